This design comes from an exercise in tuning for a short achievable clock period on the open sky130 flow, not from production work.
RTL that was checked went through simulation tests only; none was proved equivalent to the original.
The runs stand in the order in which they began. Some may have run side by side, so a run need not build on the results above it, and the first need not be the original design.
The series may have gaps, and a smaller design here may also do less where the tests do not look.
No functional check of the RTL was part of runs 1 and 2.
The clock port is modelled as an ideal driver; clocking choices that lean on that would not hold on a real chip.

==> flow/design.v <==
package mips_pkg;
  typedef logic [31:0] word_t;
  typedef logic [4:0]  reg_addr_t;
  typedef logic [3:0]  alu_op_t;
  typedef logic [5:0]  opcode_t;
  typedef logic [5:0]  funct_t;
  typedef logic [5:0]  mem_addr_t;
  localparam int mem_depth = 64;
  localparam opcode_t op_rtype = 6'd0;
  localparam opcode_t op_lw    = 6'd35;
  localparam opcode_t op_sw    = 6'd43;
  localparam funct_t fn_add = 6'h20;
  localparam funct_t fn_sub = 6'h22;
  localparam funct_t fn_and = 6'h24;
  localparam funct_t fn_or  = 6'h25;
  localparam funct_t fn_nor = 6'h27;
  localparam funct_t fn_slt = 6'h2a;
  localparam alu_op_t alu_and = 4'd0;
  localparam alu_op_t alu_or  = 4'd1;
  localparam alu_op_t alu_add = 4'd2;
  localparam alu_op_t alu_sub = 4'd6;
  localparam alu_op_t alu_slt = 4'd7;
  localparam alu_op_t alu_nor = 4'd12;
  typedef union packed {
    struct packed {
      opcode_t   op;
      reg_addr_t rs;
      reg_addr_t rt;
      reg_addr_t rd;
      logic [4:0] shamt;
      funct_t    funct;
    } r;
    struct packed {
      opcode_t     op;
      reg_addr_t   rs;
      reg_addr_t   rt;
      logic [15:0] imm;
    } i;
  } instr_t;
endpackage
`timescale 1ns/1ps
module fetch_stage (
  input  logic                clk,
  input  logic                clr,
  input  logic                run,
  input  logic                load_we,
  input  logic                load_sel,
  input  mips_pkg::mem_addr_t load_addr,
  input  mips_pkg::word_t     load_data,
  output mips_pkg::word_t     pc,
  output mips_pkg::instr_t    d_inst
);
  mips_pkg::word_t     imem [mips_pkg::mem_depth];
  mips_pkg::mem_addr_t fetch_idx;
  mips_pkg::word_t     fetch_word;
  always_ff @(posedge clk or negedge clr) begin
    if (!clr) begin
      pc <= '0;
    end else if (run) begin
      pc <= pc + 32'd4;
    end
  end
  always_ff @(posedge clk) begin
    if (!run && load_we && !load_sel) begin
      imem[load_addr] <= load_data;
    end
  end
  assign fetch_idx  = pc[7:2];
  assign fetch_word = imem[fetch_idx];
  always_ff @(posedge clk or negedge clr) begin
    if (!clr) begin
      d_inst <= '0;
    end else if (run) begin
      d_inst <= fetch_word;
    end else begin
      d_inst <= '0;
    end
  end
endmodule
`timescale 1ns/1ps
module decode_stage (
  input  logic                clk,
  input  logic                clr,
  input  mips_pkg::instr_t    d_inst,
  input  logic                wb_we,
  input  mips_pkg::reg_addr_t wb_dest,
  input  mips_pkg::word_t     wb_data,
  output logic                e_wreg,
  output logic                e_m2reg,
  output logic                e_wmem,
  output logic                e_aluimm,
  output mips_pkg::alu_op_t   e_aluc,
  output mips_pkg::reg_addr_t e_dest,
  output mips_pkg::word_t     e_qa,
  output mips_pkg::word_t     e_qb,
  output mips_pkg::word_t     e_imm
);
  logic                wreg;
  logic                m2reg;
  logic                wmem;
  logic                aluimm;
  mips_pkg::alu_op_t   aluc;
  mips_pkg::reg_addr_t dest;
  mips_pkg::word_t     imm32;
  mips_pkg::word_t     qa;
  mips_pkg::word_t     qb;
  mips_pkg::word_t     regs [32];
  always_comb begin
    wreg   = 1'b0;
    m2reg  = 1'b0;
    wmem   = 1'b0;
    aluimm = 1'b0;
    aluc   = mips_pkg::alu_add;
    dest   = '0;
    case (d_inst.r.op)
      mips_pkg::op_rtype: begin
        dest = d_inst.r.rd;
        wreg = 1'b1;
        case (d_inst.r.funct)
          mips_pkg::fn_add: aluc = mips_pkg::alu_add;
          mips_pkg::fn_sub: aluc = mips_pkg::alu_sub;
          mips_pkg::fn_and: aluc = mips_pkg::alu_and;
          mips_pkg::fn_or:  aluc = mips_pkg::alu_or;
          mips_pkg::fn_slt: aluc = mips_pkg::alu_slt;
          mips_pkg::fn_nor: aluc = mips_pkg::alu_nor;
          default: begin
            wreg = 1'b0;
            dest = '0;
          end
        endcase
      end
      mips_pkg::op_lw: begin
        wreg   = 1'b1;
        m2reg  = 1'b1;
        aluimm = 1'b1;
        dest   = d_inst.i.rt;
      end
      mips_pkg::op_sw: begin
        wmem   = 1'b1;
        aluimm = 1'b1;
      end
      default: ;
    endcase
  end
  assign imm32 = {{16{d_inst.i.imm[15]}}, d_inst.i.imm};
  assign qa = (d_inst.r.rs == 5'd0) ? 32'd0 :
              (wb_we && wb_dest == d_inst.r.rs) ? wb_data : regs[d_inst.r.rs];
  assign qb = (d_inst.r.rt == 5'd0) ? 32'd0 :
              (wb_we && wb_dest == d_inst.r.rt) ? wb_data : regs[d_inst.r.rt];
  always_ff @(posedge clk) begin
    if (wb_we && wb_dest != '0) begin
      regs[wb_dest] <= wb_data;
    end
  end
  always_ff @(posedge clk or negedge clr) begin
    if (!clr) begin
      e_wreg   <= 1'b0;
      e_m2reg  <= 1'b0;
      e_wmem   <= 1'b0;
      e_aluimm <= 1'b0;
      e_aluc   <= mips_pkg::alu_add;
      e_dest   <= '0;
    end else begin
      e_wreg   <= wreg;
      e_m2reg  <= m2reg;
      e_wmem   <= wmem;
      e_aluimm <= aluimm;
      e_aluc   <= aluc;
      e_dest   <= dest;
    end
  end
  always_ff @(posedge clk) begin
    e_qa  <= qa;
    e_qb  <= qb;
    e_imm <= imm32;
  end
endmodule
`timescale 1ns/1ps
module execute_stage (
  input  logic                clk,
  input  logic                clr,
  input  logic                e_wreg,
  input  logic                e_m2reg,
  input  logic                e_wmem,
  input  logic                e_aluimm,
  input  mips_pkg::alu_op_t   e_aluc,
  input  mips_pkg::reg_addr_t e_dest,
  input  mips_pkg::word_t     e_qa,
  input  mips_pkg::word_t     e_qb,
  input  mips_pkg::word_t     e_imm,
  output logic                m_wreg,
  output logic                m_m2reg,
  output logic                m_wmem,
  output mips_pkg::reg_addr_t m_dest,
  output mips_pkg::word_t     m_result,
  output mips_pkg::word_t     m_qb
);
  mips_pkg::word_t opb;
  mips_pkg::word_t alu_out;
  assign opb = e_aluimm ? e_imm : e_qb;
  always_comb begin
    case (e_aluc)
      mips_pkg::alu_and: alu_out = e_qa & opb;
      mips_pkg::alu_or:  alu_out = e_qa | opb;
      mips_pkg::alu_add: alu_out = e_qa + opb;
      mips_pkg::alu_sub: alu_out = e_qa - opb;
      mips_pkg::alu_slt: alu_out = ($signed(e_qa) < $signed(opb)) ? 32'd1 : 32'd0;
      mips_pkg::alu_nor: alu_out = ~(e_qa | opb);
      default:           alu_out = '0;
    endcase
  end
  always_ff @(posedge clk or negedge clr) begin
    if (!clr) begin
      m_wreg  <= 1'b0;
      m_m2reg <= 1'b0;
      m_wmem  <= 1'b0;
      m_dest  <= '0;
    end else begin
      m_wreg  <= e_wreg;
      m_m2reg <= e_m2reg;
      m_wmem  <= e_wmem;
      m_dest  <= e_dest;
    end
  end
  always_ff @(posedge clk) begin
    m_result <= alu_out;
    m_qb     <= e_qb;
  end
endmodule
`timescale 1ns/1ps
module memory_stage (
  input  logic                clk,
  input  logic                clr,
  input  logic                run,
  input  logic                load_we,
  input  logic                load_sel,
  input  mips_pkg::mem_addr_t load_addr,
  input  mips_pkg::word_t     load_data,
  input  logic                m_wreg,
  input  logic                m_m2reg,
  input  logic                m_wmem,
  input  mips_pkg::reg_addr_t m_dest,
  input  mips_pkg::word_t     m_result,
  input  mips_pkg::word_t     m_qb,
  output logic                wb_we,
  output mips_pkg::reg_addr_t wb_dest,
  output mips_pkg::word_t     wb_data
);
  mips_pkg::word_t     dmem [mips_pkg::mem_depth];
  mips_pkg::mem_addr_t dmem_idx;
  mips_pkg::word_t     mem_word;
  assign dmem_idx = m_result[7:2];
  assign mem_word = dmem[dmem_idx];
  always_ff @(posedge clk) begin
    if (run && m_wmem) begin
      dmem[dmem_idx] <= m_qb;
    end else if (!run && load_we && load_sel) begin
      dmem[load_addr] <= load_data;
    end
  end
  always_ff @(posedge clk or negedge clr) begin
    if (!clr) begin
      wb_we   <= 1'b0;
      wb_dest <= '0;
    end else begin
      wb_we   <= m_wreg;
      wb_dest <= m_dest;
    end
  end
  always_ff @(posedge clk) begin
    wb_data <= m_m2reg ? mem_word : m_result;
  end
endmodule
`timescale 1ns/1ps
module mips_pipeline (
  input  logic                clk,
  input  logic                clr,
  input  logic                run,
  input  logic                load_we,
  input  logic                load_sel,
  input  mips_pkg::mem_addr_t load_addr,
  input  mips_pkg::word_t     load_data,
  output mips_pkg::word_t     pc,
  output logic                wb_we,
  output mips_pkg::reg_addr_t wb_dest,
  output mips_pkg::word_t     wb_data
);
  mips_pkg::instr_t    d_inst;
  logic                e_wreg;
  logic                e_m2reg;
  logic                e_wmem;
  logic                e_aluimm;
  mips_pkg::alu_op_t   e_aluc;
  mips_pkg::reg_addr_t e_dest;
  mips_pkg::word_t     e_qa;
  mips_pkg::word_t     e_qb;
  mips_pkg::word_t     e_imm;
  logic                m_wreg;
  logic                m_m2reg;
  logic                m_wmem;
  mips_pkg::reg_addr_t m_dest;
  mips_pkg::word_t     m_result;
  mips_pkg::word_t     m_qb;
  fetch_stage fetch_stage_inst (
    .clk, .clr, .run, .load_we, .load_sel, .load_addr, .load_data,
    .pc, .d_inst
  );
  decode_stage decode_stage_inst (
    .clk, .clr, .d_inst, .wb_we, .wb_dest, .wb_data,
    .e_wreg, .e_m2reg, .e_wmem, .e_aluimm, .e_aluc, .e_dest, .e_qa, .e_qb, .e_imm
  );
  execute_stage execute_stage_inst (
    .clk, .clr,
    .e_wreg, .e_m2reg, .e_wmem, .e_aluimm, .e_aluc, .e_dest, .e_qa, .e_qb, .e_imm,
    .m_wreg, .m_m2reg, .m_wmem, .m_dest, .m_result, .m_qb
  );
  memory_stage memory_stage_inst (
    .clk, .clr, .run, .load_we, .load_sel, .load_addr, .load_data,
    .m_wreg, .m_m2reg, .m_wmem, .m_dest, .m_result, .m_qb,
    .wb_we, .wb_dest, .wb_data
  );
endmodule
==> flow/run.sh <==
#!/bin/bash
# synth_recipe.tcl (not shown) runs the flow's synth.tcl, then flattens the netlist and writes it again
# the make line also repeats each setting of config.mk as NAME=value (left out here)
make -C /OpenROAD-flow-scripts/flow DESIGN_CONFIG=/design/flow/config.mk WORK_HOME=/design/flow/orfs CLKGATE_MAP_FILE= SYNTH_SCRIPT=/design/flow/synth_recipe.tcl finish
==> flow/config.mk <==
export PLATFORM = sky130hd
export DESIGN_NAME = mips_pipeline
export DESIGN_NICKNAME = mips_pipeline
export VERILOG_FILES = /design/flow/design.v
export SDC_FILE = /design/flow/constraint.sdc
export NUM_CORES = 4
export LEC_CHECK = 0
export CAP_MARGIN = 20
export CORE_MARGIN = 2
export CORE_UTILIZATION = 40
export SLEW_MARGIN = 20
==> flow/constraint.sdc <==
create_clock -name core_clock -period 5.0 [get_ports {clk}]
set_input_delay 1.0000 -clock core_clock [delete_from_list [all_inputs] [get_ports {clk}]]
set_output_delay 1.0000 -clock core_clock [all_outputs]
set_load 0.01 [all_outputs]
==> qor.yml, run 1 <==
outcome: "timing/DRC/antenna clean"
critPathCaptureType: "flip-flop"
wirelength_um: 601900
antenna_found_initial: 79
whs_endpoint: "execute_stage_inst.m_qb[10]"
rows: 269
wl_met2_um: 286100
vias_per_cell: 5.983
topRoutingLayerUsed: "met5"
cp_max_fo: 16
cts_resized: 0
crit_required_ns: 5.91
post_cts_buffers: 0
layout_commonest_cell: "edfxtp_1"
drive_gt1_frac: 0.3306
avgRoutedWirePerCell_um: 33.54
max_slew_margin: 0.2395
rsz0062_at_grt: "false"
worst-path-buf-inv: 2
ys_ff_latch: 5385
die-height_um: 738.8
final_antenna_net_count: 0
yosysWarningCount: 4
max_freq_mhz: 219.2
rr_endpoint: "execute_stage_inst.m_result[30]"
clk_latency_ns: 1.08
cpPeakStageDelay_ns: 0.53
drc_errors: 0
path_common_cell: "buf_4"
wl_met3_um: 51230
initial_core_util: 0.4020
drv_cap: 0
grt_start_max_net_pins: 91
slew_violations: 0
synth_flop_cell: "edfxtp_1"
dieArea_sq_um: 545800
syn_to_final_growth_pct: 15.21
cts.clk_slew.worst_paths_ns: 0.06
synth_enable_flop_cells: 5120
numCtsBuffers: 563
ys_seq_area_frac: 0.7385
start_kind: "flip-flop"
final_cells: 17940
rr_startpoint: "decode_stage_inst.e_aluimm"
crit_family: "compound AO/OA/AOI/OAI gates"
path_cells: "buf_4 > mux2i_1 > ha_1 > and3b_1 > a211oi_1 > o31a_1 > o311ai_0 > buf_4 > a31oi_1 > o31ai_1 > a41oi_1 > o2111a_1 > nor2_1"
io_buffers: 110
design.core.area_sq_um: 537200
fin_skew_ns: 0.09159
initialDrtViolationCount: 14160
final-hold-violation-count: 0
synthesis.area_sq_um: 216000
avgSynthCellArea_sq_um: 22.46
finalSetupTns_ns: 0
min_period_ns: 4.563
final_cell_mix: "edfxtp_1 (5120), mux4_2 (1900), clkbuf_16 (581)"
whs_path_depth: 0
hold_start: "decode_stage_inst.e_qb[10]"
synthArstFlopShare: 0.01653
synthCells: 9616
vias: 107400
hold_path.class: "reg -> reg"
clock-root-buffer: "clkbuf_16"
clockBufferDepth: 4
criticalPathCategory: "reg -> reg"
groute.usage.overall: 0.2163
htreeDepth: 6
grt_pass1_wl_um: 845200
place.gp.congestion: 0.8748
m1WireLength_um: 246800
ios: 113
grt_overflow: 0
reg2reg_depth: 13
fillers: 43920
finalCritPeriodShare: 0.9126
critPathArrivalTime_ns: 5.47
cts_tree: "done"
first_global_vias: 109200
worst-slew-pin-transition_ns: 1.138
placed_cells: 16900
cts_sinks: 5385
hpwl_um: 369000
first_pass_iters: 6
die_w_um: 738.8
crit_slowest_cell: "a211oi_1"
finalSetupViolations: 0
r2r_setup_slack_ns: 0.44
nets: 10440
synth_cell_types: 73
[repair_timing]
item,CTS,global route
setup endpoints to repair,0,0
endpoints found under the hold margin,52,0
hold buffers,1,0
[state kept, by name, summed over array words and instances, names as in the netlist, 5 cells and up]
name                         count
fetch_stage_inst.imem         2048
memory_stage_inst.dmem        2048
decode_stage_inst.regs        1024
decode_stage_inst.e_qa          32
decode_stage_inst.e_qb          32
execute_stage_inst.m_qb         32
execute_stage_inst.m_result     32
fetch_stage_inst.d_inst         32
memory_stage_inst.wb_data       32
fetch_stage_inst.pc             30
decode_stage_inst.e_imm         16
decode_stage_inst.e_dest         5
execute_stage_inst.m_dest        5
memory_stage_inst.wb_dest        5
[cell families (layout without fill, tap and decap cells)]
| kind of cell | Yosys count | after routing | share of synthesized area |
|---|---|---|---|
| DFF | 5385 | 5385 | 0.7385 |
| muxes | 2107 | 2107 | 0.2081 |
| and+or+nand+nor | 772 | 772 | 0.01591 |
| buffers and inverters | 674 | 1761 | 0.01254 |
| AOI/OAI and AO/OA | 499 | 499 | 0.01570 |
| adders and majority gates | 111 | 111 | 0.006500 |
| xor gates and xnor gates | 67 | 67 | 0.002717 |
| other | 1 | 60 | 0.00001736 |
[metrics by stage]
step           hold slack [ns]  worst slack [ns]  utilization  instance area, sq um
6_report                0.3411            0.4370       0.4632                248800
5_1_grt                 0.3063            0.3560       0.4631                248800
4_1_cts                 0.2668            0.6182       0.4630                248700
3_5_place_dp            0.3371            0.3374       0.4297                230800
3_3_place_gp            0.3358            0.3428       0.4297                230800
2_1_floorplan           0.3242            0.9379            -                216100
[synthesized netlist by cell type, drive strengths merged (12+ instances only)]
cell type | number | area, sq um
a211oi | 64 | 480.5
a21oi | 135 | 675.7
a221oi | 53 | 464.2
and2 | 34 | 212.7
and3 | 15 | 93.84
buf | 218 | 996.0
clkbuf | 348 | 1306
dfrtp | 88 | 2202
dfxtp | 176 | 3523
edfxtp | 5120 | 153700
ha | 109 | 1364
inv | 106 | 397.9
mux2 | 59 | 664.4
mux2i | 148 | 1481
mux4 | 1900 | 42790
nand2 | 182 | 683.2
nand2b | 26 | 162.7
nand3 | 27 | 135.1
nand3b | 13 | 97.59
nand4 | 13 | 81.33
nor2 | 375 | 1408
nor2b | 18 | 112.6
nor3 | 18 | 90.09
o211ai | 19 | 142.6
o21ai | 57 | 285.3
o21bai | 21 | 157.7
o221ai | 16 | 140.1
o22ai | 35 | 219.0
o31ai | 12 | 90.09
or3 | 16 | 100.1
xnor2 | 51 | 446.7
xor2 | 16 | 140.1
[worst max path at each step]
stage	from	end	slack [ns]	depth (start not counted)
floorplan	run	memory_stage_inst.dmem[0][0]	0.94	6
finish	decode_stage_inst.e_aluimm	execute_stage_inst.m_result[30]	0.44	13
global route	decode_stage_inst.e_aluimm	execute_stage_inst.m_result[30]	0.36	13
global placement	load_addr[0]	fetch_stage_inst.imem[22][17]	0.34	6
CTS	decode_stage_inst.e_aluimm	execute_stage_inst.m_result[30]	0.62	13
detailed placement	load_addr[0]	fetch_stage_inst.imem[23][17]	0.34	6
[metal layers]
metal / up-vias / GRT usage
met2: 5194 / 0.3438
met5: - / 0.001398
met4: 16 / 0.05960
li1: 42470 / -
met3: 845 / 0.03818
met1: 58830 / 0.3096
[worst register-to-register path: stages, from the launching register on]
cell	delay [ns]
dfrtp_1	0.36
buf_4	0.34
mux2i_1	0.39
ha_1	0.38
and3b_1	0.26
a211oi_1	0.54
o31a_1	0.37
o311ai_0	0.26
buf_4	0.25
a31oi_1	0.45
o31ai_1	0.26
a41oi_1	0.28
o2111a_1	0.21
nor2_1	0.05
[final cells by class]
| type | count | area, sq um | share of cell area |
|---|---|---|---|
| inverters | 108 | 412.9 | 0.001659 |
| multi-input cells | 3590 | 55230 | 0.2220 |
| flip-flops and latches | 5385 | 159600 | 0.6413 |
| clock inverters | 286 | 2569 | 0.01032 |
| well taps | 7181 | 8985 | 0.03611 |
| clock buffers | 726 | 15320 | 0.06156 |
| repair buffers | 641 | 6669 | 0.02680 |
| diodes | 26 | 65.06 | 0.0002615 |
Power of run 1 is not shown: the default activity estimate is doubtful for this run.
==> run 2: changes to the inputs <==
==> flow/design.v (replaced) <==
package mips_pkg;
  typedef logic [31:0] word_t;
  typedef logic [4:0]  reg_addr_t;
  typedef logic [3:0]  alu_op_t;
  typedef logic [5:0]  opcode_t;
  typedef logic [5:0]  funct_t;
  typedef logic [5:0]  mem_addr_t;
  localparam int mem_depth = 64;
  localparam opcode_t op_rtype = 6'd0;
  localparam opcode_t op_lw    = 6'd35;
  localparam opcode_t op_sw    = 6'd43;
  localparam funct_t fn_add = 6'h20;
  localparam funct_t fn_sub = 6'h22;
  localparam funct_t fn_and = 6'h24;
  localparam funct_t fn_or  = 6'h25;
  localparam funct_t fn_nor = 6'h27;
  localparam funct_t fn_slt = 6'h2a;
  localparam alu_op_t alu_and = 4'd0;
  localparam alu_op_t alu_or  = 4'd1;
  localparam alu_op_t alu_add = 4'd2;
  localparam alu_op_t alu_sub = 4'd6;
  localparam alu_op_t alu_slt = 4'd7;
  localparam alu_op_t alu_nor = 4'd12;
  typedef union packed {
    struct packed {
      opcode_t   op;
      reg_addr_t rs;
      reg_addr_t rt;
      reg_addr_t rd;
      logic [4:0] shamt;
      funct_t    funct;
    } r;
    struct packed {
      opcode_t     op;
      reg_addr_t   rs;
      reg_addr_t   rt;
      logic [15:0] imm;
    } i;
  } instr_t;
endpackage
`timescale 1ns/1ps
module fetch_stage (
  input  logic                clk,
  input  logic                clr,
  input  logic                run,
  input  logic                load_we,
  input  logic                load_sel,
  input  mips_pkg::mem_addr_t load_addr,
  input  mips_pkg::word_t     load_data,
  output mips_pkg::word_t     pc,
  output logic                d_valid,
  output mips_pkg::instr_t    d_inst,
  output logic [31:1]         d_rs_oh,
  output logic [31:1]         d_rt_oh
);
  logic [31:2]           pc_q;
  logic [63:0]           fsel_q;
  logic [63:0]           fsel;
  logic [63:0][31:0]     imem;
  mips_pkg::word_t       fetch_word;
  always_ff @(posedge clk or negedge clr) begin
    if (!clr) begin
      pc_q <= '0;
    end else if (run) begin
      pc_q <= pc_q + 30'd1;
    end
  end
  assign pc = {pc_q, 2'b00};
  assign fsel = {fsel_q[63:1], ~fsel_q[0]};
  always_ff @(posedge clk or negedge clr) begin
    if (!clr) begin
      fsel_q <= '0;
    end else if (run) begin
      fsel_q <= {fsel[62:0], fsel[63]} ^ 64'd1;
    end
  end
  for (genvar i = 0; i < mips_pkg::mem_depth; i++) begin : g_imem
    always_ff @(posedge clk) begin
      if (!run && load_we && !load_sel && load_addr == 6'(i)) begin
        imem[i] <= load_data;
      end
    end
  end
  for (genvar b = 0; b < 32; b++) begin : g_rd
    logic [63:0] col;
    for (genvar i = 0; i < mips_pkg::mem_depth; i++) begin : g_col
      assign col[i] = imem[i][b];
    end
    assign fetch_word[b] = |(col & fsel);
  end
  always_ff @(posedge clk or negedge clr) begin
    if (!clr) begin
      d_valid <= 1'b0;
    end else begin
      d_valid <= run;
    end
  end
  always_ff @(posedge clk) begin
    d_inst <= fetch_word;
    for (int j = 1; j < 32; j++) begin
      d_rs_oh[j] <= (fetch_word[25:21] == 5'(j));
      d_rt_oh[j] <= (fetch_word[20:16] == 5'(j));
    end
  end
endmodule
`timescale 1ns/1ps
module decode_stage (
  input  logic                clk,
  input  logic                clr,
  input  logic                d_valid,
  input  mips_pkg::instr_t    d_inst,
  input  logic [31:1]         d_rs_oh,
  input  logic [31:1]         d_rt_oh,
  input  logic [31:1]         wb_wr_oh,
  input  mips_pkg::word_t     wb_wdata,
  output logic                e_wreg,
  output logic                e_m2reg,
  output logic                e_wmem,
  output logic                e_sub,
  output logic                e_slt,
  output logic                e_logic,
  output logic [2:0]          e_lop,
  output mips_pkg::reg_addr_t e_dest,
  output mips_pkg::word_t     e_a,
  output mips_pkg::word_t     e_b,
  output logic [7:0]          e_imm
);
  logic                wreg;
  logic                m2reg;
  logic                wmem;
  logic                is_r;
  logic                is_lw;
  logic                is_sw;
  logic                fn_ok;
  mips_pkg::word_t     qa;
  mips_pkg::word_t     qb;
  logic [31:1][31:0]   regs;
  logic [31:1][31:0]   regs_nx;
  assign is_r  = d_inst.r.op == mips_pkg::op_rtype;
  assign is_lw = d_inst.r.op == mips_pkg::op_lw;
  assign is_sw = d_inst.r.op == mips_pkg::op_sw;
  assign fn_ok = d_inst.r.funct == mips_pkg::fn_add || d_inst.r.funct == mips_pkg::fn_sub ||
                 d_inst.r.funct == mips_pkg::fn_and || d_inst.r.funct == mips_pkg::fn_or  ||
                 d_inst.r.funct == mips_pkg::fn_nor || d_inst.r.funct == mips_pkg::fn_slt;
  assign wreg  = d_valid && ((is_r && fn_ok) || is_lw);
  assign wmem  = d_valid && is_sw;
  assign m2reg = is_lw;
  for (genvar i = 1; i < 32; i++) begin : g_rf
    assign regs_nx[i] = wb_wr_oh[i] ? wb_wdata : regs[i];
    always_ff @(posedge clk) begin
      regs[i] <= regs_nx[i];
    end
  end
  for (genvar b = 0; b < 32; b++) begin : g_rd
    logic [31:1] col;
    for (genvar i = 1; i < 32; i++) begin : g_col
      assign col[i] = regs_nx[i][b];
    end
    assign qa[b] = |(col & d_rs_oh);
    assign qb[b] = |(col & d_rt_oh);
  end
  always_ff @(posedge clk or negedge clr) begin
    if (!clr) begin
      e_wreg <= 1'b0;
      e_wmem <= 1'b0;
    end else begin
      e_wreg <= wreg;
      e_wmem <= wmem;
    end
  end
  always_ff @(posedge clk) begin
    e_m2reg <= m2reg;
    e_sub   <= d_inst.r.funct == mips_pkg::fn_sub || d_inst.r.funct == mips_pkg::fn_slt;
    e_slt   <= d_inst.r.funct == mips_pkg::fn_slt;
    e_logic <= d_inst.r.funct[2];
    e_lop   <= {d_inst.r.funct == mips_pkg::fn_nor, d_inst.r.funct == mips_pkg::fn_or,
                d_inst.r.funct == mips_pkg::fn_and};
    e_dest  <= is_lw ? d_inst.i.rt : d_inst.r.rd;
    e_a     <= qa;
    e_b     <= qb;
    e_imm   <= d_inst.i.imm[7:0];
  end
endmodule
`timescale 1ns/1ps
module execute_stage (
  input  logic                clk,
  input  logic                clr,
  input  logic                e_wreg,
  input  logic                e_m2reg,
  input  logic                e_wmem,
  input  logic                e_sub,
  input  logic                e_slt,
  input  logic                e_logic,
  input  logic [2:0]          e_lop,
  input  mips_pkg::reg_addr_t e_dest,
  input  mips_pkg::word_t     e_a,
  input  mips_pkg::word_t     e_b,
  input  logic [7:0]          e_imm,
  output logic                m_wreg,
  output logic                m_m2reg,
  output logic                m_wmem,
  output mips_pkg::reg_addr_t m_dest,
  output logic [31:1]         m_dest_oh,
  output logic [63:0]         m_addr_oh,
  output logic                m_slt,
  output logic                m_logic,
  output logic                m_sgn_diff,
  output logic                m_a31,
  output logic [15:0]         m_lo,
  output logic                m_c16,
  output logic [15:0]         m_hi0,
  output logic [15:0]         m_hi1,
  output mips_pkg::word_t     m_lres,
  output mips_pkg::word_t     m_qb
);
  logic [16:0] lo_add;
  logic [16:0] lo_sub;
  logic [15:0] hi_add0;
  logic [15:0] hi_add1;
  logic [15:0] hi_sub0;
  logic [15:0] hi_sub1;
  logic [7:0]  addr;
  mips_pkg::word_t lres;
  assign lo_add  = {1'b0, e_a[15:0]} + {1'b0, e_b[15:0]};
  assign lo_sub  = {1'b0, e_a[15:0]} + {1'b0, ~e_b[15:0]} + 17'd1;
  assign hi_add0 = e_a[31:16] + e_b[31:16];
  assign hi_add1 = e_a[31:16] + e_b[31:16] + 16'd1;
  assign hi_sub0 = e_a[31:16] + ~e_b[31:16];
  assign hi_sub1 = e_a[31:16] + ~e_b[31:16] + 16'd1;
  assign lres = ({32{e_lop[0]}} & (e_a & e_b)) |
                ({32{e_lop[1]}} & (e_a | e_b)) |
                ({32{e_lop[2]}} & ~(e_a | e_b));
  assign addr = e_a[7:0] + e_imm;
  always_ff @(posedge clk or negedge clr) begin
    if (!clr) begin
      m_wreg <= 1'b0;
      m_wmem <= 1'b0;
    end else begin
      m_wreg <= e_wreg;
      m_wmem <= e_wmem;
    end
  end
  always_ff @(posedge clk) begin
    m_m2reg    <= e_m2reg;
    m_dest     <= e_dest;
    for (int j = 1; j < 32; j++) m_dest_oh[j] <= (e_dest == 5'(j));
    for (int j = 0; j < 64; j++) m_addr_oh[j] <= (addr[7:2] == 6'(j));
    m_slt      <= e_slt;
    m_logic    <= e_logic;
    m_sgn_diff <= e_a[31] ^ e_b[31];
    m_a31      <= e_a[31];
    m_lo       <= e_sub ? lo_sub[15:0] : lo_add[15:0];
    m_c16      <= e_sub ? lo_sub[16] : lo_add[16];
    m_hi0      <= e_sub ? hi_sub0 : hi_add0;
    m_hi1      <= e_sub ? hi_sub1 : hi_add1;
    m_lres     <= lres;
    m_qb       <= e_b;
  end
endmodule
`timescale 1ns/1ps
module memory_stage (
  input  logic                clk,
  input  logic                clr,
  input  logic                run,
  input  logic                load_we,
  input  logic                load_sel,
  input  mips_pkg::mem_addr_t load_addr,
  input  mips_pkg::word_t     load_data,
  input  logic                m_wreg,
  input  logic                m_m2reg,
  input  logic                m_wmem,
  input  mips_pkg::reg_addr_t m_dest,
  input  logic [31:1]         m_dest_oh,
  input  logic [63:0]         m_addr_oh,
  input  logic                m_slt,
  input  logic                m_logic,
  input  logic                m_sgn_diff,
  input  logic                m_a31,
  input  logic [15:0]         m_lo,
  input  logic                m_c16,
  input  logic [15:0]         m_hi0,
  input  logic [15:0]         m_hi1,
  input  mips_pkg::word_t     m_lres,
  input  mips_pkg::word_t     m_qb,
  output logic                wb_we,
  output mips_pkg::reg_addr_t wb_dest,
  output mips_pkg::word_t     wb_data,
  output logic [31:1]         wb_wr_oh,
  output mips_pkg::word_t     wb_wdata
);
  logic [63:0][31:0]   dmem;
  mips_pkg::word_t     mem_word;
  logic [15:0]         hi;
  logic                slt;
  mips_pkg::word_t     alu;
  mips_pkg::word_t     res;
  for (genvar i = 0; i < mips_pkg::mem_depth; i++) begin : g_dmem
    always_ff @(posedge clk) begin
      if (run && m_wmem && m_addr_oh[i]) begin
        dmem[i] <= m_qb;
      end else if (!run && load_we && load_sel && load_addr == 6'(i)) begin
        dmem[i] <= load_data;
      end
    end
  end
  for (genvar b = 0; b < 32; b++) begin : g_rd
    logic [63:0] col;
    for (genvar i = 0; i < mips_pkg::mem_depth; i++) begin : g_col
      assign col[i] = dmem[i][b];
    end
    assign mem_word[b] = |(col & m_addr_oh);
  end
  assign hi  = m_c16 ? m_hi1 : m_hi0;
  assign slt = m_sgn_diff ? m_a31 : hi[15];
  assign alu = m_logic ? m_lres : m_slt ? {31'd0, slt} : {hi, m_lo};
  assign res = m_m2reg ? mem_word : alu;
  always_ff @(posedge clk or negedge clr) begin
    if (!clr) begin
      wb_we    <= 1'b0;
      wb_wr_oh <= '0;
    end else begin
      wb_we    <= m_wreg;
      wb_wr_oh <= m_wreg ? m_dest_oh : '0;
    end
  end
  always_ff @(posedge clk) begin
    wb_dest  <= m_dest;
    wb_data  <= res;
    wb_wdata <= (mem_word & {32{m_m2reg}}) | (alu & {32{!m_m2reg}});
  end
endmodule
`timescale 1ns/1ps
module mips_pipeline (
  input  logic                clk,
  input  logic                clr,
  input  logic                run,
  input  logic                load_we,
  input  logic                load_sel,
  input  mips_pkg::mem_addr_t load_addr,
  input  mips_pkg::word_t     load_data,
  output mips_pkg::word_t     pc,
  output logic                wb_we,
  output mips_pkg::reg_addr_t wb_dest,
  output mips_pkg::word_t     wb_data
);
  logic                d_valid;
  mips_pkg::instr_t    d_inst;
  logic [31:1]         d_rs_oh;
  logic [31:1]         d_rt_oh;
  logic                e_wreg;
  logic                e_m2reg;
  logic                e_wmem;
  logic                e_sub;
  logic                e_slt;
  logic                e_logic;
  logic [2:0]          e_lop;
  mips_pkg::reg_addr_t e_dest;
  mips_pkg::word_t     e_a;
  mips_pkg::word_t     e_b;
  logic [7:0]          e_imm;
  logic                m_wreg;
  logic                m_m2reg;
  logic                m_wmem;
  mips_pkg::reg_addr_t m_dest;
  logic [31:1]         m_dest_oh;
  logic [63:0]         m_addr_oh;
  logic                m_slt;
  logic                m_logic;
  logic                m_sgn_diff;
  logic                m_a31;
  logic [15:0]         m_lo;
  logic                m_c16;
  logic [15:0]         m_hi0;
  logic [15:0]         m_hi1;
  mips_pkg::word_t     m_lres;
  mips_pkg::word_t     m_qb;
  logic [31:1]         wb_wr_oh;
  mips_pkg::word_t     wb_wdata;
  fetch_stage fetch_stage_inst (
    .clk, .clr, .run, .load_we, .load_sel, .load_addr, .load_data,
    .pc, .d_valid, .d_inst, .d_rs_oh, .d_rt_oh
  );
  decode_stage decode_stage_inst (
    .clk, .clr, .d_valid, .d_inst, .d_rs_oh, .d_rt_oh, .wb_wr_oh, .wb_wdata,
    .e_wreg, .e_m2reg, .e_wmem, .e_sub, .e_slt, .e_logic, .e_lop, .e_dest, .e_a, .e_b, .e_imm
  );
  execute_stage execute_stage_inst (
    .clk, .clr,
    .e_wreg, .e_m2reg, .e_wmem, .e_sub, .e_slt, .e_logic, .e_lop, .e_dest, .e_a, .e_b, .e_imm,
    .m_wreg, .m_m2reg, .m_wmem, .m_dest, .m_dest_oh, .m_addr_oh, .m_slt, .m_logic,
    .m_sgn_diff, .m_a31, .m_lo, .m_c16, .m_hi0, .m_hi1, .m_lres, .m_qb
  );
  memory_stage memory_stage_inst (
    .clk, .clr, .run, .load_we, .load_sel, .load_addr, .load_data,
    .m_wreg, .m_m2reg, .m_wmem, .m_dest, .m_dest_oh, .m_addr_oh, .m_slt, .m_logic,
    .m_sgn_diff, .m_a31, .m_lo, .m_c16, .m_hi0, .m_hi1, .m_lres, .m_qb,
    .wb_we, .wb_dest, .wb_data, .wb_wr_oh, .wb_wdata
  );
endmodule
--- a/flow/config.mk
+++ b/flow/config.mk
@@ -7,5 +7,8 @@
 export LEC_CHECK = 0
+export ABC_CLOCK_PERIOD_IN_PS = 1500
 export CAP_MARGIN = 20
 export CORE_MARGIN = 2
-export CORE_UTILIZATION = 40
+export CORE_UTILIZATION = 55
+export SETUP_SLACK_MARGIN = 2.8
 export SLEW_MARGIN = 20
+export TNS_END_PERCENT = 100
==> run 2 against run 1 <==
  * The flow now stops in global routing
  * Synthesized cell count increased by 56%
  * Synthesized area increased by 4.3%
==> qor.yml, run 2 <==
clock-root-buffer: "clkbuf_16"  # unchanged
yosysMostFrequentCell: "edfxtp_1"  # unchanged
synthCells: 14980  # was 9616
grt_start_max_net_pins: 77
synth_enable_flop_cells: 3904  # was 5120
die-height_um: 644.0  # was 738.8 um
synth_comb_area_leader: "multiplexers"  # unchanged
ys_seq_area_frac: 0.6607  # was 0.7385
rows: 235  # was 269
io_buffers: 110  # unchanged
synth-simple-area-share: 0.03533  # was 0.01591
synthesis.area_sq_um: 225300  # was 216000 sq um
synth_area_leader_cell: "edfxtp_1"  # unchanged
pre_cts_slack_ns: 0.6774  # was 0.3374 ns
initial_core_util: 0.5512  # was 0.4020
clockBufferDepth: 4  # unchanged
avgSynthCellArea_sq_um: 15.04  # was 22.46 sq um
die_w_um: 644.0  # was 738.8 um
synthArstFlopShare: 0.02403  # was 0.01653
yosysWarningCount: 4  # unchanged
synth_cell_types: 73  # unchanged
stop_error: "[ERROR RSZ-0074] Failed to build tree from global routes for pin '_16270_/Y' and net '_06935_' at grid (327750, 286350): found route to 5 pins, expected 6"
ios: 113  # unchanged
post_synth_xor_area_fraction: 0.003721  # was 0.002717
synth_flop_cell: "edfxtp_1"  # unchanged
hpwl_um: 636200  # was 369000 um
htreeDepth: 6  # unchanged
synth_mux_area_frac: 0.1561  # was 0.2081
haltStage: "global routing"
yosys-top-cells-area: "edfxtp_1 (52%), mux2_2 (16%), dfxtp_1 (13%)"  # was edfxtp_1 (71%), mux4_2 (20%), dfxtp_1 (1.6%)
outcome: "aborted with a tool error"  # was timing/DRC/antenna clean
synthAdderAreaFrac: 0.004487  # was 0.006500
place.gp.congestion: 0.9777  # was 0.8748
synth-compound-area-share: 0.1132  # was 0.01570
synth_common_cells: "edfxtp_1 (3904), mux2_2 (3120), dfxtp_1 (1416)"  # was edfxtp_1 (5120), mux4_2 (1900), nor2_1 (375)
ys_ff_latch: 5451  # was 5385
synth_top_area_frac: 0.5204  # was 0.7119
cts_sinks: 5451  # was 5385
numCtsBuffers: 577  # was 563
[run 2: cell count changes after synthesis, sizes merged, moves of 98 or more]
| cell | delta |
|---|---|
| a21oi | -98 |
| a221oi | +777 |
| a22o | +760 |
| a22oi | +1223 |
| buf | +174 |
| clkbuf | +765 |
| dfxtp | +1240 |
| edfxtp | -1216 |
| mux2 | +3061 |
| mux2i | -144 |
| mux4 | -1900 |
| nand3 | +239 |
| nand4 | +391 |
[run 2: cells by family after synthesis]
kind of cell,after synthesis
xor+xnor,94
mux,3124
simple gates,1524
compound gates,3131
fa+ha+maj,79
other cells,1
buf+inv,1579
flops,5451
[run 2: how the worst max path moves through the flow]
| stage | end | slack (ns) | cells past startpoint |
|---|---|---|---|
| 2_1_floorplan | execute_stage_inst.m_hi1[14] | 1.65 | 15 |
| 3_3_place_gp | memory_stage_inst.dmem[170] | 0.39 | 5 |
| 3_5_place_dp | memory_stage_inst.dmem[960] | 0.68 | 5 |
| 4_1_cts | execute_stage_inst.m_hi1[14] | 1.74 | 12 |
[run 2: timing repair]
action | 4_1_cts
gates resized for setup | 2949
hold endpoints to repair | 1
setup buffers | 1365
setup endpoints to repair | 6260
hold buffers | 1
gates cloned | 233
pin swaps | 593
[run 2: through the flow]
| step | hold WS, ns | std cells | utilization | cell area, sq um |
|---|---|---|---|---|
| 3_3_place_gp | 0.3167 | 19730 | 0.5984 | 244600 |
| 3_5_place_dp | 0.3121 | 19740 | 0.5988 | 244700 |
| 2_1_floorplan | 0.3096 | 14980 | - | 238200 |
| 4_1_cts | 0.2136 | 22380 | 0.7227 | 295400 |
==> run 3: changes to the inputs <==
==> flow/design.v (replaced) <==
package mips_pkg;
  typedef logic [31:0] word_t;
  typedef logic [4:0]  reg_addr_t;
  typedef logic [3:0]  alu_op_t;
  typedef logic [5:0]  opcode_t;
  typedef logic [5:0]  funct_t;
  typedef logic [5:0]  mem_addr_t;
  localparam int mem_depth = 64;
  localparam opcode_t op_rtype = 6'd0;
  localparam opcode_t op_lw    = 6'd35;
  localparam opcode_t op_sw    = 6'd43;
  localparam funct_t fn_add = 6'h20;
  localparam funct_t fn_sub = 6'h22;
  localparam funct_t fn_and = 6'h24;
  localparam funct_t fn_or  = 6'h25;
  localparam funct_t fn_nor = 6'h27;
  localparam funct_t fn_slt = 6'h2a;
  localparam alu_op_t alu_and = 4'd0;
  localparam alu_op_t alu_or  = 4'd1;
  localparam alu_op_t alu_add = 4'd2;
  localparam alu_op_t alu_sub = 4'd6;
  localparam alu_op_t alu_slt = 4'd7;
  localparam alu_op_t alu_nor = 4'd12;
  typedef union packed {
    struct packed {
      opcode_t   op;
      reg_addr_t rs;
      reg_addr_t rt;
      reg_addr_t rd;
      logic [4:0] shamt;
      funct_t    funct;
    } r;
    struct packed {
      opcode_t     op;
      reg_addr_t   rs;
      reg_addr_t   rt;
      logic [15:0] imm;
    } i;
  } instr_t;
endpackage
`timescale 1ns/1ps
module fetch_stage (
  input  logic                clk,
  input  logic                clr,
  input  logic                run,
  input  logic                load_we,
  input  logic                load_sel,
  input  mips_pkg::mem_addr_t load_addr,
  input  mips_pkg::word_t     load_data,
  output mips_pkg::word_t     pc,
  output logic [31:1]         f_rs_oh,
  output logic [31:1]         f_rt_oh,
  output logic                d_valid,
  output mips_pkg::instr_t    d_inst
);
  logic [31:2]           pc_q;
  logic [31:2]           pc_inc;
  mips_pkg::mem_addr_t   idx0;
  logic [63:0]           fsel2_q;
  logic [63:0]           fsel2;
  logic [63:0][31:0]     imem;
  mips_pkg::word_t       rd2;
  mips_pkg::word_t       w0;
  mips_pkg::word_t       w1;
  mips_pkg::word_t       w0e;
  mips_pkg::word_t       w1e;
  logic                  fresh;
  logic                  ld_imem;
  logic                  hit0;
  logic                  hit1;
  logic [31:1]           w0_rs_oh;
  logic [31:1]           w0_rt_oh;
  logic [31:1]           m0_rs_oh;
  logic [31:1]           m0_rt_oh;
  logic [31:1]           w1e_rs_oh;
  logic [31:1]           w1e_rt_oh;
  logic [31:1]           ld_rs_oh;
  logic [31:1]           ld_rt_oh;
  always_ff @(posedge clk or negedge clr) begin
    if (!clr) begin
      pc_q   <= '0;
      pc_inc <= 30'd1;
      idx0   <= '0;
    end else if (run) begin
      pc_q   <= pc_inc;
      pc_inc <= pc_inc + 30'd1;
      idx0   <= idx0 + 6'd1;
    end
  end
  assign pc = {pc_q, 2'b00};
  assign fsel2 = {fsel2_q[63:3], ~fsel2_q[2], fsel2_q[1:0]};
  always_ff @(posedge clk or negedge clr) begin
    if (!clr) begin
      fsel2_q <= '0;
    end else if (run) begin
      fsel2_q <= {fsel2[62:0], fsel2[63]} ^ 64'd4;
    end
  end
  assign ld_imem = !run && load_we && !load_sel;
  for (genvar i = 0; i < mips_pkg::mem_depth; i++) begin : g_imem
    always_ff @(posedge clk) begin
      if (ld_imem && load_addr == 6'(i)) begin
        imem[i] <= load_data;
      end
    end
  end
  for (genvar b = 0; b < 32; b++) begin : g_rd
    logic [63:0] col;
    for (genvar i = 0; i < mips_pkg::mem_depth; i++) begin : g_col
      assign col[i] = imem[i][b];
    end
    assign rd2[b] = |(col & fsel2);
  end
  always_ff @(posedge clk or negedge clr) begin
    if (!clr) begin
      fresh <= 1'b0;
    end else begin
      fresh <= 1'b1;
    end
  end
  assign w0e = fresh ? w0 : imem[0];
  assign w1e = fresh ? w1 : imem[1];
  assign hit0 = ld_imem && load_addr == idx0;
  assign hit1 = ld_imem && load_addr == pc_inc[7:2];
  always_ff @(posedge clk) begin
    if (run) begin
      w0 <= w1e;
      w1 <= rd2;
    end else begin
      w0 <= hit0 ? load_data : w0e;
      w1 <= hit1 ? load_data : w1e;
    end
  end
  for (genvar j = 1; j < 32; j++) begin : g_oh
    assign w1e_rs_oh[j] = w1e[25:21] == 5'(j);
    assign w1e_rt_oh[j] = w1e[20:16] == 5'(j);
    assign ld_rs_oh[j]  = load_data[25:21] == 5'(j);
    assign ld_rt_oh[j]  = load_data[20:16] == 5'(j);
  end
  assign f_rs_oh = fresh ? w0_rs_oh : m0_rs_oh;
  assign f_rt_oh = fresh ? w0_rt_oh : m0_rt_oh;
  always_ff @(posedge clk) begin
    if (run) begin
      w0_rs_oh <= w1e_rs_oh;
      w0_rt_oh <= w1e_rt_oh;
    end else begin
      w0_rs_oh <= hit0 ? ld_rs_oh : f_rs_oh;
      w0_rt_oh <= hit0 ? ld_rt_oh : f_rt_oh;
    end
    if (ld_imem && load_addr == 6'd0) begin
      m0_rs_oh <= ld_rs_oh;
      m0_rt_oh <= ld_rt_oh;
    end
  end
  always_ff @(posedge clk or negedge clr) begin
    if (!clr) begin
      d_valid <= 1'b0;
    end else begin
      d_valid <= run;
    end
  end
  always_ff @(posedge clk) begin
    d_inst <= w0e;
  end
endmodule
`timescale 1ns/1ps
module decode_stage (
  input  logic                clk,
  input  logic                clr,
  input  logic [31:1]         f_rs_oh,
  input  logic [31:1]         f_rt_oh,
  input  logic                d_valid,
  input  mips_pkg::instr_t    d_inst,
  input  logic [31:1]         wb_wr_oh,
  input  mips_pkg::word_t     wb_wdata_n,
  output logic                e_wreg,
  output logic                e_m2reg,
  output logic                e_wmem,
  output logic                e_sub,
  output logic                e_slt,
  output logic                e_logic,
  output logic [2:0]          e_lop,
  output mips_pkg::reg_addr_t e_dest,
  output mips_pkg::word_t     e_a,
  output mips_pkg::word_t     e_b,
  output logic [7:0]          e_imm
);
  logic                wreg;
  logic                m2reg;
  logic                wmem;
  logic                is_r;
  logic                is_lw;
  logic                is_sw;
  logic                fn_ok;
  logic [31:1]         d_rs_oh;
  logic [31:1]         d_rt_oh;
  logic                byp_a;
  logic                byp_b;
  logic [31:1][31:0]   regs;
  logic [31:1]         d_rs_sel;
  logic [31:1]         d_rt_sel;
  mips_pkg::word_t     qa;
  mips_pkg::word_t     qb;
  for (genvar i = 1; i < 32; i++) begin : g_rf
    always_ff @(posedge clk) begin
      if (wb_wr_oh[i]) begin
        regs[i] <= ~wb_wdata_n;
      end
    end
  end
  always_ff @(posedge clk) begin
    d_rs_oh <= f_rs_oh;
    d_rt_oh <= f_rt_oh;
  end
  assign d_rs_sel = d_rs_oh & ~wb_wr_oh;
  assign d_rt_sel = d_rt_oh & ~wb_wr_oh;
  assign byp_a    = |(d_rs_oh & wb_wr_oh);
  assign byp_b    = |(d_rt_oh & wb_wr_oh);
  for (genvar b = 0; b < 32; b++) begin : g_rd
    logic [31:1] col;
    for (genvar i = 1; i < 32; i++) begin : g_col
      assign col[i] = regs[i][b];
    end
    assign qa[b] = |(col & d_rs_sel) | (byp_a & !wb_wdata_n[b]);
    assign qb[b] = |(col & d_rt_sel) | (byp_b & !wb_wdata_n[b]);
  end
  assign is_r  = d_inst.r.op == mips_pkg::op_rtype;
  assign is_lw = d_inst.r.op == mips_pkg::op_lw;
  assign is_sw = d_inst.r.op == mips_pkg::op_sw;
  assign fn_ok = d_inst.r.funct == mips_pkg::fn_add || d_inst.r.funct == mips_pkg::fn_sub ||
                 d_inst.r.funct == mips_pkg::fn_and || d_inst.r.funct == mips_pkg::fn_or  ||
                 d_inst.r.funct == mips_pkg::fn_nor || d_inst.r.funct == mips_pkg::fn_slt;
  assign wreg  = d_valid && ((is_r && fn_ok) || is_lw);
  assign wmem  = d_valid && is_sw;
  assign m2reg = is_lw;
  always_ff @(posedge clk or negedge clr) begin
    if (!clr) begin
      e_wreg <= 1'b0;
      e_wmem <= 1'b0;
    end else begin
      e_wreg <= wreg;
      e_wmem <= wmem;
    end
  end
  always_ff @(posedge clk) begin
    e_m2reg <= m2reg;
    e_sub   <= d_inst.r.funct == mips_pkg::fn_sub || d_inst.r.funct == mips_pkg::fn_slt;
    e_slt   <= d_inst.r.funct == mips_pkg::fn_slt;
    e_logic <= d_inst.r.funct[2];
    e_lop   <= {d_inst.r.funct == mips_pkg::fn_nor, d_inst.r.funct == mips_pkg::fn_or,
                d_inst.r.funct == mips_pkg::fn_and};
    e_dest  <= is_lw ? d_inst.i.rt : d_inst.r.rd;
    e_a     <= qa;
    e_b     <= qb;
    e_imm   <= d_inst.i.imm[7:0];
  end
endmodule
`timescale 1ns/1ps
module pfx_add8 (
  input  logic [7:0] a,
  input  logic [7:0] b,
  output logic [7:0] s0,
  output logic [7:0] s1,
  output logic       gg,
  output logic       gp
);
  logic [7:0] x;
  logic [7:0] g [4];
  logic [7:0] p [4];
  assign x    = a ^ b;
  assign g[0] = a & b;
  assign p[0] = a | b;
  for (genvar k = 0; k < 3; k++) begin : g_lvl
    for (genvar i = 0; i < 8; i++) begin : g_bit
      if (i >= (1 << k)) begin : g_op
        assign g[k+1][i] = g[k][i] | (p[k][i] & g[k][i-(1<<k)]);
        assign p[k+1][i] = p[k][i] & p[k][i-(1<<k)];
      end else begin : g_pass
        assign g[k+1][i] = g[k][i];
        assign p[k+1][i] = p[k][i];
      end
    end
  end
  assign s0 = x ^ {g[3][6:0], 1'b0};
  assign s1 = x ^ {g[3][6:0] | p[3][6:0], 1'b1};
  assign gg = g[3][7];
  assign gp = p[3][7];
endmodule
module execute_stage (
  input  logic                clk,
  input  logic                clr,
  input  logic                e_wreg,
  input  logic                e_m2reg,
  input  logic                e_wmem,
  input  logic                e_sub,
  input  logic                e_slt,
  input  logic                e_logic,
  input  logic [2:0]          e_lop,
  input  mips_pkg::reg_addr_t e_dest,
  input  mips_pkg::word_t     e_a,
  input  mips_pkg::word_t     e_b,
  input  logic [7:0]          e_imm,
  output logic                m_wreg,
  output mips_pkg::reg_addr_t m_dest,
  output logic [31:1]         m_dest_oh,
  output logic [63:0]         m_rd_oh,
  output logic [63:0]         m_wr_oh,
  output logic                m_slt,
  output logic                m_sgn_diff,
  output logic                m_a31,
  output logic                m_t31_0,
  output logic                m_t31_1,
  output logic                m_c8,
  output logic [3:1]          m_gg,
  output logic [3:1]          m_gp,
  output mips_pkg::word_t     m_s0,
  output logic [31:8]         m_s1,
  output mips_pkg::word_t     m_lres,
  output mips_pkg::word_t     m_qb
);
  logic [31:0] add_s0;
  logic [31:0] add_s1;
  logic [31:0] sub_s0;
  logic [31:0] sub_s1;
  logic [3:0]  add_gg;
  logic [3:0]  add_gp;
  logic [3:0]  sub_gg;
  logic [3:0]  sub_gp;
  logic        c2;
  logic        c5;
  logic        lo_g;
  logic        lo_p;
  logic [2:0]  lo_s0;
  logic [2:0]  lo_s1;
  logic [2:0]  hi_s0;
  logic [2:0]  hi_s1;
  logic [7:0]  lo_oh;
  logic [7:0]  hi_oh;
  logic        is_arith;
  logic        do_add;
  logic        do_sub;
  for (genvar k = 0; k < 4; k++) begin : g_byte
    pfx_add8 u_add (.a(e_a[8*k+:8]), .b(e_b[8*k+:8]),  .s0(add_s0[8*k+:8]), .s1(add_s1[8*k+:8]),
                    .gg(add_gg[k]), .gp(add_gp[k]));
    pfx_add8 u_sub (.a(e_a[8*k+:8]), .b(~e_b[8*k+:8]), .s0(sub_s0[8*k+:8]), .s1(sub_s1[8*k+:8]),
                    .gg(sub_gg[k]), .gp(sub_gp[k]));
  end
  assign is_arith = !e_logic && !e_slt && !e_m2reg;
  assign do_add   = is_arith && !e_sub;
  assign do_sub   = is_arith && e_sub;
  assign c2    = (e_a[1] & e_imm[1]) | ((e_a[1] | e_imm[1]) & e_a[0] & e_imm[0]);
  assign lo_s0 = e_a[4:2] + e_imm[4:2];
  assign lo_s1 = e_a[4:2] + e_imm[4:2] + 3'd1;
  assign hi_s0 = e_a[7:5] + e_imm[7:5];
  assign hi_s1 = e_a[7:5] + e_imm[7:5] + 3'd1;
  assign lo_g  = (e_a[4] & e_imm[4]) | ((e_a[4] | e_imm[4]) & (e_a[3] & e_imm[3])) |
                 ((e_a[4] | e_imm[4]) & (e_a[3] | e_imm[3]) & (e_a[2] & e_imm[2]));
  assign lo_p  = (e_a[4] | e_imm[4]) & (e_a[3] | e_imm[3]) & (e_a[2] | e_imm[2]);
  assign c5    = lo_g | (lo_p & c2);
  for (genvar j = 0; j < 8; j++) begin : g_half
    assign lo_oh[j] = c2 ? (lo_s1 == 3'(j)) : (lo_s0 == 3'(j));
    assign hi_oh[j] = c5 ? (hi_s1 == 3'(j)) : (hi_s0 == 3'(j));
  end
  always_ff @(posedge clk or negedge clr) begin
    if (!clr) begin
      m_wreg  <= 1'b0;
      m_wr_oh <= '0;
    end else begin
      m_wreg  <= e_wreg;
      for (int j = 0; j < 64; j++) m_wr_oh[j] <= e_wmem && hi_oh[j/8] && lo_oh[j%8];
    end
  end
  always_ff @(posedge clk) begin
    m_dest     <= e_dest;
    for (int j = 1; j < 32; j++) m_dest_oh[j] <= (e_dest == 5'(j));
    for (int j = 0; j < 64; j++) m_rd_oh[j] <= e_m2reg && hi_oh[j/8] && lo_oh[j%8];
    m_slt      <= e_slt && !e_m2reg;
    m_sgn_diff <= e_a[31] ^ e_b[31];
    m_a31      <= e_a[31];
    m_t31_0    <= sub_s0[31];
    m_t31_1    <= sub_s1[31];
    m_c8       <= e_sub ? (sub_gg[0] | sub_gp[0]) : add_gg[0];
    m_gg       <= e_sub ? sub_gg[3:1] : add_gg[3:1];
    m_gp       <= e_sub ? sub_gp[3:1] : add_gp[3:1];
    m_s0[7:0]  <= ({8{do_add}} & add_s0[7:0]) | ({8{do_sub}} & sub_s1[7:0]);
    m_s0[31:8] <= ({24{do_add}} & add_s0[31:8]) | ({24{do_sub}} & sub_s0[31:8]);
    m_s1       <= ({24{do_add}} & add_s1[31:8]) | ({24{do_sub}} & sub_s1[31:8]);
    m_lres     <= ({32{e_lop[0] && !e_m2reg}} & (e_a & e_b)) |
                  ({32{e_lop[1] && !e_m2reg}} & (e_a | e_b)) |
                  ({32{e_lop[2] && !e_m2reg}} & ~(e_a | e_b));
    m_qb       <= e_b;
  end
endmodule
`timescale 1ns/1ps
module memory_stage (
  input  logic                clk,
  input  logic                clr,
  input  logic                run,
  input  logic                load_we,
  input  logic                load_sel,
  input  mips_pkg::mem_addr_t load_addr,
  input  mips_pkg::word_t     load_data,
  input  logic                m_wreg,
  input  mips_pkg::reg_addr_t m_dest,
  input  logic [31:1]         m_dest_oh,
  input  logic [63:0]         m_rd_oh,
  input  logic [63:0]         m_wr_oh,
  input  logic                m_slt,
  input  logic                m_sgn_diff,
  input  logic                m_a31,
  input  logic                m_t31_0,
  input  logic                m_t31_1,
  input  logic                m_c8,
  input  logic [3:1]          m_gg,
  input  logic [3:1]          m_gp,
  input  mips_pkg::word_t     m_s0,
  input  logic [31:8]         m_s1,
  input  mips_pkg::word_t     m_lres,
  input  mips_pkg::word_t     m_qb,
  output logic                wb_we,
  output mips_pkg::reg_addr_t wb_dest,
  output mips_pkg::word_t     wb_data,
  output logic [31:1]         wb_wr_oh,
  output mips_pkg::word_t     wb_wdata_n
);
  logic [63:0][31:0]   dmem;
  mips_pkg::word_t     mem_word;
  mips_pkg::word_t     wdat;
  logic                c16;
  logic                c24;
  logic                slt;
  mips_pkg::word_t     sum;
  mips_pkg::word_t     res;
  assign wdat = run ? m_qb : load_data;
  for (genvar i = 0; i < mips_pkg::mem_depth; i++) begin : g_dmem
    logic we;
    assign we = run ? m_wr_oh[i] : (load_we && load_sel && load_addr == 6'(i));
    always_ff @(posedge clk) begin
      if (we) begin
        dmem[i] <= wdat;
      end
    end
  end
  for (genvar b = 0; b < 32; b++) begin : g_rd
    logic [63:0] col;
    for (genvar i = 0; i < mips_pkg::mem_depth; i++) begin : g_col
      assign col[i] = dmem[i][b];
    end
    assign mem_word[b] = |(col & m_rd_oh);
  end
  assign c16 = m_gg[1] | (m_gp[1] & m_c8);
  assign c24 = m_gg[2] | (m_gp[2] & m_gg[1]) | (m_gp[2] & m_gp[1] & m_c8);
  assign sum = {c24 ? m_s1[31:24] : m_s0[31:24],
                c16 ? m_s1[23:16] : m_s0[23:16],
                m_c8 ? m_s1[15:8] : m_s0[15:8],
                m_s0[7:0]};
  assign slt = m_slt && (m_sgn_diff ? m_a31 : (c24 ? m_t31_1 : m_t31_0));
  assign res = mem_word | m_lres | sum | {31'd0, slt};
  always_ff @(posedge clk or negedge clr) begin
    if (!clr) begin
      wb_we    <= 1'b0;
      wb_wr_oh <= '0;
    end else begin
      wb_we    <= m_wreg;
      wb_wr_oh <= m_wreg ? m_dest_oh : '0;
    end
  end
  always_ff @(posedge clk) begin
    wb_dest    <= m_dest;
    wb_data    <= res;
    wb_wdata_n <= ~res;
  end
endmodule
`timescale 1ns/1ps
module mips_pipeline (
  input  logic                clk,
  input  logic                clr,
  input  logic                run,
  input  logic                load_we,
  input  logic                load_sel,
  input  mips_pkg::mem_addr_t load_addr,
  input  mips_pkg::word_t     load_data,
  output mips_pkg::word_t     pc,
  output logic                wb_we,
  output mips_pkg::reg_addr_t wb_dest,
  output mips_pkg::word_t     wb_data
);
  logic [31:1]         f_rs_oh;
  logic [31:1]         f_rt_oh;
  logic                d_valid;
  mips_pkg::instr_t    d_inst;
  logic                e_wreg;
  logic                e_m2reg;
  logic                e_wmem;
  logic                e_sub;
  logic                e_slt;
  logic                e_logic;
  logic [2:0]          e_lop;
  mips_pkg::reg_addr_t e_dest;
  mips_pkg::word_t     e_a;
  mips_pkg::word_t     e_b;
  logic [7:0]          e_imm;
  logic                m_wreg;
  mips_pkg::reg_addr_t m_dest;
  logic [31:1]         m_dest_oh;
  logic [63:0]         m_rd_oh;
  logic [63:0]         m_wr_oh;
  logic                m_slt;
  logic                m_sgn_diff;
  logic                m_a31;
  logic                m_t31_0;
  logic                m_t31_1;
  logic                m_c8;
  logic [3:1]          m_gg;
  logic [3:1]          m_gp;
  mips_pkg::word_t     m_s0;
  logic [31:8]         m_s1;
  mips_pkg::word_t     m_lres;
  mips_pkg::word_t     m_qb;
  logic [31:1]         wb_wr_oh;
  mips_pkg::word_t     wb_wdata_n;
  fetch_stage fetch_stage_inst (
    .clk, .clr, .run, .load_we, .load_sel, .load_addr, .load_data,
    .pc, .f_rs_oh, .f_rt_oh, .d_valid, .d_inst
  );
  decode_stage decode_stage_inst (
    .clk, .clr, .f_rs_oh, .f_rt_oh, .d_valid, .d_inst, .wb_wr_oh, .wb_wdata_n,
    .e_wreg, .e_m2reg, .e_wmem, .e_sub, .e_slt, .e_logic, .e_lop, .e_dest, .e_a, .e_b, .e_imm
  );
  execute_stage execute_stage_inst (
    .clk, .clr,
    .e_wreg, .e_m2reg, .e_wmem, .e_sub, .e_slt, .e_logic, .e_lop, .e_dest, .e_a, .e_b, .e_imm,
    .m_wreg, .m_dest, .m_dest_oh, .m_rd_oh, .m_wr_oh, .m_slt,
    .m_sgn_diff, .m_a31, .m_t31_0, .m_t31_1, .m_c8, .m_gg, .m_gp, .m_s0, .m_s1, .m_lres, .m_qb
  );
  memory_stage memory_stage_inst (
    .clk, .clr, .run, .load_we, .load_sel, .load_addr, .load_data,
    .m_wreg, .m_dest, .m_dest_oh, .m_rd_oh, .m_wr_oh, .m_slt,
    .m_sgn_diff, .m_a31, .m_t31_0, .m_t31_1, .m_c8, .m_gg, .m_gp, .m_s0, .m_s1, .m_lres, .m_qb,
    .wb_we, .wb_dest, .wb_data, .wb_wr_oh, .wb_wdata_n
  );
endmodule
==> flow/flow/run.sh (new file) <==
#!/bin/bash
# Standard ORFS layout with these changes:
# - at clock tree synthesis (see post_cts.tcl) the clock port drives the
#   tree's first level directly instead of through a root buffer, and timing
#   repair after CTS steps its target up in stages;
# - a few slow cells are kept out of synthesis and repair: the single-size
#   a222oi, the 4-high series stacks (or4, nor4, a2111, o2111) and the adder
#   cells, so abc builds those functions from faster gates.
set -euo pipefail
HERE=$(pwd)
PLAT_DU=$(make -s -C $FLOW_HOME DESIGN_CONFIG=$HERE/config.mk WORK_HOME=$HERE/orfs print-DONT_USE_CELLS 2>/dev/null | sed 's/^DONT_USE_CELLS = //')
EXTRA_DU="sky130_fd_sc_hd__a222oi_1 sky130_fd_sc_hd__or4_* sky130_fd_sc_hd__or4b_* sky130_fd_sc_hd__or4bb_*
 sky130_fd_sc_hd__nor4_* sky130_fd_sc_hd__nor4b_* sky130_fd_sc_hd__nor4bb_* sky130_fd_sc_hd__a2111oi_*
 sky130_fd_sc_hd__o2111ai_* sky130_fd_sc_hd__a2111o_* sky130_fd_sc_hd__o2111a_* sky130_fd_sc_hd__ha_*
 sky130_fd_sc_hd__fa_* sky130_fd_sc_hd__fah_*"
DU="$(echo $PLAT_DU $EXTRA_DU)"
echo "DONT_USE_CELLS = $DU" > $HERE/flow_dont_use.log
export POST_CTS_TCL=$HERE/flow/post_cts.tcl
export SETUP_SLACK_MARGIN=${SETUP_SLACK_MARGIN:-2.8}
bash standard.sh POST_CTS_TCL=$POST_CTS_TCL SKIP_CTS_REPAIR_TIMING=1 REMOVE_ABC_BUFFERS=1 \
  SETUP_SLACK_MARGIN=$SETUP_SLACK_MARGIN TNS_END_PERCENT=100 "DONT_USE_CELLS=$DU" finish > $HERE/flow_make.log 2>&1
==> flow/flow/post_cts.tcl (new file) <==
# Runs inside ORFS's cts.tcl after clock_tree_synthesis and detailed placement.

set block [ord::get_db_block]
set clknet [[$block findBTerm clk] getNet]
set cits [$clknet getITerms]
if {[llength $cits] == 1} {
  set root [[lindex $cits 0] getInst]
  set onet ""
  foreach it [$root getITerms] {
    if {[$it isOutputSignal]} { set onet [$it getNet] }
  }
  set sinks {}
  foreach it [$onet getITerms] {
    if {[$it getInst] != $root} { lappend sinks $it }
  }
  if {[llength $sinks] <= 4 && [llength [$onet getBTerms]] == 0} {
    puts "post_cts: removing root clock buffer [$root getName], [llength $sinks] loads move to the clock port"
    foreach it [$root getITerms] { if {[$it getNet] != "NULL"} { $it disconnect } }
    foreach it $sinks { $it disconnect; $it connect $clknet }
    odb::dbInst_destroy $root
    odb::dbNet_destroy $onet
  } else {
    puts "post_cts: root has [llength $sinks] loads, left as is"
  }
}

estimate_parasitics -placement
report_clock_latency

# Setup repair in steps towards the target margin, then hold
foreach m {1.5 2.0 2.3 2.6} {
  if {$m < $::env(SETUP_SLACK_MARGIN)} {
    repair_timing -setup -setup_margin $m -repair_tns 100 -match_cell_footprint -verbose
  }
}
repair_timing_helper

detailed_placement
check_placement -verbose
estimate_parasitics -placement
report_worst_slack -max
report_worst_slack -min
==> flow/standard.sh (new file) <==
#!/bin/bash
# synth_recipe.tcl (not shown) runs the flow's synth.tcl, then flattens the netlist and writes it again
# the make line also repeats each setting of config.mk as NAME=value (left out here)
make -C /OpenROAD-flow-scripts/flow DESIGN_CONFIG=/design/flow/config.mk WORK_HOME=/design/flow/orfs CLKGATE_MAP_FILE= SYNTH_SCRIPT=/design/flow/synth_recipe.tcl "${@:-finish}"
--- a/flow/config.mk
+++ b/flow/config.mk
@@ -7,8 +7,5 @@
 export LEC_CHECK = 0
-export ABC_CLOCK_PERIOD_IN_PS = 1500
 export CAP_MARGIN = 20
 export CORE_MARGIN = 2
-export CORE_UTILIZATION = 55
-export SETUP_SLACK_MARGIN = 2.8
+export CORE_UTILIZATION = 45
 export SLEW_MARGIN = 20
-export TNS_END_PERCENT = 100
removed: flow/run.sh
==> run 3 against run 2 <==
  * Synthesized area decreased by 5.6%
  * Synthesized cell count decreased by 14%
  * The run now finishes clean
==> qor.yml, run 3 <==
slew_violations: 0
grt-busiest-layer: "met2"
met3_usage: 0.1767
rr_startpoint: "execute_stage_inst.m_rd_oh[59]"
cts_sinks: 5772  # was 5451
layout_commonest_cell: "edfxtp_1"
die_w_um: 691.5  # was 644.0 um
drive_gt1_frac: 0.2510
worst-slew-pin-transition_ns: 1.178
first_pass_iters: 13
fillers: 36010
hold_path.class: "in -> async"
drc_errors: 0
setup_ws_ns: 2.462
yosysWarningCount: 7  # was 4
ys_seq_area_frac: 0.7820  # was 0.6607
avgSynthCellArea_sq_um: 16.52  # was 15.04 sq um
drv_cap: 0
finalCritPeriodShare: 0.5077
io_buffers: 110  # unchanged
ff_latch_area_sq_um: 167000
groute.usage.overall: 0.4053
placed_cells: 19130  # was 19740
rr_endpoint: "memory_stage_inst.wb_data[29]"
design.core.area_sq_um: 470700
criticalPathCategory: "reg -> reg"
start_kind: "flip-flop"
critPathCaptureType: "flip-flop"
ys_ff_latch: 5772  # was 5451
grt_use_met1: 0.5065
regMostFlops: "memory_stage_inst.dmem"
place_area_sq_um: 227100  # was 244700 sq um
place.gp.congestion: 0.9753  # was 0.9777
min_period_ns: 2.538
hpwl_um: 552300  # was 636200 um
die-height_um: 691.5  # was 644.0 um
synth_common_cells: "edfxtp_1 (4958), a22oi_1 (2271), nand4_1 (697)"  # was edfxtp_1 (3904), mux2_2 (3120), dfxtp_1 (1416)
initial_core_util: 0.4519  # was 0.5512
multi_input_area_sq_um: 48040
finalSetupViolations: 0
max_freq_mhz: 394.0
final_cell_mix: "edfxtp_1 (4958), a22oi_1 (2198), buf_4 (950)"
nets: 14340
max_slew_margin: 0.2149
outcome: "timing/DRC/antenna clean"  # was aborted with a tool error
final_antenna_net_count: 0
pre_cts_slack_ns: 0.6149  # was 0.6774 ns
grt_overflow: 0
rsz0062_at_grt: "true"
final_cell_area_sq_um: 260900
wirelength_um: 1013000
final-hold-violation-count: 0
synthCells: 12880  # was 14980
syn_to_final_growth_pct: 22.66
met2_usage: 0.5531
critPathArrivalTime_ns: 3.20
clk_latency_ns: 0.83
synth_top_area_frac: 0.6999  # was 0.5204
initialDrtViolationCount: 34330
largest_reg_flops: 2048
reg2reg_depth: 6
rows: 252  # was 235
yosys-top-cells-area: "edfxtp_1 (70%), a22oi_1 (8.0%), dfxtp_1 (5.5%)"  # was edfxtp_1 (52%), mux2_2 (16%), dfxtp_1 (13%)
cts.clk_slew.worst_paths_ns: 0.06
synth_enable_flop_cells: 4958  # was 3904
vias_per_cell: 7.481
dieArea_sq_um: 478200
synthArstFlopShare: 0.04002  # was 0.02403
synth_flop_cell: "edfxtp_1"  # unchanged
cts_tree: "done"
top_regs: "memory_stage_inst.dmem (2048), fetch_stage_inst.imem (1856), decode_stage_inst.regs (992)"
final_cells: 21100
first_global_vias: 145300
yosysMostFrequentCell: "edfxtp_1"  # unchanged
fin_skew_ns: 0.06327
synthesis.area_sq_um: 212700  # was 225300 sq um
synth_cell_types: 69  # was 73
grt_pass1_wl_um: 1308000
crit_required_ns: 5.66
r2r_setup_slack_ns: 2.46
vias: 157900
synth_area_leader_cell: "edfxtp_1"  # unchanged
whs_ns: 0.07677
antenna_found_initial: 83
avgRoutedWirePerCell_um: 47.99
cp_max_fo: 6
ios: 113  # unchanged
grt_start_max_net_pins: 79
run 3: changes by cell type after synthesis, moves of 179 or more:
cell	before	now
edfxtp_1	3904	4958
a22oi_1	1225	2271
buf_1	381	132
mux2_2	3120	232
nand4_1	404	697
clkbuf_1	1113	634
nand3_1	264	56
dfxtp_1	1416	583
a221oi_1	830	284
a22o_1	765	356
o21ai_0	98	277
run 3: per-stage QoR:
| step | setup TNS (ns) | util |
|---|---|---|
| 2_1_floorplan | -1250.01 | - |
| 3_3_place_gp | 0 | 0.4824 |
| 3_5_place_dp | 0 | 0.4824 |
| 5_1_grt | 0 | 0.5540 |
| 6_report | 0 | 0.5542 |
run 3: how the worst max path moves through the flow:
stage / start / endpoint / slack (ns) / cells past startpoint
3_5_place_dp: load_addr[1] / memory_stage_inst.dmem[397] / 0.61 / 6
6_report: execute_stage_inst.m_rd_oh[59] / memory_stage_inst.wb_data[29] / 2.46 / 6
5_1_grt: decode_stage_inst.e_a[0] / execute_stage_inst.m_rd_oh[30] / 2.53 / 11
3_3_place_gp: load_addr[0] / memory_stage_inst.dmem[408] / 0.65 / 6
2_1_floorplan: run / fetch_stage_inst.w0_rs_oh[4] / -1.84 / 6
run 3: worst max-delay path, cell delays in order, from the launching register on:
cell and delay (ns):
dfxtp_4 0.47, buf_12 0.20, a22oi_2 0.35, nand4_1 0.16
nor2_1 0.13, nand4_1 0.54, or2_4 0.51
run 3: final cells by class:
type / count / area share
sequential: 5772 / 0.6402
clock inverter: 272 / 0.01017
tap: 6223 / 0.02984
antenna: 81 / 0.0007769
clock buffer: 823 / 0.06466
inverter: 116 / 0.001784
multi-input combinational: 6192 / 0.1841
timing repair buffer: 1623 / 0.06847
run 3: metal layers:
layer  part of all wire  vias up
li1                   -    55950
met1               0.32    78060
met2               0.40    18780
met3               0.19     5016
met4               0.10       58
met5             0.0011        -
run 3: kinds of logic after synthesis:
group                    Yosys count  share of synthesized area
AO/OA/AOI/OAI                   3629                     0.1262
buffers and inverters            917                    0.01649
AND/OR/NAND/NOR                 2050                    0.05080
adder cells (fa/ha/maj)           29                   0.001382
other                              2                 0.00003531
XOR/XNOR                         122                   0.005023
flip-flops                      5772                     0.7820
multiplexers                     355                    0.01807
Power of run 3 is not shown: the default activity estimate is doubtful for this run.
==> run 4: changes to the inputs <==
--- a/flow/design.v
+++ b/flow/design.v
@@ -329,11 +329,5 @@
   logic        c2;
-  logic        c5;
-  logic        lo_g;
-  logic        lo_p;
-  logic [2:0]  lo_s0;
-  logic [2:0]  lo_s1;
-  logic [2:0]  hi_s0;
-  logic [2:0]  hi_s1;
-  logic [7:0]  lo_oh;
-  logic [7:0]  hi_oh;
+  logic [1:0]  eq2;
+  logic [1:0]  eq [8][2];
+  logic [63:0] hit;
   logic        is_arith;
@@ -350,14 +344,17 @@
   assign do_sub   = is_arith && e_sub;
-  assign c2    = (e_a[1] & e_imm[1]) | ((e_a[1] | e_imm[1]) & e_a[0] & e_imm[0]);
-  assign lo_s0 = e_a[4:2] + e_imm[4:2];
-  assign lo_s1 = e_a[4:2] + e_imm[4:2] + 3'd1;
-  assign hi_s0 = e_a[7:5] + e_imm[7:5];
-  assign hi_s1 = e_a[7:5] + e_imm[7:5] + 3'd1;
-  assign lo_g  = (e_a[4] & e_imm[4]) | ((e_a[4] | e_imm[4]) & (e_a[3] & e_imm[3])) |
-                 ((e_a[4] | e_imm[4]) & (e_a[3] | e_imm[3]) & (e_a[2] & e_imm[2]));
-  assign lo_p  = (e_a[4] | e_imm[4]) & (e_a[3] | e_imm[3]) & (e_a[2] | e_imm[2]);
-  assign c5    = lo_g | (lo_p & c2);
-  for (genvar j = 0; j < 8; j++) begin : g_half
-    assign lo_oh[j] = c2 ? (lo_s1 == 3'(j)) : (lo_s0 == 3'(j));
-    assign hi_oh[j] = c5 ? (hi_s1 == 3'(j)) : (hi_s0 == 3'(j));
+  assign c2 = (e_a[1] & e_imm[1]) | ((e_a[1] | e_imm[1]) & e_a[0] & e_imm[0]);
+  assign eq2[1] = e_a[2] ^ e_imm[2] ^ c2;
+  assign eq2[0] = !eq2[1];
+  for (genvar i = 3; i < 8; i++) begin : g_eq
+    for (genvar kp = 0; kp < 2; kp++) begin : g_kp
+      logic cin;
+      assign cin = kp ? (e_a[i-1] & e_imm[i-1]) : (e_a[i-1] | e_imm[i-1]);
+      assign eq[i][kp][1] = e_a[i] ^ e_imm[i] ^ cin;
+      assign eq[i][kp][0] = !eq[i][kp][1];
+    end
+  end
+  for (genvar j = 0; j < 64; j++) begin : g_hit
+    assign hit[j] = eq2[j%2] && eq[3][j%2][(j/2)%2] && eq[4][(j/2)%2][(j/4)%2] &&
+                    eq[5][(j/4)%2][(j/8)%2] && eq[6][(j/8)%2][(j/16)%2] &&
+                    eq[7][(j/16)%2][(j/32)%2];
   end
@@ -369,3 +366,3 @@
       m_wreg  <= e_wreg;
-      for (int j = 0; j < 64; j++) m_wr_oh[j] <= e_wmem && hi_oh[j/8] && lo_oh[j%8];
+      m_wr_oh <= {64{e_wmem}} & hit;
     end
@@ -375,3 +372,3 @@
     for (int j = 1; j < 32; j++) m_dest_oh[j] <= (e_dest == 5'(j));
-    for (int j = 0; j < 64; j++) m_rd_oh[j] <= e_m2reg && hi_oh[j/8] && lo_oh[j%8];
+    m_rd_oh <= {64{e_m2reg}} & hit;
     m_slt      <= e_slt && !e_m2reg;
==> run 4 against run 3 <==
  * Still clean
  * Register-to-register slack improved by 0.15 ns
  * Largest cell class unchanged
  * Via count decreased by 1.0%
  * Global-route usage decreased by 0.37 points
  * Clock skew increased by 0.050 ns
  * Critical path depth decreased by 5
  * Highest routed layer unchanged
  * Cell count decreased by 0.82%
  * Critical path type is now reg -> out
  * Final area decreased by 1.3%
==> qor.yml, run 4 <==
outcome: "timing/DRC/antenna clean"  # unchanged
layout_commonest_cell: "edfxtp_1"  # unchanged
cts_tree: "done"  # unchanged
fin_skew_ns: 0.1133  # was 0.06327 ns
cts.clk_slew.worst_paths_ns: 0.06  # about the same
die-height_um: 691.5  # about the same
io_buffers: 110  # unchanged
rows: 252  # unchanged
final_cell_mix: "edfxtp_1 (4958), a22oi_1 (2133), buf_4 (834)"  # was edfxtp_1 (4958), a22oi_1 (2198), buf_4 (950)
synth_top_area_frac: 0.7001  # was 0.6999
groute.usage.overall: 0.4016  # was 0.4053
grt_pass1_wl_um: 1295000  # was 1308000 um
crit_slowest_cell: "dfxtp_4"  # was nand4_1
first_global_vias: 144100  # was 145300
crit_family: "flip-flops"  # was simple AND/OR/NAND/NOR gates
nets: 14180  # was 14340
final_antenna_net_count: 0  # unchanged
cpPeakStageDelay_ns: 0.48  # was 0.54 ns
drc_errors: 0  # unchanged
ys_seq_area_frac: 0.7821  # was 0.7820
max_slew_margin: 0.1534  # was 0.2149
clk_latency_ns: 0.90  # was 0.83 ns
ios: 113  # unchanged
first_pass_iters: 12  # was 13
max_freq_mhz: 398.5  # was 394.0 MHz
top_regs: "memory_stage_inst.dmem (2048), fetch_stage_inst.imem (1856), decode_stage_inst.regs (992)"  # unchanged
drive_gt1_frac: 0.2326  # was 0.2510
regMostFlops: "memory_stage_inst.dmem"  # unchanged
final_cell_area_sq_um: 257600  # was 260900 sq um
synth_area_leader_cell: "edfxtp_1"  # unchanged
syn_to_final_growth_pct: 21.14  # was 22.66%
synth_enable_flop_cells: 4958  # unchanged
finalSetupViolations: 0  # unchanged
final-hold-violation-count: 0  # unchanged
finalCritPeriodShare: 0.5018  # was 0.5077
path_cells: "buf_6"  # was buf_12 > a22oi_2 > nand4_1 > nor2_1 > nand4_1 > or2_4
drv_cap: 0  # unchanged
worst-path-buf-inv: 1  # unchanged
initial_core_util: 0.4518  # was 0.4519
die_w_um: 691.5  # about the same
initialDrtViolationCount: 32990  # was 34330
design.core.area_sq_um: 470700  # unchanged
yosys-top-cells-area: "edfxtp_1 (70%), a22oi_1 (7.7%), dfxtp_1 (5.5%)"  # was edfxtp_1 (70%), a22oi_1 (8.0%), dfxtp_1 (5.5%)
vias_per_cell: 7.468  # was 7.481
hold_path.class: "in -> async"  # unchanged
crit_required_ns: 4.00  # was 5.66 ns
rr_startpoint: "memory_stage_inst.wb_wr_oh[17]"  # was execute_stage_inst.m_rd_oh[59]
synth_cell_types: 75  # was 69
synth_common_cells: "edfxtp_1 (4958), a22oi_1 (2193), nand4_1 (686)"  # was edfxtp_1 (4958), a22oi_1 (2271), nand4_1 (697)
wirelength_um: 1001000  # was 1013000 um
synthesis.area_sq_um: 212700  # about the same
avgSynthCellArea_sq_um: 16.45  # was 16.52 sq um
antenna_found_initial: 74  # was 83
avgRoutedWirePerCell_um: 47.82  # was 47.99 um
vias: 156300  # was 157900
reg2reg_depth: 9  # was 6
hpwl_um: 551400  # was 552300 um
cts_sinks: 5772  # unchanged
grt_overflow: 0  # unchanged
place_area_sq_um: 226900  # was 227100 sq um
synth_flop_cell: "edfxtp_1"  # unchanged
critPathCaptureType: "output pin"  # was flip-flop
critPathArrivalTime_ns: 1.51  # was 3.20 ns
ys_ff_latch: 5772  # unchanged
cp_max_fo: 1  # was 6
yosysWarningCount: 8  # was 7
start_kind: "flip-flop"  # unchanged
r2r_setup_slack_ns: 2.61  # was 2.46 ns
yosysMostFrequentCell: "edfxtp_1"  # unchanged
grt_start_max_net_pins: 89  # was 79
worst-slew-pin-transition_ns: 1.270  # was 1.178 ns
criticalPathCategory: "reg -> out"  # was reg -> reg
largest_reg_flops: 2048  # unchanged
synthCells: 12930  # was 12880
min_period_ns: 2.509  # was 2.538 ns
dieArea_sq_um: 478100  # was 478200 sq um
rr_endpoint: "decode_stage_inst.e_b[22]"  # was memory_stage_inst.wb_data[29]
synthArstFlopShare: 0.04002  # unchanged
slew_violations: 0  # unchanged
rsz0062_at_grt: "true"  # unchanged
place.gp.congestion: 1.004  # was 0.9753
## run 4: changes by cell type after synthesis, moves of 8 or more
cell      change
nor3_1        +8
nand4_1      -11
and3_1       -92
clkbuf_1     -22
o21ai_1      +10
nand2b_1     +12
a22oi_1      -78
nand2_1      +33
nand3_1      +12
nor2_1      +136
a21oi_1      -16
a221oi_1     +42
a22o_1       +22
nor3b_1      -24
## run 4: cell type report
| cell class | count | area [sq um] |
|---|---|---|
| Antenna cell | 68 | 170.2 |
| Tap cell | 6223 | 7786 |
| Fill cell | 36360 | 213100 |
| Clock buffer | 787 | 16150 |
| Multi-Input combinational cell | 6255 | 47320 |
| Sequential cell | 5772 | 167000 |
| Clock inverter | 306 | 3247 |
| Timing Repair Buffer | 1403 | 15480 |
| Inverter | 115 | 455.4 |
## run 4: worst max-delay path by stage
stage / depth (start not counted) / slack (ns) / endpoint / from
floorplan: 6 / -1.74 / fetch_stage_inst.w0_rs_oh[19] / run
global placement: 6 / 0.81 / fetch_stage_inst.imem[976] / load_addr[1]
detailed placement: 5 / 0.78 / fetch_stage_inst.m0_rt_oh[23] / load_addr[1]
global route: 1 / 2.51 / wb_data[0] / memory_stage_inst.wb_data[0]
finish: 1 / 2.49 / wb_data[20] / memory_stage_inst.wb_data[20]
## run 4: stage by stage
step	utilization	cells	hold slack, ns	setup WS, ns	TNS, ns
6_report	0.5473	20930	0.1840	2.491	0
3_5_place_dp	0.4821	19160	0.3205	0.7806	0
2_1_floorplan	-	12140	0.3096	-1.738	-1301.79
3_3_place_gp	0.4821	19160	0.3215	0.8092	0
5_1_grt	0.5470	20870	0.1958	2.514	0
## run 4: layer usage
layer  wire (um)  global-route usage
met1      314700              0.4986
met4       99140              0.2950
met3      185500              0.1747
met2      400100              0.5555
met5        1361            0.008201
## run 4: logic make-up (layout without fill, tap and decap cells)
kind of cell | after synthesis | in the layout | share of synthesized area
flops | 5772 | 5772 | 0.7821
simple gates | 2133 | 2133 | 0.05107
compound gates | 3615 | 3615 | 0.1262
xor+xnor | 127 | 127 | 0.005230
buf+inv | 900 | 2611 | 0.01620
other cells | 2 | 71 | 0.00003531
fa+ha+maj | 28 | 28 | 0.001371
mux | 349 | 349 | 0.01779
Power of run 4 is not shown: the default activity estimate is doubtful for this run.
==> run 5: changes to the inputs <==
--- a/flow/design.v
+++ b/flow/design.v
@@ -174,2 +174,4 @@
   input  logic [31:1]         wb_wr_oh,
+  input  logic                m_wreg,
+  input  logic [31:1]         m_dest_oh,
   input  mips_pkg::word_t     wb_wdata_n,
@@ -194,4 +196,3 @@
   logic                fn_ok;
-  logic [31:1]         d_rs_oh;
-  logic [31:1]         d_rt_oh;
+  logic [31:1]         wr_nx;
   logic                byp_a;
@@ -210,10 +211,9 @@
   end
+  assign wr_nx = m_wreg ? m_dest_oh : '0;
   always_ff @(posedge clk) begin
-    d_rs_oh <= f_rs_oh;
-    d_rt_oh <= f_rt_oh;
+    d_rs_sel <= f_rs_oh & ~wr_nx;
+    d_rt_sel <= f_rt_oh & ~wr_nx;
+    byp_a    <= |(f_rs_oh & wr_nx);
+    byp_b    <= |(f_rt_oh & wr_nx);
   end
-  assign d_rs_sel = d_rs_oh & ~wb_wr_oh;
-  assign d_rt_sel = d_rt_oh & ~wb_wr_oh;
-  assign byp_a    = |(d_rs_oh & wb_wr_oh);
-  assign byp_b    = |(d_rt_oh & wb_wr_oh);
   for (genvar b = 0; b < 32; b++) begin : g_rd
@@ -523,3 +523,3 @@
   decode_stage decode_stage_inst (
-    .clk, .clr, .f_rs_oh, .f_rt_oh, .d_valid, .d_inst, .wb_wr_oh, .wb_wdata_n,
+    .clk, .clr, .f_rs_oh, .f_rt_oh, .d_valid, .d_inst, .wb_wr_oh, .m_wreg, .m_dest_oh, .wb_wdata_n,
     .e_wreg, .e_m2reg, .e_wmem, .e_sub, .e_slt, .e_logic, .e_lop, .e_dest, .e_a, .e_b, .e_imm
==> run 5 against run 4 <==
  * Still clean
  * Via count up 3.5%
  * Routed wire length rose by 6.2%
  * Synthesized cell count grew 0.22%
  * Cell count increased by 1.1%
  * Non-clock buffer count grew 124
  * Maximum frequency shrank 3.4%
  * Setup slack got worse by 0.089 ns
  * Register-to-register slack lost 0.19 ns
  * Sequential share of layout area fell by 1.4 points
  * Synthesized area down 0.23%
  * Final area rose by 2.2%
  * Largest cell class unchanged
==> qor.yml, run 5 <==
critPathArrivalTime_ns: 3.13  # was 1.51 ns
criticalPathCategory: "in -> reg"  # was reg -> out
io_buffers: 110  # unchanged
outcome: "timing/DRC/antenna clean"  # unchanged
crit_required_ns: 5.53  # was 4.00 ns
die-height_um: 690.7  # was 691.5 um
synth_area_leader_cell: "edfxtp_1"  # unchanged
hpwl_um: 522100  # was 551400 um
r2r_setup_slack_ns: 2.42  # was 2.61 ns
wl_met2_um: 414900  # was 400100 um
m1WireLength_um: 324300  # was 314700 um
grt_overflow: 0  # unchanged
fillers: 35470  # was 36360
rr_startpoint: "execute_stage_inst.m_rd_oh[12]"  # was memory_stage_inst.wb_wr_oh[17]
avgSynthCellArea_sq_um: 16.38  # was 16.45 sq um
synth_flop_cell: "edfxtp_1"  # unchanged
synthCells: 12960  # was 12930
finalCritPeriodShare: 0.5197  # was 0.5018
rr_endpoint: "memory_stage_inst.wb_wdata_n[24]"  # was decode_stage_inst.e_b[22]
start_kind: "input pin"  # was flip-flop
nets: 14350  # was 14180
die_w_um: 690.7  # was 691.5 um
rsz0062_at_grt: "true"  # unchanged
path_cells: "buf_16 > and3b_2 > buf_6 > buf_6 > nand3_4 > buf_6 > buf_6 > buf_12 > buf_4 > o21ai_4 > buf_12 > buf_16"  # was buf_6
finalSetupViolations: 0  # unchanged
cpPeakStageDelay_ns: 0.36  # was 0.48 ns
wl_met3_um: 204900  # was 185500 um
first_global_vias: 144800  # was 144100
drv_cap: 0  # unchanged
cts.clk_slew.worst_paths_ns: 0.06  # about the same
ys_ff_latch: 5774  # was 5772
drc_errors: 0  # unchanged
ios: 113  # unchanged
synth_top_area_frac: 0.7016  # was 0.7001
critPathCaptureType: "flip-flop"  # was output pin
initial_core_util: 0.4511  # was 0.4518
vias_per_cell: 7.645  # was 7.468
antenna_found_initial: 89  # was 74
synthArstFlopShare: 0.04001  # was 0.04002
multi_input_area_sq_um: 46740  # was 47320 sq um
min_period_ns: 2.598  # was 2.509 ns
syn_to_final_growth_pct: 24.13  # was 21.14%
groute.usage.overall: 0.4110  # was 0.4016
path_common_cell: "buf_6"
initialDrtViolationCount: 37850  # was 32990
place.gp.congestion: 0.9283  # was 1.004
synthesis.area_sq_um: 212200  # was 212700 sq um
dieArea_sq_um: 477100  # was 478100 sq um
ys_seq_area_frac: 0.7841  # was 0.7821
max_slew_margin: 0.2023  # was 0.1534
crit_slowest_cell: "and3b_2"  # was dfxtp_4
avgRoutedWirePerCell_um: 50.28  # was 47.82 um
synth_common_cells: "edfxtp_1 (4958), a22oi_1 (2271), nand4_1 (692)"  # was edfxtp_1 (4958), a22oi_1 (2193), nand4_1 (686)
ff_latch_area_sq_um: 167200  # was 167000 sq um
worst-slew-pin-transition_ns: 1.197  # was 1.270 ns
wirelength_um: 1063000  # was 1001000 um
cts_tree: "done"  # unchanged
regMostFlops: "memory_stage_inst.dmem"  # unchanged
design.core.area_sq_um: 470400  # was 470700 sq um
grt_start_max_net_pins: 99  # was 89
vias: 161700  # was 156300
final_cell_area_sq_um: 263400  # was 257600 sq um
rows: 252  # unchanged
synth_cell_types: 78  # was 75
final-hold-violation-count: 0  # unchanged
final_cell_mix: "edfxtp_1 (4958), a22oi_1 (2206), clkbuf_16 (706)"  # was edfxtp_1 (4958), a22oi_1 (2133), buf_4 (834)
max_freq_mhz: 384.8  # was 398.5 MHz
fin_skew_ns: 0.1167  # was 0.1133 ns
hold_path.class: "in -> async"  # unchanged
place_area_sq_um: 225400  # was 226900 sq um
yosys-top-cells-area: "edfxtp_1 (70%), a22oi_1 (8.0%), dfxtp_1 (5.5%)"  # was edfxtp_1 (70%), a22oi_1 (7.7%), dfxtp_1 (5.5%)
yosysMostFrequentCell: "edfxtp_1"  # unchanged
reg2reg_depth: 7  # was 9
drive_gt1_frac: 0.2394  # was 0.2326
layout_commonest_cell: "edfxtp_1"  # unchanged
yosysWarningCount: 8  # unchanged
largest_reg_flops: 2048  # unchanged
first_pass_iters: 15  # was 12
final_antenna_net_count: 0  # unchanged
slew_violations: 0  # unchanged
grt_pass1_wl_um: 1320000  # was 1295000 um
synth_enable_flop_cells: 4958  # unchanged
clk_latency_ns: 0.91  # was 0.90 ns
topRoutingLayerUsed: "met5"  # unchanged
cp_max_fo: 16  # was 1
cts_sinks: 5774  # was 5772
top_regs: "memory_stage_inst.dmem (2048), fetch_stage_inst.imem (1856), decode_stage_inst.regs (992)"  # unchanged
-- run 5: cell types whose count changed after synthesis, moves of 54 or more --
cell / previous run / this run
or3_1: 8 / 69
a22oi_1: 2193 / 2271
nor2_1: 519 / 648
nand2_1: 355 / 413
nor2b_1: 98 / 28
a22o_1: 378 / 287
o21ai_0: 284 / 217
nor3_1: 226 / 172
-- run 5: critical path: cells and delay by family --
kind / cells / cell delay [ns]
compound gates: 1 / 0.18
buf+inv: 9 / 1.32
simple gates: 2 / 0.46
-- run 5: cell type report --
cell class                 instances  share of cell area
tap                             6223             0.02956
inverter                         148            0.002152
sequential                      5774              0.6346
clock inverter                   311             0.01216
multi-input combinational       6263              0.1774
clock buffer                     773             0.06046
timing repair buffer            1527             0.08242
antenna                          130            0.001235
-- run 5: stage by stage --
| stage | worst slack [ns] | setup TNS (ns) | utilization | std cells | hold WS [ns] |
|---|---|---|---|---|---|
| after floorplan | -2.420 | -316.82 | - | 12180 | 0.3096 |
| after global placement | 0.5584 | 0 | 0.4791 | 19090 | 0.3153 |
| after detailed placement | 0.6195 | 0 | 0.4792 | 19090 | 0.3128 |
| after global routing | 2.443 | 0 | 0.5593 | 21040 | 0.1730 |
| final | 2.402 | 0 | 0.5599 | 21150 | 0.06773 |
-- run 5: cells by family after synthesis --
family,after synthesis,share of synthesized area
multiplexers,337,0.01705
buffers and inverters,920,0.01656
flip-flops,5774,0.7841
AND/OR/NAND/NOR,2217,0.05175
adder cells (fa/ha/maj),30,0.001468
other,2,0.00003539
XOR/XNOR,128,0.005283
AO/OA/AOI/OAI,3547,0.1238
-- run 5: routing by layer --
layer  global-route usage  vias to the layer above
met5             0.009701                        -
met4               0.3237                       83
met3               0.1853                     5697
met2               0.5628                    20210
met1               0.5023                    79810
li1                     -                    55890
-- run 5: worst max-delay path by stage --
stage                             start                           end  slack [ns]  depth (start not counted)
3_5_place_dp                    load_we   fetch_stage_inst.imem[1151]        0.62                          5
6_report                            run  memory_stage_inst.dmem[1880]        2.40                         12
3_3_place_gp                    load_we   fetch_stage_inst.imem[1151]        0.56                          5
5_1_grt        decode_stage_inst.e_a[0]       execute_stage_inst.m_c8        2.44                          8
2_1_floorplan                       run       fetch_stage_inst.w0[20]       -2.42                          5
Power of run 5 is not shown: the default activity estimate is doubtful for this run.
==> run 6: changes to the inputs <==
--- a/flow/design.v
+++ b/flow/design.v
@@ -174,4 +174,2 @@
   input  logic [31:1]         wb_wr_oh,
-  input  logic                m_wreg,
-  input  logic [31:1]         m_dest_oh,
   input  mips_pkg::word_t     wb_wdata_n,
@@ -196,3 +194,4 @@
   logic                fn_ok;
-  logic [31:1]         wr_nx;
+  logic [31:1]         d_rs_oh;
+  logic [31:1]         d_rt_oh;
   logic                byp_a;
@@ -211,9 +210,10 @@
   end
-  assign wr_nx = m_wreg ? m_dest_oh : '0;
   always_ff @(posedge clk) begin
-    d_rs_sel <= f_rs_oh & ~wr_nx;
-    d_rt_sel <= f_rt_oh & ~wr_nx;
-    byp_a    <= |(f_rs_oh & wr_nx);
-    byp_b    <= |(f_rt_oh & wr_nx);
+    d_rs_oh <= f_rs_oh;
+    d_rt_oh <= f_rt_oh;
   end
+  assign d_rs_sel = d_rs_oh & ~wb_wr_oh;
+  assign d_rt_sel = d_rt_oh & ~wb_wr_oh;
+  assign byp_a    = |(d_rs_oh & wb_wr_oh);
+  assign byp_b    = |(d_rt_oh & wb_wr_oh);
   for (genvar b = 0; b < 32; b++) begin : g_rd
@@ -523,3 +523,3 @@
   decode_stage decode_stage_inst (
-    .clk, .clr, .f_rs_oh, .f_rt_oh, .d_valid, .d_inst, .wb_wr_oh, .m_wreg, .m_dest_oh, .wb_wdata_n,
+    .clk, .clr, .f_rs_oh, .f_rt_oh, .d_valid, .d_inst, .wb_wr_oh, .wb_wdata_n,
     .e_wreg, .e_m2reg, .e_wmem, .e_sub, .e_slt, .e_logic, .e_lop, .e_dest, .e_a, .e_b, .e_imm
--- a/flow/flow/run.sh
+++ b/flow/flow/run.sh
@@ -5,2 +5,4 @@
 #   repair after CTS steps its target up in stages;
+# - after global placement (see post_gpl.tcl) each flip-flop that drives
+#   only an output port's buffer is placed next to that buffer;
 # - a few slow cells are kept out of synthesis and repair: the single-size
@@ -18,4 +20,5 @@
 export POST_CTS_TCL=$HERE/flow/post_cts.tcl
+export POST_GLOBAL_PLACE_TCL=$HERE/flow/post_gpl.tcl
 export SETUP_SLACK_MARGIN=${SETUP_SLACK_MARGIN:-2.8}
-bash standard.sh POST_CTS_TCL=$POST_CTS_TCL SKIP_CTS_REPAIR_TIMING=1 REMOVE_ABC_BUFFERS=1 \
+bash standard.sh POST_CTS_TCL=$POST_CTS_TCL POST_GLOBAL_PLACE_TCL=$POST_GLOBAL_PLACE_TCL SKIP_CTS_REPAIR_TIMING=1 REMOVE_ABC_BUFFERS=1 \
   SETUP_SLACK_MARGIN=$SETUP_SLACK_MARGIN TNS_END_PERCENT=100 "DONT_USE_CELLS=$DU" finish > $HERE/flow_make.log 2>&1
==> flow/flow/post_gpl.tcl (new file) <==
# Place each flip-flop that drives an output port's buffer next to that buffer,
# so that the long wire lies on the flop's input side, not on the output path.
set block [ord::get_db_block]
set moved 0
foreach bt [$block getBTerms] {
  if {[$bt getIoType] != "OUTPUT"} { continue }
  set pnet [$bt getNet]
  if {$pnet == "NULL"} { continue }
  set buf ""
  foreach it [$pnet getITerms] { if {[$it isOutputSignal]} { set buf [$it getInst] } }
  if {$buf == ""} { continue }
  set inet ""
  foreach it [$buf getITerms] { if {[$it isInputSignal]} { set inet [$it getNet] } }
  if {$inet == "" || $inet == "NULL"} { continue }
  set ff ""
  foreach it [$inet getITerms] { if {[$it isOutputSignal]} { set ff [$it getInst] } }
  if {$ff == ""} { continue }
  if {![string match "*df*" [[$ff getMaster] getName]]} { continue }
  # only when the flop drives nothing but this buffer
  if {[llength [$inet getITerms]] != 2} { continue }
  set loc [$buf getLocation]
  $ff setLocation [lindex $loc 0] [lindex $loc 1]
  incr moved
}
puts "post_gpl: moved $moved output flip-flops next to their port buffers"
==> run 6 against run 5 <==
  * Clock-buffer cell count is 28 higher
  * Cell count decreased by 0.27%
  * Largest cell class unchanged
  * Sequential share of layout area increased by 0.75 points
==> qor.yml, run 6 <==
outcome: "timing/DRC/antenna clean"  # unchanged
r2r_setup_slack_ns: 2.53  # was 2.42 ns
synth_flop_cell: "edfxtp_1"  # unchanged
rr_endpoint: "memory_stage_inst.wb_data[24]"  # was memory_stage_inst.wb_wdata_n[24]
drv_cap: 0  # unchanged
criticalPathCategory: "reg -> reg"  # was in -> reg
groute.usage.overall: 0.4054  # was 0.4110
cts_sinks: 5772  # was 5774
layout_commonest_cell: "edfxtp_1"  # unchanged
antenna_found_initial: 78  # was 89
fin_skew_ns: 0.1177  # was 0.1167 ns
cts_tree: "done"  # unchanged
clk_latency_ns: 0.91  # about the same
syn_to_final_growth_pct: 22.29  # was 24.13%
max_slew_margin: 0.1525  # was 0.2023
initialDrtViolationCount: 34110  # was 37850
final_antenna_net_count: 0  # unchanged
wirelength_um: 1015000  # was 1063000 um
fillers: 36220  # was 35470
grt_overflow: 0  # unchanged
rr_startpoint: "execute_stage_inst.m_rd_oh[62]"  # was execute_stage_inst.m_rd_oh[12]
avgRoutedWirePerCell_um: 48.14  # was 50.28 um
synthesis.area_sq_um: 212700  # was 212200 sq um
yosysWarningCount: 8  # unchanged
critPathArrivalTime_ns: 3.15  # was 3.13 ns
vias_per_cell: 7.469  # was 7.645
drc_errors: 0  # unchanged
largest_reg_flops: 2048  # unchanged
crit_start: "execute_stage_inst.m_rd_oh[62]"  # was run
critPathCaptureType: "flip-flop"  # unchanged
placed_cells: 19160  # was 19090
crit_required_ns: 5.68  # was 5.53 ns
min_period_ns: 2.473  # was 2.598 ns
io_buffers: 110  # unchanged
slew_violations: 0  # unchanged
path_cells: "buf_8 > a22oi_1 > nand4_1 > nor2_4 > nand4_1 > or2_4"  # was buf_16 > and3b_2 > buf_6 > buf_6 > nand3_4 > buf_6 > buf_6 > buf_12 > buf_4 > o21ai_4 > buf_12 > buf_16
yosysMostFrequentCell: "edfxtp_1"  # unchanged
ys_ff_latch: 5772  # was 5774
synth_common_cells: "edfxtp_1 (4958), a22oi_1 (2193), nand4_1 (686)"  # was edfxtp_1 (4958), a22oi_1 (2271), nand4_1 (692)
die_w_um: 691.5  # was 690.7 um
grt_start_max_net_pins: 89  # was 99
first_pass_iters: 17  # was 15
ys_seq_area_frac: 0.7821  # was 0.7841
final_cell_mix: "edfxtp_1 (4958), a22oi_1 (2124), buf_4 (898)"  # was edfxtp_1 (4958), a22oi_1 (2206), clkbuf_16 (706)
worst-slew-pin-transition_ns: 1.271  # was 1.197 ns
yosys-top-cells-area: "edfxtp_1 (70%), a22oi_1 (7.7%), dfxtp_1 (5.5%)"  # was edfxtp_1 (70%), a22oi_1 (8.0%), dfxtp_1 (5.5%)
ios: 113  # unchanged
first_global_vias: 144700  # was 144800
synth_enable_flop_cells: 4958  # unchanged
synth_area_leader_cell: "edfxtp_1"  # unchanged
crit_family: "simple AND/OR/NAND/NOR gates"  # was buffers and inverters
finalSetupViolations: 0  # unchanged
synth_cell_types: 75  # was 78
synthArstFlopShare: 0.04002  # was 0.04001
rsz0062_at_grt: "true"  # unchanged
reg2reg_depth: 6  # was 7
drive_gt1_frac: 0.2409  # was 0.2394
crit_slowest_cell: "or2_4"  # was and3b_2
synth_top_area_frac: 0.7001  # was 0.7016
top_regs: "memory_stage_inst.dmem (2048), fetch_stage_inst.imem (1856), decode_stage_inst.regs (992)"  # unchanged
nets: 14330  # was 14350
hpwl_um: 551000  # was 522100 um
cts.clk_slew.worst_paths_ns: 0.06  # about the same
initial_core_util: 0.4518  # was 0.4511
dieArea_sq_um: 478100  # was 477100 sq um
grt_pass1_wl_um: 1305000  # was 1320000 um
cpPeakStageDelay_ns: 0.46  # was 0.36 ns
finalCritPeriodShare: 0.4946  # was 0.5197
synthCells: 12930  # was 12960
rows: 252  # unchanged
max_freq_mhz: 404.4  # was 384.8 MHz
cp_max_fo: 31  # was 16
final-hold-violation-count: 0  # unchanged
path_common_cell: "nand4_1"  # was buf_6
worst-path-buf-inv: 1  # was 9
final_cells: 21090  # was 21150
design.core.area_sq_um: 470700  # was 470400 sq um
start_kind: "flip-flop"  # was input pin
regMostFlops: "memory_stage_inst.dmem"  # unchanged
hold_path.class: "in -> async"  # unchanged
die-height_um: 691.5  # was 690.7 um
avgSynthCellArea_sq_um: 16.45  # was 16.38 sq um
vias: 157500  # was 161700
==> run 6: cell types whose count changed in the layout (fill, tap and decap cells not counted), moves of 44 or more <==
cell and change:
a21oi_2 -54, clkbuf_16 -87, nand2_1 -56, dfxtp_1 +71
nor2b_4 +60, or3_1 -56, buf_4 +301, nor2_1 -61
a22oi_1 -82, a22o_1 +90, nor3_2 +44, buf_6 -55
buf_16 -121, mux2_2 +62
==> run 6: kinds of logic after synthesis <==
logic type | Yosys count | share of synthesized area
flops | 5772 | 0.7821
compound gates | 3615 | 0.1262
simple gates | 2133 | 0.05107
buf+inv | 900 | 0.01620
mux | 349 | 0.01779
xor+xnor | 127 | 0.005230
fa+ha+maj | 28 | 0.001371
other cells | 2 | 0.00003531
==> run 6: worst max path at each step <==
| stage | to | slack [ns] | cells after the start |
|---|---|---|---|
| final | memory_stage_inst.wb_data[24] | 2.53 | 6 |
| after global placement | fetch_stage_inst.imem[976] | 0.81 | 6 |
| after floorplan | fetch_stage_inst.w0_rs_oh[19] | -1.74 | 6 |
| after global routing | pc[14] | 2.58 | 1 |
| after detailed placement | fetch_stage_inst.m0_rt_oh[23] | 0.77 | 5 |
==> run 6: cell type report <==
| cell class | instances | area [sq um] | area share |
|---|---|---|---|
| flip-flops and latches | 5772 | 167000 | 0.6421 |
| multi-input cells | 6256 | 47570 | 0.1829 |
| repair buffers | 1556 | 17880 | 0.06874 |
| clock buffers | 801 | 16280 | 0.06260 |
| well taps | 6223 | 7786 | 0.02994 |
| clock inverters | 280 | 2893 | 0.01112 |
| inverters | 115 | 465.4 | 0.001790 |
| diodes | 88 | 220.2 | 0.0008467 |
==> run 6: layer usage <==
layer	up-vias	part of all wire	GRT usage
met2	18500	0.40	0.5582
met4	74	0.098	0.2967
li1	55900	-	-
met5	-	0.0014	0.006401
met3	4840	0.19	0.1849
met1	78220	0.31	0.5005
==> run 6: metrics by stage <==
step             util  instance area (sq um)  hold slack, ns  TNS (ns)  setup WS [ns]
6_report       0.5525                 260100          0.1307         0          2.527
5_1_grt        0.5521                 259900          0.1824         0          2.578
3_5_place_dp   0.4821                 226900          0.3205         0         0.7680
3_3_place_gp   0.4821                 226900          0.3215         0         0.8092
2_1_floorplan       -                 209700          0.3096  -1301.79         -1.738
Power of run 6 is not shown: the default activity estimate is doubtful for this run.

[static timing again, ports no longer ideal]
In the flow no input, the clock included, has a driving cell. The finished layouts below were timed again as built, in two steps. Step 1 sets driving cells, clkbuf_16 on the clock port and buf_2 on the other inputs (assumed; they add their load-dependent delay and slew). Step 2 times the ports against the registers' clock, not the clock port: input delays grow and output delays shrink by t, the midpoint of the rising clock arrivals with the driver on. Slacks: no drivers / after step 1 / after step 2; pairs: no drivers / after step 1.
| run | t, ns | setup WS [ns] | worst hold slack (ns) | worst setup path at the end |
|---|---|---|---|---|
| run 1 | 1.157 | 0.437 / 0.437 / -0.164 | 0.341 / 0.270 / 0.341 | input to register |
| run 3 | 1.035 | 2.462 / 2.390 / 1.714 | 0.077 / -0.074 / 0.332 | input to register |
| run 4 | 1.071 | 2.491 / 2.253 / 1.309 | 0.184 / 0.002 / 0.332 | input to register |
| run 5 | 1.099 | 2.402 / 2.229 / 1.172 | 0.068 / -0.127 / 0.313 | input to register |
| run 6 | 1.097 | 2.527 / 2.337 / 1.326 | 0.131 / -0.062 / 0.331 | input to register |
Met with ideal ports but missed after step 2: setup timing in run 1. The setup slack of run 5, which loses most, moves by -0.173 ns with the drivers and by -1.230 ns with both steps.
